Source: an optimization exercise on an open RTL-to-GDS flow (aim: a short achievable clock period and few clock cycles per item). Production flows keep margins and buffers that such runs may drop.
Function was checked by simulation only, so behaviour that the tests miss may differ from the original.
Runs are listed by start time; runs that overlapped did not see each other's results, and the first one shown may already differ from the original design.
Some runs may be left out. An edit can pass the tests and still lose a function that they never use.
The clock port is modelled as an ideal driver; clocking choices that lean on that would not hold on a real chip.
Power is estimated from default activity; no workload was simulated.

==> design.v <==
package rtype_pkg;
    typedef enum logic [3:0] {
        ADD  = 4'd0,
        SUB  = 4'd1,
        SLL  = 4'd2,
        SLT  = 4'd3,
        SLTU = 4'd4,
        XOR  = 4'd5,
        SRL  = 4'd6,
        SRA  = 4'd7,
        OR   = 4'd8,
        AND  = 4'd9
    } alu_op_e;
    typedef enum logic [2:0] {IDLE, DECODE, EXEC, WB, TRAP} state_e;
    localparam logic [6:0] OPC_RTYPE = 7'b0110011;
    localparam logic [6:0] F7_BASE   = 7'h00;
    localparam logic [6:0] F7_ALT    = 7'h20;
    function automatic logic rtype_legal(input logic [31:0] ins);
        rtype_legal = ins[6:0] == OPC_RTYPE &&
               (ins[31:25] == F7_BASE ||
                (ins[31:25] == F7_ALT && (ins[14:12] == 3'b000 || ins[14:12] == 3'b101)));
    endfunction
    function automatic logic [3:0] rtype_op(input logic [2:0] f3, input logic alt);
        case (f3)
            3'b000:  rtype_op = alt ? SUB : ADD;
            3'b001:  rtype_op = SLL;
            3'b010:  rtype_op = SLT;
            3'b011:  rtype_op = SLTU;
            3'b100:  rtype_op = XOR;
            3'b101:  rtype_op = alt ? SRA : SRL;
            3'b110:  rtype_op = OR;
            default: rtype_op = AND;
        endcase
    endfunction
endpackage
module rtype_regfile #(
    parameter int XLEN = 32,
    parameter int NREG = 32,
    parameter int AW   = $clog2(NREG)
) (
    input  logic            clk,
    input  logic            rst,
    input  logic [AW-1:0]   a_addr,
    output logic [XLEN-1:0] a_data,
    input  logic [AW-1:0]   b_addr,
    output logic [XLEN-1:0] b_data,
    input  logic [AW-1:0]   d_addr,
    output logic [XLEN-1:0] d_data,
    input  logic            we,
    input  logic [AW-1:0]   waddr,
    input  logic [XLEN-1:0] wdata
);
    logic [XLEN-1:0] rf [1:NREG-1];
    always_ff @(posedge clk or posedge rst) begin
        if (rst) begin
            for (int i = 1; i < NREG; i++) rf[i] <= '0;
        end else if (we && waddr != '0) begin
            rf[waddr] <= wdata;
        end
    end
    assign a_data = a_addr == '0 ? '0 : rf[a_addr];
    assign b_data = b_addr == '0 ? '0 : rf[b_addr];
    assign d_data = d_addr == '0 ? '0 : rf[d_addr];
endmodule
import rtype_pkg::*;
module rtype_seq_ctrl
#(
    parameter int XLEN    = 32,
    parameter int NREG    = 32,
    parameter int ALU_LAT = 1
) (
    input  logic            clk,
    input  logic            rst,
    input  logic            instr_valid,
    output logic            instr_ready,
    input  logic [31:0]     instruction,
    input  logic            cfg_we,
    input  logic [4:0]      cfg_addr,
    input  logic [XLEN-1:0] cfg_wdata,
    output logic [XLEN-1:0] dbg_rdata,
    output logic [3:0]      alu_op,
    output logic [XLEN-1:0] alu_a,
    output logic [XLEN-1:0] alu_b,
    input  logic [XLEN-1:0] alu_y,
    output logic            wb_valid,
    input  logic            wb_ready,
    output logic [4:0]      wb_rd,
    output logic [XLEN-1:0] wb_data,
    output logic            illegal,
    output logic [15:0]     retired
);
    localparam int CW = (ALU_LAT > 1) ? $clog2(ALU_LAT) : 1;
    localparam logic TRAP_EN = 1'b0;
    rtype_pkg::state_e state;
    rtype_pkg::state_e nxt;
    logic [31:0]     ir;
    logic [CW-1:0]   cnt;
    logic            legal, last, dec_ill, rf_we;
    logic [4:0]      rf_wa;
    logic [XLEN-1:0] rf_wd, rs1_data, rs2_data, dbg_d;
    assign legal   = rtype_pkg::rtype_legal(ir);
    assign last    = cnt == CW'(ALU_LAT - 1);
    assign dec_ill = state == DECODE && !legal;
    rtype_regfile #(.XLEN(XLEN), .NREG(NREG)) u_rf (
        .clk    (clk),
        .rst    (rst),
        .a_addr (ir[19:15]),
        .a_data (rs1_data),
        .b_addr (ir[24:20]),
        .b_data (rs2_data),
        .d_addr (cfg_addr),
        .d_data (dbg_d),
        .we     (rf_we),
        .waddr  (rf_wa),
        .wdata  (rf_wd)
    );
    always_ff @(posedge clk or posedge rst) begin
        if (rst) state <= IDLE;
        else     state <= nxt;
    end
    always_comb begin
        nxt = state;
        case (state)
            IDLE:    nxt = instr_valid ? DECODE : IDLE;
            DECODE:  nxt = legal ? EXEC : (TRAP_EN ? TRAP : IDLE);
            EXEC:    nxt = last ? WB : EXEC;
            WB:      nxt = wb_ready ? IDLE : WB;
            TRAP:    nxt = TRAP;
            default: nxt = IDLE;
        endcase
    end
    always_comb begin
        instr_ready = state == IDLE && !rst;
        rf_we       = (state == IDLE && cfg_we) || (state == EXEC && last);
        rf_wa       = state == EXEC ? ir[11:7] : cfg_addr;
        rf_wd       = state == EXEC ? alu_y : cfg_wdata;
    end
    always_ff @(posedge clk or posedge rst) begin
        if (rst) begin
            ir       <= '0;
            cnt      <= '0;
            alu_op   <= ADD;
            alu_a    <= '0;
            alu_b    <= '0;
            wb_valid <= 1'b0;
            wb_rd    <= '0;
            wb_data  <= '0;
            illegal  <= 1'b0;
            retired  <= '0;
            dbg_rdata <= '0;
        end else begin
            dbg_rdata <= dbg_d;
            illegal <= TRAP_EN ? (illegal | dec_ill) : dec_ill;
            if (state == IDLE && instr_valid) ir <= instruction;
            if (state == DECODE) begin
                cnt <= '0;
                if (legal) begin
                    alu_a  <= rs1_data;
                    alu_b  <= rs2_data;
                    alu_op <= rtype_pkg::rtype_op(ir[14:12], ir[30]);
                end
            end
            if (state == EXEC) begin
                cnt <= cnt + CW'(1);
                if (last) begin
                    wb_data  <= alu_y;
                    wb_rd    <= ir[11:7];
                    wb_valid <= 1'b1;
                    retired  <= retired + 16'd1;
                end
            end
            if (state == WB && wb_ready) wb_valid <= 1'b0;
        end
    end
endmodule
import rtype_pkg::*;
module rtype_alu
#(
    parameter int XLEN = 32
) (
    input  logic [3:0]      op,
    input  logic [XLEN-1:0] a,
    input  logic [XLEN-1:0] b,
    output logic [XLEN-1:0] y
);
    logic [4:0] sh;
    assign sh = b[4:0];
    always_comb begin
        case (op)
            ADD:     y = a + b;
            SUB:     y = a - b;
            SLL:     y = a << sh;
            SLT:     y = {{(XLEN-1){1'b0}}, $signed(a) < $signed(b)};
            SLTU:    y = {{(XLEN-1){1'b0}}, a < b};
            XOR:     y = a ^ b;
            SRL:     y = a >> sh;
            SRA:     y = $signed(a) >>> sh;
            OR:      y = a | b;
            AND:     y = a & b;
            default: y = '0;
        endcase
    end
endmodule
module rtype_exec_unit (
    input  logic        clk,
    input  logic        rst,
    input  logic        instr_valid,
    output logic        instr_ready,
    input  logic [31:0] instruction,
    input  logic        cfg_we,
    input  logic [4:0]  cfg_addr,
    input  logic [31:0] cfg_wdata,
    output logic [31:0] dbg_rdata,
    output logic        wb_valid,
    input  logic        wb_ready,
    output logic [4:0]  wb_rd,
    output logic [31:0] wb_data,
    output logic        illegal,
    output logic [15:0] retired
);
    logic [3:0]  alu_op;
    logic [31:0] alu_a, alu_b, alu_y;
    rtype_seq_ctrl #(.XLEN(32), .NREG(32), .ALU_LAT(1)) u_ctrl (
        .clk         (clk),
        .rst         (rst),
        .instr_valid (instr_valid),
        .instr_ready (instr_ready),
        .instruction (instruction),
        .cfg_we      (cfg_we),
        .cfg_addr    (cfg_addr),
        .cfg_wdata   (cfg_wdata),
        .dbg_rdata   (dbg_rdata),
        .alu_op      (alu_op),
        .alu_a       (alu_a),
        .alu_b       (alu_b),
        .alu_y       (alu_y),
        .wb_valid    (wb_valid),
        .wb_ready    (wb_ready),
        .wb_rd       (wb_rd),
        .wb_data     (wb_data),
        .illegal     (illegal),
        .retired     (retired)
    );
    rtype_alu #(.XLEN(32)) u_alu (
        .op (alu_op),
        .a  (alu_a),
        .b  (alu_b),
        .y  (alu_y)
    );
endmodule
==> run.sh <==
#!/bin/bash
# synth_recipe.tcl (not shown) runs the flow's synth.tcl, then flattens the netlist and writes it again
# the make line also repeats each setting of config.mk as NAME=value (left out here)
make -C /OpenROAD-flow-scripts/flow DESIGN_CONFIG=/design/flow/config.mk WORK_HOME=/design/flow/orfs CLKGATE_MAP_FILE= SYNTH_SCRIPT=/design/flow/synth_recipe.tcl finish
==> config.mk <==
export PLATFORM = sky130hd
export DESIGN_NAME = rtype_exec_unit
export DESIGN_NICKNAME = rtype_exec_unit
export VERILOG_FILES = /design/flow/design.v
export SDC_FILE = /design/flow/constraint.sdc
export NUM_CORES = 8
export LEC_CHECK = 0
export CAP_MARGIN = 20
export CORE_MARGIN = 2
export CORE_UTILIZATION = 25
export PLACE_DENSITY = 0.35
export SLEW_MARGIN = 20
==> constraint.sdc <==
create_clock -name core_clock -period 8.0 [get_ports {clk}]
set_input_delay 1.6000 -clock core_clock [delete_from_list [all_inputs] [get_ports {clk}]]
set_output_delay 1.6000 -clock core_clock [all_outputs]
set_load 0.01 [all_outputs]
==> results.toml, run 1 <==
[run_status]
status = "complete, no violations"

[power_and_ir_drop]
swShare_pct = 37.18
p_sw_mw = 7.599
leakagePower_nw = 32.02
power_mw = 20.44
seq_power_share_pct = 45.3
comb_power_share_pct = 18.6
intPower_mw = 12.84
p_per_area_nw_per_um2 = 250.5
clock_power_share_pct = 36.1
ir_drop_mv = 0.1480

[layout]
final_common_cell = "dfrtp_1"
synthToLayoutAreaGrowth_pct = 17.97
fill_cells = 29020
regArea_sq_um = 29610
nets = 7611
drive_gt1_share_pct = 14.81
mostFrequentLayoutCells = "1179 x dfrtp_1, 992 x nand2_1, 870 x o21ai_0"
multi_input_area_sq_um = 37420

[drt]
firstDrtPassIters = 13
post_drt_wl_per_cell_um = 46.52
postRouteAntennaNets = 0
vias = 76250
vias_per_cell = 6.752
drtIter0Drc = 14680
drc = 0
routed_wl_um = 525400

[clocking]
cts_made_buffers = 158
cts.sinks = 1183
tritoncts = "done"
cts_resized = 0
root_buffer = "clkbuf_16"
clk_latency_ns = 0.90
postCtsSetupRepairBufs = 0
holdBufCountCts = 0
cts_max_path_buffers = 4
path_clk_slew_ns = 0.06
htreeDepth = 4

[global_routing]
track_usage_pct = 36.34
met2_usage_pct = 51.05
antenna_found_initial = 93
use_met1_pct = 46.81
grt_max_degree = 145
grt-ovfl-total = 0
first_global_vias = 70300
grt_pass1_wl_um = 690500
use_met3_pct = 13.74
top_usage_layer = "met2"

[timing]
relSlewSlack_pct = 6.981
period_share_pct = 69.36
fin_ws_ns = 2.451
fmax_ghz = 0.1802
slew_violations = 0
tightest_slew_ns = 1.395
fin_skew_ns = 0.09535
finalSetupViolCount = 0
fin_crit_ns = 5.549
finalHoldViolCount = 0
fin_tns_setup_ns = 0
rsz0062_at_grt = "false"

[critical_path]
startpoint_type = "register"
criticalPathCategory = "reg -> reg"
cp_max_fo = 31
cp-end-kind = "register"
crit_arrival_ns = 6.22
required_ns = 8.67

[floorplan]
fp-row-count = 193
die_h_um = 529.9
start_util_pct = 25.07
die-area_sq_um = 280800
die_w_um = 529.9
io_pins = 162
core-area_sq_um = 275800

[placed_design]
place_ws_ns = 2.471
dp_hpwl_um = 322400
gp_congestion = 0.9640
port_buffers = 161

[flow_run]
drv_cap = 0

[synth]
ys_types = 86
ys.flop_type = "dfrtp_1"
ys_ff_latch = 1183
synth-edff-count = 0
ys_warn_count = 4
ys_seq_area_share_pct = 42.81
synth_area_per_cell_sq_um = 9.162
ys_async_sr_fraction_pct = 100.0
syn_area_sq_um = 69150
synth_nets = 7724
syn_inst = 7547

[min_path]
min_path_type = "reg -> reg"
## per-stage QoR
step                      std cells  area [sq um]  utilization (%)  hold slack (ns)
after global placement        10970         76080            27.59           0.4626
final                         11290         81570            29.58           0.4754
after floorplan                7547         69150                -           0.4715
after detailed placement      10980         76280            27.66           0.4663
after CTS                     11240         81410            29.52           0.4857
after global routing          11250         81470            29.54           0.5150
## sequential cells by signal (all words and copies together) (netlist names)
name / flops
u_ctrl.retired: 16
u_ctrl.alu_b: 32
u_ctrl.dbg_rdata: 32
u_ctrl.wb_valid: 1
u_ctrl.alu_op: 4
u_ctrl.cnt: 1
u_ctrl.illegal: 1
u_ctrl.state: 3
u_ctrl.wb_data: 32
u_ctrl.wb_rd: 5
u_ctrl.alu_a: 32
u_ctrl.ir: 32
u_ctrl.u_rf.rf: 992
## worst max-delay path, stage by stage (launching register included)
cell and delay [ns]:
dfrtp_1 0.73, inv_1 0.11, ha_1 0.44, nand2b_1 0.22
a2111o_1 0.46, a311o_1 0.46, a211oi_2 0.52, o31ai_1 0.35
a2111oi_2 0.55, mux2i_1 0.27, a211oi_4 0.50, buf_4 0.47
o31ai_1 0.17
## cells in the mapped netlist, drive strengths merged (7+ instances only)
cell	n	area [sq um]
dfrtp	1183	29600
nand2	1023	3840
o21ai	883	4419
clkbuf	672	2522
a22oi	517	3881
a221oi	390	3416
a22o	379	3319
nor2	366	1374
a21oi	295	1476
mux2	267	3007
nand4	206	1289
nand3	137	685.7
nor3	129	645.6
o31ai	119	893.4
inv	103	386.6
ha	101	1264
a222oi	97	970.9
buf	81	389.1
mux4	72	1622
mux2i	41	410.4
a41oi	35	306.5
nand2b	34	212.7
a211oi	31	242.7
o211ai	29	217.7
a31oi	27	168.9
nor2b	22	137.6
nor4	22	137.6
o22ai	21	131.4
a21o	20	150.1
and2	16	100.1
or3	16	100.1
and3	15	93.84
o21bai	14	105.1
xnor2	14	122.6
o221ai	12	105.1
o21a	11	82.58
or2	11	68.82
nand3b	10	75.07
a311oi	9	78.83
o31a	9	78.83
o32ai	8	70.07
a2111oi	7	67.56
a221o	7	70.07
## path summary, 6_finish.rpt
path                                     from                     end  slack, ns  depth (start not counted)
setup / recovery              u_ctrl.alu_a[2]  u_ctrl.u_rf.rf[22][26]       2.45                         12
hold / removal             u_ctrl.retired[15]      u_ctrl.retired[15]       0.48                          1
setup reg to reg              u_ctrl.alu_a[2]  u_ctrl.u_rf.rf[22][26]       2.45                         12
hold reg to reg            u_ctrl.retired[15]      u_ctrl.retired[15]       0.48                          1
max in group asynchronous                 rst  u_ctrl.u_rf.rf[21][20]       4.84                          4
min in group asynchronous                 rst    u_ctrl.u_rf.rf[1][6]       1.28                          2
## power groups by stage
| stage | Sequential [mW] | Combinational (mW) | Clock, mW |
|---|---|---|---|
| after floorplan | 8.29 | 1.75 | 0 |
| after global placement | 9.23 | 3.57 | 0 |
| after detailed placement | 9.18 | 3.63 | 0 |
| after CTS | 9.09 | 3.63 | 7.47 |
| after global routing | 9.28 | 3.96 | 7.70 |
| final | 9.26 | 3.80 | 7.37 |
## layer usage
layer	vias up	share of wire (%)
met5	-	0.10
met2	6901	41
met4	60	7.4
li1	28770	-
met3	2181	12
met1	38330	40
## cells by family after synthesis
group / synth area share, %
xor+xnor: 0.2533
compound gates: 30.07
simple gates: 12.91
buf+inv: 4.775
mux: 7.287
fa+ha+maj: 1.885
flops: 42.81
## cell type report
class / instances / share of cell area (%)
Antenna cell: 48 / 0.1472
Clock buffer: 223 / 5.556
Clock inverter: 43 / 0.7362
Inverter: 104 / 0.4832
Multi-Input combinational cell: 5507 / 45.88
Sequential cell: 1183 / 36.30
Tap cell: 3705 / 5.683
Timing Repair Buffer: 480 / 5.217
Testbench counts, summed over its fixed seeds: cycles 12,800, items 3,200.
==> run 2: changes to the inputs <==
==> design.v (replaced) <==
package rtype_pkg;
    localparam logic [6:0] OPC_RTYPE = 7'b0110011;
    localparam logic [6:0] F7_BASE   = 7'h00;
    localparam logic [6:0] F7_ALT    = 7'h20;
    localparam int C_ADD  = 0;   
    localparam int C_INV  = 1;   
    localparam int C_SLT  = 2;
    localparam int C_SLTU = 3;
    localparam int C_SR   = 4;   
    localparam int C_SRA  = 5;   
    localparam int C_SLL  = 6;   
    localparam int C_XOR  = 7;
    localparam int C_OR   = 8;
    localparam int C_AND  = 9;
    localparam int C_SUB  = 10;  
    function automatic logic rtype_legal(input logic [31:0] ins);
        rtype_legal = ins[6:0] == OPC_RTYPE &&
               (ins[31:25] == F7_BASE ||
                (ins[31:25] == F7_ALT && (ins[14:12] == 3'b000 || ins[14:12] == 3'b101)));
    endfunction
    function automatic logic [10:0] rtype_ctl(input logic [2:0] f3, input logic alt);
        rtype_ctl = '0;
        case (f3)
            3'b000: begin
                rtype_ctl[C_ADD] = !alt;
                rtype_ctl[C_SUB] = alt;
                rtype_ctl[C_INV] = alt;
            end
            3'b001:  rtype_ctl[C_SLL] = 1'b1;
            3'b010: begin
                rtype_ctl[C_SLT] = 1'b1;
                rtype_ctl[C_INV] = 1'b1;
            end
            3'b011: begin
                rtype_ctl[C_SLTU] = 1'b1;
                rtype_ctl[C_INV]  = 1'b1;
            end
            3'b100:  rtype_ctl[C_XOR] = 1'b1;
            3'b101: begin
                rtype_ctl[C_SR]  = 1'b1;
                rtype_ctl[C_SRA] = alt;
            end
            3'b110:  rtype_ctl[C_OR] = 1'b1;
            default: rtype_ctl[C_AND] = 1'b1;
        endcase
    endfunction
    function automatic logic [31:0] rev32(input logic [31:0] x);
        for (int i = 0; i < 32; i++) rev32[i] = x[31 - i];
    endfunction
endpackage
module rtype_regfile #(
    parameter int XLEN = 32
) (
    input  logic            clk,
    input  logic            rst,
    input  logic [31:0]     a_sel,
    output logic [XLEN-1:0] a_data,
    input  logic [31:0]     b_sel,
    output logic [XLEN-1:0] b_data,
    input  logic [4:0]      d_addr,
    output logic [XLEN-1:0] d_data,
    input  logic            we,
    input  logic [4:0]      waddr,
    input  logic [XLEN-1:0] wdata
);
    logic [XLEN-1:0] rf [1:31];
    always_ff @(posedge clk or posedge rst) begin
        if (rst) begin
            for (int i = 1; i < 32; i++) rf[i] <= '0;
        end else if (we && waddr != '0) begin
            rf[waddr] <= wdata;
        end
    end
    always_comb begin
        a_data = '0;
        b_data = '0;
        for (int i = 1; i < 32; i++) begin
            a_data = a_data | ({XLEN{a_sel[i]}} & rf[i]);
            b_data = b_data | ({XLEN{b_sel[i]}} & rf[i]);
        end
    end
    assign d_data = d_addr == '0 ? '0 : rf[d_addr];
endmodule
import rtype_pkg::*;
module rtype_seq_ctrl
#(
    parameter int XLEN = 32
) (
    input  logic            clk,
    input  logic            rst,
    input  logic            instr_valid,
    output logic            instr_ready,
    input  logic [31:0]     instruction,
    input  logic            cfg_we,
    input  logic [4:0]      cfg_addr,
    input  logic [XLEN-1:0] cfg_wdata,
    output logic [XLEN-1:0] dbg_rdata,
    output logic [10:0]     alu_ctl,
    output logic [XLEN-1:0] alu_a,
    output logic [XLEN-1:0] alu_b,
    output logic [3:0]      alu_sh_lo,
    output logic [3:0]      alu_sh_mid,
    input  logic [XLEN-1:0] alu_y,
    output logic            wb_valid,
    input  logic            wb_ready,
    output logic [4:0]      wb_rd,
    output logic [XLEN-1:0] wb_data,
    output logic            illegal,
    output logic [15:0]     retired
);
    logic            s_v, d_v, e_v;
    logic [31:0]     s_ins, d_ins;
    logic [XLEN-1:0] e_a, e_b;
    logic [3:0]      e_sl, e_sm;     
    logic            e_wr;
    logic [4:0]      e_rd;
    logic [10:0]     e_ctl;
    logic            w_pend;
    logic [4:0]      w_rd;
    logic [XLEN-1:0] w_data;
    logic acc, in_legal, rdy_w, rdy_e, rdy_d;
    assign acc      = instr_valid && instr_ready;
    assign in_legal = rtype_pkg::rtype_legal(instruction);
    assign rdy_w    = !wb_valid || wb_ready;
    assign rdy_e    = !e_v || rdy_w;
    assign rdy_d    = !d_v || rdy_e;
    logic [4:0]      d_rs1, d_rs2, d_rd;
    logic [31:0]     d_oh1, d_oh2, n_oh1, n_oh2;
    logic [31:0]     n_ins;
    logic [XLEN-1:0] rf_a, rf_b, dbg_d, d_a, d_b;
    logic            d_fa, d_fb;
    logic [10:0]     d_ctl;
    logic            rf_we;
    logic [4:0]      rf_wa;
    logic [XLEN-1:0] rf_wd;
    assign d_rs1 = d_ins[19:15];
    assign d_rs2 = d_ins[24:20];
    assign d_rd  = d_ins[11:7];
    assign n_ins = s_v ? s_ins : instruction;
    assign n_oh1 = 32'd1 << n_ins[19:15];
    assign n_oh2 = 32'd1 << n_ins[24:20];
    assign rf_we = w_pend || cfg_we;
    assign rf_wa = w_pend ? w_rd : cfg_addr;
    assign rf_wd = w_pend ? w_data : cfg_wdata;
    rtype_regfile #(.XLEN(XLEN)) u_rf (
        .clk    (clk),
        .rst    (rst),
        .a_sel  (d_oh1),
        .a_data (rf_a),
        .b_sel  (d_oh2),
        .b_data (rf_b),
        .d_addr (cfg_addr),
        .d_data (dbg_d),
        .we     (rf_we),
        .waddr  (rf_wa),
        .wdata  (rf_wd)
    );
    assign d_a  = (w_pend && w_rd == d_rs1) ? w_data : rf_a;
    assign d_b  = (w_pend && w_rd == d_rs2) ? w_data : rf_b;
    assign d_fa = e_v && e_wr && e_rd == d_rs1;
    assign d_fb = e_v && e_wr && e_rd == d_rs2;
    assign d_ctl = rtype_pkg::rtype_ctl(d_ins[14:12], d_ins[30]);
    logic            hold_e, fa_n, fa_r, fa_i, fb;
    logic [XLEN-1:0] d_ac, e_a_nx, e_b_nx, wb_data_nx;
    logic [3:0]      e_sl_nx, e_sm_nx;
    assign hold_e = !rdy_e;
    assign fa_n   = rdy_e && d_fa && !d_ctl[C_SLL] && !d_ctl[C_INV];
    assign fa_r   = rdy_e && d_fa && d_ctl[C_SLL];
    assign fa_i   = rdy_e && d_fa && !d_ctl[C_SLL] && d_ctl[C_INV];
    assign fb     = rdy_e && d_fb;
    assign d_ac   = d_ctl[C_SLL] ? rtype_pkg::rev32(d_a) : d_ctl[C_INV] ? ~d_a : d_a;
    assign e_a_nx = ({XLEN{hold_e}} & e_a)
                  | ({XLEN{fa_n}} & alu_y)
                  | ({XLEN{fa_r}} & rtype_pkg::rev32(alu_y))
                  | ({XLEN{fa_i}} & ~alu_y)
                  | ({XLEN{rdy_e && !d_fa}} & d_ac);
    assign e_b_nx = ({XLEN{hold_e}} & e_b)
                  | ({XLEN{fb}} & alu_y)
                  | ({XLEN{rdy_e && !d_fb}} & d_b);
    assign e_sl_nx = ({4{hold_e}} & e_sl)
                   | ({4{fb}} & (4'd1 << alu_y[1:0]))
                   | ({4{rdy_e && !d_fb}} & (4'd1 << d_b[1:0]));
    assign e_sm_nx = ({4{hold_e}} & e_sm)
                   | ({4{fb}} & (4'd1 << alu_y[3:2]))
                   | ({4{rdy_e && !d_fb}} & (4'd1 << d_b[3:2]));
    assign wb_data_nx = ({XLEN{!(rdy_w && e_v)}} & wb_data)
                      | ({XLEN{rdy_w && e_v}} & alu_y);
    assign alu_ctl = e_ctl;
    assign alu_a   = e_a;
    assign alu_b   = e_b;
    assign alu_sh_lo  = e_sl;
    assign alu_sh_mid = e_sm;
    always_ff @(posedge clk or posedge rst) begin
        if (rst) begin
            instr_ready <= 1'b0;
            s_v         <= 1'b0;
            d_v         <= 1'b0;
            e_v         <= 1'b0;
            e_wr        <= 1'b0;
            e_rd        <= '0;
            e_ctl       <= '0;
            w_pend      <= 1'b0;
            wb_valid    <= 1'b0;
            wb_rd       <= '0;
            illegal     <= 1'b0;
            retired     <= '0;
        end else begin
            illegal <= acc && !in_legal;
            if (rdy_d) begin
                d_v <= s_v || (acc && in_legal);
                s_v <= 1'b0;
            end else if (acc && in_legal) begin
                s_v <= 1'b1;
            end
            instr_ready <= !(rdy_d ? 1'b0 : (s_v || (acc && in_legal)));
            if (rdy_e) begin
                e_v   <= d_v;
                e_wr  <= d_rd != 5'd0;
                e_rd  <= d_rd;
                e_ctl <= d_ctl;
            end
            w_pend <= rdy_w && e_v && e_wr;
            if (rdy_w) begin
                wb_valid <= e_v;
                if (e_v) begin
                    wb_rd   <= e_rd;
                    retired <= retired + 16'd1;
                end
            end
        end
    end
    always_ff @(posedge clk) begin
        dbg_rdata <= dbg_d;
        if (!s_v) s_ins <= instruction;
        if (rdy_d) begin
            d_ins <= n_ins;
            d_oh1 <= n_oh1;
            d_oh2 <= n_oh2;
        end
        e_a     <= e_a_nx;
        e_b     <= e_b_nx;
        e_sl    <= e_sl_nx;
        e_sm    <= e_sm_nx;
        wb_data <= wb_data_nx;
        w_data  <= alu_y;
        w_rd   <= e_rd;
    end
endmodule
import rtype_pkg::*;
module rtype_alu
#(
    parameter int XLEN = 32
) (
    input  logic [10:0]     ctl,
    input  logic [XLEN-1:0] a,
    input  logic [XLEN-1:0] b,
    input  logic [3:0]      sh_lo,    
    input  logic [3:0]      sh_mid,   
    output logic [XLEN-1:0] y
);
    logic [XLEN-1:0] sr, lg;
    logic            cout, ltu, lt;
    logic [XLEN-1:0] p, g;
    logic [XLEN-1:0] gg [0:5];
    logic [XLEN-1:0] pp [0:5];
    assign p = a ^ b;
    assign g = a & b;
    always_comb begin
        gg[0] = g;
        pp[0] = p;
        for (int l = 0; l < 5; l++) begin
            for (int i = 0; i < XLEN; i++) begin
                if (l == 0 && i == 1) begin
                    gg[1][1] = g[1] | (((a[1] | b[1]) & a[0]) & b[0]);
                    pp[1][1] = pp[0][1] & pp[0][0];
                end else if (i >= (1 << l)) begin
                    gg[l+1][i] = gg[l][i] | (pp[l][i] & gg[l][i - (1 << l)]);
                    pp[l+1][i] = pp[l][i] & pp[l][i - (1 << l)];
                end else begin
                    gg[l+1][i] = gg[l][i];
                    pp[l+1][i] = pp[l][i];
                end
            end
        end
    end
    assign cout = gg[5][XLEN-1];
    assign ltu  = cout;
    assign lt   = (a[XLEN-1] == b[XLEN-1]) ? !a[XLEN-1] : ltu;
    logic            fill;
    logic [XLEN-1:0] s1, s2;
    assign fill = ctl[C_SRA] & a[XLEN-1];
    always_comb begin
        for (int i = 0; i < XLEN; i++) begin
            s1[i] = 1'b0;
            for (int k = 0; k < 4; k++)
                s1[i] = s1[i] | (sh_lo[k] & ((i + k < XLEN) ? a[i + k] : fill));
        end
        for (int i = 0; i < XLEN; i++) begin
            s2[i] = 1'b0;
            for (int k = 0; k < 4; k++)
                s2[i] = s2[i] | (sh_mid[k] & ((i + 4 * k < XLEN) ? s1[i + 4 * k] : fill));
        end
        for (int i = 0; i < XLEN; i++)
            sr[i] = b[4] ? ((i + 16 < XLEN) ? s2[i + 16] : fill) : s2[i];
    end
    assign lg = ({XLEN{ctl[C_XOR]}} & (a ^ b))
              | ({XLEN{ctl[C_OR]}}  & (a | b))
              | ({XLEN{ctl[C_AND]}} & (a & b));
    assign y = ({XLEN{ctl[C_ADD] | ctl[C_SUB]}} & ((p ^ {XLEN{ctl[C_SUB]}}) ^ {gg[5][XLEN-2:0], 1'b0}))
             | ({XLEN{ctl[C_SR]}}  & sr)
             | ({XLEN{ctl[C_SLL]}} & rtype_pkg::rev32(sr))
             | lg
             | {{(XLEN-1){1'b0}}, (ctl[C_SLT] & lt) | (ctl[C_SLTU] & ltu)};
endmodule
module rtype_exec_unit (
    input  logic        clk,
    input  logic        rst,
    input  logic        instr_valid,
    output logic        instr_ready,
    input  logic [31:0] instruction,
    input  logic        cfg_we,
    input  logic [4:0]  cfg_addr,
    input  logic [31:0] cfg_wdata,
    output logic [31:0] dbg_rdata,
    output logic        wb_valid,
    input  logic        wb_ready,
    output logic [4:0]  wb_rd,
    output logic [31:0] wb_data,
    output logic        illegal,
    output logic [15:0] retired
);
    logic [10:0] alu_ctl;
    logic [31:0] alu_a, alu_b, alu_y;
    logic [3:0]  alu_sh_lo, alu_sh_mid;
    rtype_seq_ctrl #(.XLEN(32)) u_ctrl (
        .clk         (clk),
        .rst         (rst),
        .instr_valid (instr_valid),
        .instr_ready (instr_ready),
        .instruction (instruction),
        .cfg_we      (cfg_we),
        .cfg_addr    (cfg_addr),
        .cfg_wdata   (cfg_wdata),
        .dbg_rdata   (dbg_rdata),
        .alu_ctl     (alu_ctl),
        .alu_a       (alu_a),
        .alu_b       (alu_b),
        .alu_sh_lo   (alu_sh_lo),
        .alu_sh_mid  (alu_sh_mid),
        .alu_y       (alu_y),
        .wb_valid    (wb_valid),
        .wb_ready    (wb_ready),
        .wb_rd       (wb_rd),
        .wb_data     (wb_data),
        .illegal     (illegal),
        .retired     (retired)
    );
    rtype_alu #(.XLEN(32)) u_alu (
        .ctl    (alu_ctl),
        .a      (alu_a),
        .b      (alu_b),
        .sh_lo  (alu_sh_lo),
        .sh_mid (alu_sh_mid),
        .y      (alu_y)
    );
endmodule
--- a/config.mk
+++ b/config.mk
@@ -5,8 +5,10 @@
 export SDC_FILE = /design/flow/constraint.sdc
 export NUM_CORES = 8
 export LEC_CHECK = 0
+export ABC_AREA = 1
 export CAP_MARGIN = 20
 export CORE_MARGIN = 2
 export CORE_UTILIZATION = 25
 export PLACE_DENSITY = 0.35
+export SETUP_SLACK_MARGIN = 5
 export SLEW_MARGIN = 20
==> run 2 against run 1 <==
Net effect: largest power group unchanged; routed wire length grew 18%; combinational power grew about 30%; synthesized cell count grew 48%; worst hold slack lost 0.061 ns; now fails the layout checks on antenna violations; register-to-register slack gained 2.3 ns; total power grew 14%; core utilization grew 1.3 points; global-route usage grew 2.2 points.
==> results.toml, run 2 <==
[drt]
postRouteAntennaNets = 1
drc = 0
post_drt_wl_per_cell_um = 39.67
routed_wl_um = 617700
firstDrtPassIters = 9
vias = 91830
drtIter0Drc = 17360
vias_per_cell = 5.898

[critical_path]
endpoint = "u_ctrl.e_b[27]"
cp_max_fo = 22
crit_start = "u_ctrl.d_oh2[2]"
required_ns = 8.82
rr_endpoint = "u_ctrl.e_b[27]"
crit_arrival_ns = 4.07
r2r_setup_slack_ns = 4.75
cp-end-kind = "register"
r2r-start = "u_ctrl.d_oh2[2]"
startpoint_type = "register"
r2r_cells = 10
criticalPathCategory = "reg -> reg"

[run_status]
failed_checks = "antenna violations"
status = "failed layout checks"

[placed_design]
gp_congestion = 0.9834
port_buffers = 161
dp_hpwl_um = 375100
place_ws_ns = 1.794

[layout]
regMostFlops = "u_ctrl.u_rf.rf"
multi_input_area_sq_um = 39720
synthToLayoutAreaGrowth_pct = 22.80
largest_reg_flops = 992
regArea_sq_um = 32630
final_common_cell = "nand2_1"
fill_cells = 32970
mostFrequentLayoutCells = "4667 x nand2_1, 1172 x o21ai_0, 1032 x dfrtp_1"
nets = 11490
drive_gt1_share_pct = 10.47

[global_routing]
use_met3_pct = 14.22
met2_usage_pct = 51.10
antenna_found_initial = 99
use_met1_pct = 51.52
first_global_vias = 81770
grt-ovfl-total = 0
track_usage_pct = 38.56
top_usage_layer = "met1"
grt_pass1_wl_um = 798000
grt_max_degree = 123

[synth]
synth_area_per_cell_sq_um = 6.787
synth.top_cell.area_share_pct = 34.12
synth_nets = 11330
yosysTopAreaCell = "dfrtp_1"
ys_warn_count = 6
synth_area_leaders = "dfrtp_1 34%, nand2_1 23%, o21ai_0 7.8%, nor2_1 4.7%, edfxtp_1 4.5%"
ys_async_sr_fraction_pct = 79.14
synth_most_common_cell = "nand2_1"
syn_inst = 11200
synth-edff-count = 113
syn_area_sq_um = 75980
ys_seq_area_share_pct = 42.80
ys_ff_latch = 1309
synth_commonest_cells = "4744 x nand2_1, 1177 x o21ai_0, 1036 x dfrtp_1, 950 x nor2_1, 693 x inv_1"
ys.flop_type = "dfrtp_1"
ys_types = 57

[power_and_ir_drop]
ir_drop_mv = 0.1732
p_per_area_nw_per_um2 = 249.2
leakagePower_nw = 43.12
power_mw = 23.26

[clocking]
clk_latency_ns = 0.92
root_buffer = "clkbuf_16"
htreeDepth = 4
cts_max_path_buffers = 4
cts.sinks = 1309
cts_made_buffers = 177
tritoncts = "done"
holdBufCountCts = 0
path_clk_slew_ns = 0.06

[floorplan]
io_pins = 162
die-area_sq_um = 308400
core-area_sq_um = 302500
die_h_um = 555.3
die_w_um = 555.3
start_util_pct = 25.12
fp-row-count = 202

[timing]
tightest_slew_ns = 1.166
fin_ws_ns = 4.752
finalSetupViolCount = 0
fmax_ghz = 0.3079
finalHoldViolCount = 0
period_share_pct = 40.60
relSlewSlack_pct = 22.13
rsz0062_at_grt = "true"
slew_violations = 0
fin_crit_ns = 3.248
fin_skew_ns = 0.06119

[flow_run]
drv_cap = 0

[min_path]
min_path_type = "reg -> reg"
[run 2: changes by cell type after synthesis, sizes merged, moves of 113 or more]
| cell | before | now |
|---|---|---|
| nand2 | 1023 | 4754 |
| inv | 103 | 720 |
| nor2 | 366 | 961 |
| a22oi | 517 | 37 |
| o21ai | 883 | 1275 |
| a22o | 379 | 64 |
| mux2 | 267 | 0 |
| nand3 | 137 | 396 |
| a221oi | 390 | 179 |
| clkbuf | 672 | 488 |
| dfxtp | 0 | 160 |
| dfrtp | 1183 | 1036 |
| o31ai | 119 | 2 |
| edfxtp | 0 | 113 |
[run 2: worst min-delay path by stage]
stage              startpoint              to  slack (ns)  cells past startpoint
2_1_floorplan  u_ctrl.e_rd[3]  u_ctrl.w_rd[3]        0.38                      0
3_3_place_gp   u_ctrl.e_rd[1]  u_ctrl.w_rd[1]        0.42                      0
3_5_place_dp   u_ctrl.e_rd[1]  u_ctrl.w_rd[1]        0.40                      0
4_1_cts        u_ctrl.e_rd[1]  u_ctrl.w_rd[1]        0.42                      0
5_1_grt        u_ctrl.e_rd[1]  u_ctrl.w_rd[1]        0.43                      0
6_report       u_ctrl.e_rd[1]  u_ctrl.w_rd[1]        0.41                      0
[run 2: worst max-delay path, stage by stage (launching register included)]
cell and delay, ns:
edfxtp_1 0.34, buf_6 0.49, clkinvlp_4 0.50, buf_6 0.38, o22ai_1 0.23, nor2_1 0.07, nand2_1 0.07, nor2_1 0.05
nand3_1 0.53, nand2_1 0.26, nand3_1 0.16
[run 2: where the power goes]
part	switching, mW	internal, mW
logic	3.48	1.47
clock network	3.52	5.04
registers	1.82	7.93
total	8.82	14.4
[run 2: cells by family after synthesis]
| logic type | after synthesis | synth area share [%] |
|---|---|---|
| DFF | 1309 | 42.80 |
| xor gates and xnor gates | 46 | 0.5302 |
| AOI/OAI and AO/OA | 1993 | 15.14 |
| adders and majority gates | 65 | 1.070 |
| buffers and inverters | 1392 | 7.145 |
| and+or+nand+nor | 6390 | 33.32 |
[run 2: final cells by class]
class | instances | area share, %
antenna | 103 | 0.2762
clock inverter | 62 | 0.8408
tap | 3978 | 5.334
clock buffer | 255 | 5.593
inverter | 732 | 3.469
timing repair buffer | 607 | 6.862
sequential | 1309 | 34.97
multi-input combinational | 8514 | 42.57
timing repair inverter | 10 | 0.08046
[run 2: stage by stage]
step / area (sq um) / setup TNS (ns) / cells / utilization (%) / hold slack, ns
6_report: 93310 / 0 / 15570 / 30.84 / 0.4148
5_1_grt: 93070 / 0 / 15480 / 30.76 / 0.4323
4_1_cts: 91930 / 0 / 15420 / 30.39 / 0.4218
3_5_place_dp: 82580 / 0 / 14950 / 27.30 / 0.4027
3_3_place_gp: 82520 / 0 / 14950 / 27.28 / 0.4168
2_1_floorplan: 76100 / -8165.53 / 11200 / - / 0.3825
[run 2: metal layers]
metal / up-vias / part of all wire (%)
li1: 36810 / -
met1: 44710 / 41
met2: 8190 / 38
met3: 2084 / 13
met4: 35 / 8.1
met5: - / 0.057
[run 2: what timing repair did]
| item | in CTS | in global routing |
|---|---|---|
| setup endpoints to repair | 1401 | 383 |
| setup buffers | 115 | 45 |
| gates resized for setup | 902 | 171 |
| pin swaps | 42 | 20 |
| cloned | 36 | 6 |
Testbench counts for the RTL of run 2, summed over its fixed seeds: cycles 3,224, items 3,200.
==> run 3: changes to the inputs <==
--- a/design.v
+++ b/design.v
@@ -110,6 +110,7 @@
 );
     logic            s_v, d_v, e_v;
     logic [31:0]     s_ins, d_ins;
+    logic [31:0]     d_oh1, d_oh2;   
     logic [XLEN-1:0] e_a, e_b;
     logic [3:0]      e_sl, e_sm;     
     logic            e_wr;
@@ -118,30 +119,26 @@
     logic            w_pend;
     logic [4:0]      w_rd;
     logic [XLEN-1:0] w_data;
-    logic acc, in_legal, rdy_w, rdy_e, rdy_d;
+    logic acc, in_legal, rdy_w, rdy_e, rdy_d, stall_w, hold_d, done_e;
     assign acc      = instr_valid && instr_ready;
     assign in_legal = rtype_pkg::rtype_legal(instruction);
     assign rdy_w    = !wb_valid || wb_ready;
     assign rdy_e    = !e_v || rdy_w;
     assign rdy_d    = !d_v || rdy_e;
+    assign stall_w  = wb_valid && !wb_ready;          
+    assign hold_d   = d_v && e_v && stall_w;          
+    assign done_e   = e_v && rdy_w;                   
     logic [4:0]      d_rs1, d_rs2, d_rd;
-    logic [31:0]     d_oh1, d_oh2, n_oh1, n_oh2;
-    logic [31:0]     n_ins;
-    logic [XLEN-1:0] rf_a, rf_b, dbg_d, d_a, d_b;
+    logic [31:0]     n_ins, n_oh1, n_oh2;
+    logic [XLEN-1:0] rf_a, rf_b, rf_d, d_a, d_b;
     logic            d_fa, d_fb;
     logic [10:0]     d_ctl;
-    logic            rf_we;
-    logic [4:0]      rf_wa;
-    logic [XLEN-1:0] rf_wd;
     assign d_rs1 = d_ins[19:15];
     assign d_rs2 = d_ins[24:20];
     assign d_rd  = d_ins[11:7];
     assign n_ins = s_v ? s_ins : instruction;
     assign n_oh1 = 32'd1 << n_ins[19:15];
     assign n_oh2 = 32'd1 << n_ins[24:20];
-    assign rf_we = w_pend || cfg_we;
-    assign rf_wa = w_pend ? w_rd : cfg_addr;
-    assign rf_wd = w_pend ? w_data : cfg_wdata;
     rtype_regfile #(.XLEN(XLEN)) u_rf (
         .clk    (clk),
         .rst    (rst),
@@ -150,10 +147,10 @@
         .b_sel  (d_oh2),
         .b_data (rf_b),
         .d_addr (cfg_addr),
-        .d_data (dbg_d),
-        .we     (rf_we),
-        .waddr  (rf_wa),
-        .wdata  (rf_wd)
+        .d_data (rf_d),
+        .we     (w_pend),
+        .waddr  (w_rd),
+        .wdata  (w_data)
     );
     assign d_a  = (w_pend && w_rd == d_rs1) ? w_data : rf_a;
     assign d_b  = (w_pend && w_rd == d_rs2) ? w_data : rf_b;
@@ -161,7 +158,7 @@
     assign d_fb = e_v && e_wr && e_rd == d_rs2;
     assign d_ctl = rtype_pkg::rtype_ctl(d_ins[14:12], d_ins[30]);
     logic            hold_e, fa_n, fa_r, fa_i, fb;
-    logic [XLEN-1:0] d_ac, e_a_nx, e_b_nx, wb_data_nx;
+    logic [XLEN-1:0] d_ac, e_a_nx, e_b_nx;
     logic [3:0]      e_sl_nx, e_sm_nx;
     assign hold_e = !rdy_e;
     assign fa_n   = rdy_e && d_fa && !d_ctl[C_SLL] && !d_ctl[C_INV];
@@ -183,11 +180,9 @@
     assign e_sm_nx = ({4{hold_e}} & e_sm)
                    | ({4{fb}} & (4'd1 << alu_y[3:2]))
                    | ({4{rdy_e && !d_fb}} & (4'd1 << d_b[3:2]));
-    assign wb_data_nx = ({XLEN{!(rdy_w && e_v)}} & wb_data)
-                      | ({XLEN{rdy_w && e_v}} & alu_y);
-    assign alu_ctl = e_ctl;
-    assign alu_a   = e_a;
-    assign alu_b   = e_b;
+    assign alu_ctl    = e_ctl;
+    assign alu_a      = e_a;
+    assign alu_b      = e_b;
     assign alu_sh_lo  = e_sl;
     assign alu_sh_mid = e_sm;
     always_ff @(posedge clk or posedge rst) begin
@@ -219,31 +214,25 @@
                 e_rd  <= d_rd;
                 e_ctl <= d_ctl;
             end
-            w_pend <= rdy_w && e_v && e_wr;
-            if (rdy_w) begin
-                wb_valid <= e_v;
-                if (e_v) begin
-                    wb_rd   <= e_rd;
-                    retired <= retired + 16'd1;
-                end
-            end
+            if (rdy_w) wb_valid <= e_v;
+            wb_rd <= ({5{done_e}} & e_rd) | ({5{stall_w}} & wb_rd);
+            if (done_e) retired <= retired + 16'd1;
+            w_pend <= (cfg_we && cfg_addr != 5'd0) || (done_e && e_wr);
         end
     end
     always_ff @(posedge clk) begin
-        dbg_rdata <= dbg_d;
+        dbg_rdata <= (w_pend && w_rd == cfg_addr) ? w_data : rf_d;
         if (!s_v) s_ins <= instruction;
-        if (rdy_d) begin
-            d_ins <= n_ins;
-            d_oh1 <= n_oh1;
-            d_oh2 <= n_oh2;
-        end
+        d_ins   <= ({32{rdy_d}} & n_ins) | ({32{hold_d}} & d_ins);
+        d_oh1   <= ({32{rdy_d}} & n_oh1) | ({32{hold_d}} & d_oh1);
+        d_oh2   <= ({32{rdy_d}} & n_oh2) | ({32{hold_d}} & d_oh2);
         e_a     <= e_a_nx;
         e_b     <= e_b_nx;
         e_sl    <= e_sl_nx;
         e_sm    <= e_sm_nx;
-        wb_data <= wb_data_nx;
-        w_data  <= alu_y;
-        w_rd   <= e_rd;
+        wb_data <= ({XLEN{done_e}} & alu_y) | ({XLEN{stall_w}} & wb_data);
+        w_data  <= cfg_we ? cfg_wdata : alu_y;
+        w_rd    <= cfg_we ? cfg_addr : e_rd;
     end
 endmodule
 import rtype_pkg::*;
==> flow/run.sh (new file) <==
#!/bin/bash
# Own layout flow: the standard ORFS flow (standard.sh, unchanged synthesis) with
#  - plain sky130_fd_sc_hd__buf_4 port buffers instead of buffer_ports' default delay cells,
#  - extra setup-repair passes after CTS (post_cts.tcl),
#  - antenna repair with a ratio margin after global routing (post_grt.tcl),
#  - a last antenna check-and-repair loop after detailed routing (post_drt.tcl).
# make's output goes to run_make.log; each ORFS step keeps its own log under orfs/logs/.
set -euo pipefail
W=$(pwd)
F="$W/flow"
bash "$W/standard.sh" \
  "BUFFER_PORTS_ARGS=-buffer_cell sky130_fd_sc_hd__buf_4" \
  "POST_CTS_TCL=$F/post_cts.tcl" \
  "POST_GLOBAL_ROUTE_TCL=$F/post_grt.tcl" \
  "POST_DETAIL_ROUTE_TCL=$F/post_drt.tcl" \
  finish > "$W/run_make.log" 2>&1
==> flow/post_cts.tcl (new file) <==
# After CTS: further setup repair at rising margins (the period stays the design's), then
# legalise the placement again.
estimate_parasitics -placement
foreach m {4.0 4.5 5.0 5.5} {
  puts "post_cts: repair_timing -setup -setup_margin $m"
  repair_timing -setup -setup_margin $m -repair_tns 100
  estimate_parasitics -placement
  report_worst_slack -max
}
detailed_placement
check_placement -verbose
estimate_parasitics -placement
report_worst_slack -max
report_worst_slack -min
==> flow/post_drt.tcl (new file) <==
# After detailed routing and ORFS's own antenna loop: while antenna violations remain, repair
# them with a ratio margin and route again.
set post_drt_iter 0
while { [check_antennas] > 0 && $post_drt_iter < 6 } {
  incr post_drt_iter
  puts "post_drt: antenna repair round $post_drt_iter"
  repair_antennas -ratio_margin [expr {10 * $post_drt_iter}]
  detailed_route {*}$::all_args
}
puts "post_drt: antenna violations left [check_antennas]"
==> flow/post_grt.tcl (new file) <==
# After global routing: antenna repair again, aiming 20% below the rule ratios, so that few
# violations are left for the repair after detailed routing.
puts "post_grt: repair_antennas -ratio_margin 20"
repair_antennas -iterations 5 -ratio_margin 20
check_placement -verbose
estimate_parasitics -global_routing
==> standard.sh (new file) <==
#!/bin/bash
# synth_recipe.tcl (not shown) runs the flow's synth.tcl, then flattens the netlist and writes it again
# the make line also repeats each setting of config.mk as NAME=value (left out here)
make -C /OpenROAD-flow-scripts/flow DESIGN_CONFIG=/design/flow/config.mk WORK_HOME=/design/flow/orfs CLKGATE_MAP_FILE= SYNTH_SCRIPT=/design/flow/synth_recipe.tcl "${@:-finish}"
--- a/config.mk
+++ b/config.mk
@@ -8,7 +8,7 @@
 export ABC_AREA = 1
 export CAP_MARGIN = 20
 export CORE_MARGIN = 2
-export CORE_UTILIZATION = 25
-export PLACE_DENSITY = 0.35
+export CORE_UTILIZATION = 35
+export PLACE_DENSITY = 0.5
 export SETUP_SLACK_MARGIN = 5
 export SLEW_MARGIN = 20
removed: run.sh
==> run 3 against run 2 <==
Net effect: now clean on timing, DRC and antenna; synthesized cell count up 2.7%; final cell count is 5.1% lower; core utilization increased by 13 points; sequential cell count stayed put; first-iteration DRC count is 23% higher; clock-buffer cell count is 30 lower; sequential power increased by 12%; area after synthesis grew 0.65%; global-route usage up 14 points; clock skew down 0.016 ns.
==> results.toml, run 3 <==
[run_status]
status = "complete, no violations"

[placed_design]
place_area_sq_um = 80620
port_buffers = 161
placed_cells = 14050
dp_hpwl_um = 370200
place_ws_ns = 2.954
gp_congestion = 1.074

[critical_path]
crit_arrival_ns = 1.43
startpoint_type = "register"
r2r_cells = 8
cp_max_fo = 2
r2r-start = "u_ctrl.d_oh2[24]"
crit_family = "flip-flops"
slowest_delay_ns = 0.42
r2r_setup_slack_ns = 5.00
cp_slowest_cell = "dfrtp_1"
cp.buffers_inverters = 1
path_cells = "buf_6"
cp-end-kind = "output pin"
criticalPathCategory = "reg -> out"
required_ns = 6.40
rr_endpoint = "u_ctrl.e_b[30]"

[clocking]
tritoncts = "done"
clk_latency_ns = 0.89
path_clk_slew_ns = 0.07
cts.sinks = 1309

[timing]
fin_crit_ns = 3.034
tightest_slew_ns = 1.135
whs_ns = 0.4508
fin_tns_setup_ns = 0
slew_violations = 0
finalSetupViolCount = 0
relSlewSlack_pct = 23.83
fmax_ghz = 0.3296
period_share_pct = 37.93
finalHoldViolCount = 0
fin_ws_ns = 4.966
fin_skew_ns = 0.04477

[layout]
final_common_cell = "nand2_1"
drive_gt1_share_pct = 13.31
final_cell_area_sq_um = 94200
synthToLayoutAreaGrowth_pct = 23.18
fin_util_pct = 43.38
nets = 11790
regMostFlops = "u_ctrl.u_rf.rf"
instances_no_fill = 14780
mostFrequentLayoutCells = "4695 x nand2_1, 1321 x o21ai_0, 1032 x dfrtp_1"
largest_reg_flops = 992

[synth]
synth_area_per_cell_sq_um = 6.652
synth.top_cell.area_share_pct = 33.90
ys_ff_latch = 1309
syn_area_sq_um = 76480
ys_async_sr_fraction_pct = 79.14
synth_commonest_cells = "4784 x nand2_1, 1331 x o21ai_0, 1036 x dfrtp_1, 957 x nor2_1, 726 x inv_1"
ys_seq_area_share_pct = 41.05
ys.flop_type = "dfrtp_1"
synth_area_leaders = "dfrtp_1 34%, nand2_1 23%, o21ai_0 8.7%, dfxtp_1 7.1%, nor2_1 4.7%"
synth_nets = 11640
yosysTopAreaCell = "dfrtp_1"
ys_types = 59
ys_warn_count = 6
syn_inst = 11500
synth_most_common_cell = "nand2_1"
synth-edff-count = 0

[flow_run]
drv_cap = 0

[global_routing]
use_met3_pct = 25.58
met2_usage_pct = 68.82
grt_max_degree = 146
use_met1_pct = 64.10
first_global_vias = 84210
antenna_found_initial = 101
track_usage_pct = 52.22
grt_pass1_wl_um = 784500
grt-ovfl-total = 0
top_usage_layer = "met2"

[floorplan]
core-area_sq_um = 217200
die_w_um = 471.4
start_util_pct = 35.22
fp-row-count = 171
die_h_um = 471.4
io_pins = 162
die-area_sq_um = 222300

[min_path]
min_path_type = "reg -> reg"
min-delay-start = "u_ctrl.w_data[6]"
hold_end = "u_ctrl.dbg_rdata[6]"
hold-path-cell-count = 2

[power_and_ir_drop]
p_sw_mw = 11.00
seq_power_share_pct = 42.4
p_per_area_nw_per_um2 = 272.6
leakagePower_nw = 44.05
clock_power_share_pct = 30.3
ir_drop_mv = 0.2682
swShare_pct = 42.85
comb_power_share_pct = 27.3
intPower_mw = 14.68
power_mw = 25.68

[drt]
routed_wl_um = 598600
postRouteAntennaNets = 0
drc = 0
vias = 96660
vias_per_cell = 6.540
post_drt_wl_per_cell_um = 40.50
drtIter0Drc = 21400
firstDrtPassIters = 16
==> run 3: changes by cell type after synthesis, sizes merged, moves of 18 or more <==
cell and change:
a211oi -18, edfxtp -113, buf +30, a221oi -18, nor2 +20, a31oi +18, inv +52, nand2 +48
o22ai +91, a21oi -24, dfxtp +113, o21ai +86
==> run 3: per-layer routing <==
layer / up-vias / wire length [um]
met2: 9829 / 224800
met4: 66 / 59920
met5: - / 1697
met3: 3001 / 96400
met1: 46000 / 215700
li1: 37760 / -
==> run 3: kinds of logic after synthesis <==
family                   share of synthesized area, %
XOR/XNOR                                       0.5497
adder cells (fa/ha/maj)                         1.063
multiplexers                                  0.02618
buffers and inverters                           7.719
AO/OA/AOI/OAI                                   16.02
AND/OR/NAND/NOR                                 33.58
flip-flops                                      41.05
==> run 3: worst min-delay path, stage by stage (launching register included) <==
cell and delay, ns:
dfxtp_1 0.33, nand2_1 0.07, nand2_1 0.04
==> run 3: worst max-delay path by stage <==
stage | cells after the start | to | slack [ns] | startpoint
2_1_floorplan | 1 | u_ctrl.d_v | -7.88 | rst
3_3_place_gp | 10 | u_ctrl.dbg_rdata[15] | 2.90 | cfg_addr[4]
3_5_place_dp | 10 | u_ctrl.dbg_rdata[9] | 2.95 | cfg_addr[4]
6_report | 1 | wb_valid | 4.97 | u_ctrl.wb_valid
==> run 3: cell type report <==
| type | instances | area, sq um |
|---|---|---|
| clock buffers | 225 | 4626 |
| inverters | 782 | 3412 |
| clock inverters | 76 | 785.8 |
| flip-flops and latches | 1309 | 31800 |
| well taps | 2854 | 3571 |
| diodes | 139 | 347.8 |
| fillers | 22590 | 123000 |
| multi-input cells | 8705 | 41410 |
| repair inverters | 2 | 16.27 |
| repair buffers | 688 | 8228 |
==> run 3: power by group through the flow <==
| stage | registers [mW] | clock network [mW] | logic, mW |
|---|---|---|---|
| after global placement | 10.7 | 0 | 5.96 |
| after detailed placement | 10.7 | 0 | 6.01 |
| after floorplan | 9.51 | 0 | 3.64 |
| final | 10.9 | 7.77 | 7.02 |
Testbench counts for the RTL of run 3, summed over its fixed seeds: cycles 3,224, items 3,200.
==> run 4: changes to the inputs <==
--- a/design.v
+++ b/design.v
@@ -54,8 +54,10 @@
     input  logic            clk,
     input  logic            rst,
     input  logic [31:0]     a_sel,
+    input  logic [31:0]     a_sel_hi,
     output logic [XLEN-1:0] a_data,
     input  logic [31:0]     b_sel,
+    input  logic [31:0]     b_sel_hi,
     output logic [XLEN-1:0] b_data,
     input  logic [4:0]      d_addr,
     output logic [XLEN-1:0] d_data,
@@ -75,8 +77,8 @@
         a_data = '0;
         b_data = '0;
         for (int i = 1; i < 32; i++) begin
-            a_data = a_data | ({XLEN{a_sel[i]}} & rf[i]);
-            b_data = b_data | ({XLEN{b_sel[i]}} & rf[i]);
+            a_data = a_data | ({{(XLEN-XLEN/2){a_sel_hi[i]}}, {(XLEN/2){a_sel[i]}}} & rf[i]);
+            b_data = b_data | ({{(XLEN-XLEN/2){b_sel_hi[i]}}, {(XLEN/2){b_sel[i]}}} & rf[i]);
         end
     end
     assign d_data = d_addr == '0 ? '0 : rf[d_addr];
@@ -111,6 +113,7 @@
     logic            s_v, d_v, e_v;
     logic [31:0]     s_ins, d_ins;
     logic [31:0]     d_oh1, d_oh2;   
+    logic [31:0]     d_oh1h, d_oh2h;  
     logic [XLEN-1:0] e_a, e_b;
     logic [3:0]      e_sl, e_sm;     
     logic            e_wr;
@@ -129,7 +132,7 @@
     assign hold_d   = d_v && e_v && stall_w;          
     assign done_e   = e_v && rdy_w;                   
     logic [4:0]      d_rs1, d_rs2, d_rd;
-    logic [31:0]     n_ins, n_oh1, n_oh2;
+    logic [31:0]     n_ins, n_oh1, n_oh2, n_oh1h, n_oh2h;
     logic [XLEN-1:0] rf_a, rf_b, rf_d, d_a, d_b;
     logic            d_fa, d_fb;
     logic [10:0]     d_ctl;
@@ -139,12 +142,20 @@
     assign n_ins = s_v ? s_ins : instruction;
     assign n_oh1 = 32'd1 << n_ins[19:15];
     assign n_oh2 = 32'd1 << n_ins[24:20];
+    always_comb begin
+        for (int k = 0; k < 32; k++) begin
+            n_oh1h[k] = n_ins[19:15] == 5'(k);
+            n_oh2h[k] = n_ins[24:20] == 5'(k);
+        end
+    end
     rtype_regfile #(.XLEN(XLEN)) u_rf (
         .clk    (clk),
         .rst    (rst),
         .a_sel  (d_oh1),
+        .a_sel_hi (d_oh1h),
         .a_data (rf_a),
         .b_sel  (d_oh2),
+        .b_sel_hi (d_oh2h),
         .b_data (rf_b),
         .d_addr (cfg_addr),
         .d_data (rf_d),
@@ -226,6 +237,8 @@
         d_ins   <= ({32{rdy_d}} & n_ins) | ({32{hold_d}} & d_ins);
         d_oh1   <= ({32{rdy_d}} & n_oh1) | ({32{hold_d}} & d_oh1);
         d_oh2   <= ({32{rdy_d}} & n_oh2) | ({32{hold_d}} & d_oh2);
+        d_oh1h  <= ({32{rdy_d}} & n_oh1h) | ({32{hold_d}} & d_oh1h);
+        d_oh2h  <= ({32{rdy_d}} & n_oh2h) | ({32{hold_d}} & d_oh2h);
         e_a     <= e_a_nx;
         e_b     <= e_b_nx;
         e_sl    <= e_sl_nx;
--- a/flow/run.sh
+++ b/flow/run.sh
@@ -1,9 +1,10 @@
 #!/bin/bash
 # Own layout flow: the standard ORFS flow (standard.sh, unchanged synthesis) with
 #  - plain sky130_fd_sc_hd__buf_4 port buffers instead of buffer_ports' default delay cells,
-#  - extra setup-repair passes after CTS (post_cts.tcl),
+#  - plain inverters for ABC's low-power clock inverters and extra setup-repair passes
+#    after CTS (post_cts.tcl),
 #  - antenna repair with a ratio margin after global routing (post_grt.tcl),
-#  - a last antenna check-and-repair loop after detailed routing (post_drt.tcl).
+#  - more rounds of ORFS's antenna repair-and-route loop after detailed routing (post_drt.tcl).
 # make's output goes to run_make.log; each ORFS step keeps its own log under orfs/logs/.
 set -euo pipefail
 W=$(pwd)
--- a/flow/post_cts.tcl
+++ b/flow/post_cts.tcl
@@ -1,5 +1,12 @@
-# After CTS: further setup repair at rising margins (the period stays the design's), then
-# legalise the placement again.
+# After CTS: logic inverters mapped to low-power clock inverters become plain inverters, then
+# further setup repair at rising margins (the period stays the design's), then legalise the
+# placement again.
+foreach inst [get_cells *] {
+  if {[string match "sky130_fd_sc_hd__clkinvlp_*" [get_property $inst ref_name]] &&
+      [string match "_*" [get_full_name $inst]]} {
+    replace_cell $inst sky130_fd_sc_hd__inv_4
+  }
+}
 estimate_parasitics -placement
 foreach m {4.0 4.5 5.0 5.5} {
   puts "post_cts: repair_timing -setup -setup_margin $m"
==> flow/post_drt.tcl (replaced) <==
# After detailed routing and ORFS's own antenna loop: while antenna violations remain, repair
# them again (as ORFS's loop does, without a ratio margin) and route again.
set post_drt_iter 0
while { [check_antennas] > 0 && $post_drt_iter < 6 } {
  incr post_drt_iter
  puts "post_drt: antenna repair round $post_drt_iter"
  repair_antennas
  detailed_route {*}$::all_args
}
puts "post_drt: antenna violations left [check_antennas]"
==> run 4 against run 3 <==
Net effect: critical path type is now reg -> reg; total power increased by 0.33%; via count increased by 0.63%; still clean on timing, DRC and antenna; clock skew increased by 0.0077 ns; sequential share of layout area increased by 1.0 points; largest power group unchanged; fmax decreased by 7.8%; register-to-register slack got worse by 0.29 ns; core utilization decreased by 0.52 points; combinational power decreased by 5.4%; clock power increased by 2.8%.
==> results.toml, run 4 <==
[run_status]
status = "complete, no violations"

[synth]
ys_ff_latch = 1371
synth_most_common_cell = "nand2_1"
synth_area_per_cell_sq_um = 6.646
ys.flop_type = "dfrtp_1"
synth_commonest_cells = "4940 x nand2_1, 1392 x o21ai_0, 1036 x dfrtp_1, 949 x nor2_1, 772 x inv_1"
synth_nets = 11860
ys_seq_area_share_pct = 41.88
syn_inst = 11720
yosysTopAreaCell = "dfrtp_1"
ys_warn_count = 6
synth.top_cell.area_share_pct = 33.28
ys_types = 51
ys_async_sr_fraction_pct = 75.57
synth_area_leaders = "dfrtp_1 33%, nand2_1 24%, o21ai_0 8.9%, dfxtp_1 8.6%, nor2_1 4.6%"
synth-edff-count = 0
syn_area_sq_um = 77910

[layout]
multi_input_area_sq_um = 41400
mostFrequentLayoutCells = "4851 x nand2_1, 1378 x o21ai_0, 1033 x dfrtp_1"
fin_util_pct = 42.86
regMostFlops = "u_ctrl.u_rf.rf"
regArea_sq_um = 33080
drive_gt1_share_pct = 12.55
final_common_cell = "nand2_1"
instances_no_fill = 15110
nets = 12020
largest_reg_flops = 992
fill_cells = 23080
synthToLayoutAreaGrowth_pct = 22.05

[drt]
post_drt_wl_per_cell_um = 38.51
routed_wl_um = 581800
postRouteAntennaNets = 0
drtIter0Drc = 19760
vias = 97260
drc = 0
vias_per_cell = 6.437
firstDrtPassIters = 13

[critical_path]
cp.buffers_inverters = 1
cp_slowest_cell = "inv_1"
criticalPathCategory = "reg -> reg"
startpoint_type = "register"
slowest_delay_ns = 0.69
crit_family = "simple AND/OR/NAND/NOR gates"
required_ns = 8.69
cp_max_fo = 15
crit_arrival_ns = 3.98
crit_top_cell = "nor2_1"
path_cells = "inv_1 > o21ai_0 > nor2_1 > nand2_1 > nor2_1 > nand3b_1 > nand2_2 > o211ai_1"
cp-end-kind = "register"

[power_and_ir_drop]
leakagePower_nw = 44.55
power_mw = 25.77
p_per_area_nw_per_um2 = 271.0
ir_drop_mv = 0.1927

[placed_design]
port_buffers = 161
gp_congestion = 1.061
dp_hpwl_um = 353900
placed_cells = 14400
place_ws_ns = 2.759

[global_routing]
first_global_vias = 84960
antenna_found_initial = 86
grt-ovfl-total = 0
track_usage_pct = 50.05
grt_max_degree = 138
grt_pass1_wl_um = 765500

[timing]
tightest_slew_ns = 1.285
fin_ws_ns = 4.710
fmax_ghz = 0.3040
fin_tns_setup_ns = 0
relSlewSlack_pct = 14.32
slew_violations = 0
finalHoldViolCount = 0
finalSetupViolCount = 0
fin_crit_ns = 3.290
period_share_pct = 41.12
fin_skew_ns = 0.05244

[min_path]
min_path_type = "reg -> reg"

[floorplan]
die_h_um = 475.8
die-area_sq_um = 226400
die_w_um = 475.8
core-area_sq_um = 221900
io_pins = 162
start_util_pct = 35.11
fp-row-count = 173

[clocking]
path_clk_slew_ns = 0.06
tritoncts = "done"
cts.sinks = 1371
clk_latency_ns = 0.87

[flow_run]
drv_cap = 0
[run 4: cell types whose count changed after synthesis, moves of 18 or more]
cell,previous run,this run
dfxtp_1,273,335
o21ai_0,1331,1392
o22ai_1,164,111
nand2_1,4784,4940
nand4_1,175,193
clkbuf_1,503,584
buf_2,143,88
a221oi_1,161,132
inv_1,726,772
[run 4: metrics by stage]
stage,hold WS [ns],instance area (sq um)
2_1_floorplan,0.4223,78020
3_3_place_gp,0.4304,82490
3_5_place_dp,0.4315,82520
6_report,0.4463,95090
[run 4: per-layer routing]
layer | global-route usage [%] | wire length, um | share of wire [%]
met1 | 60.27 | 206600 | 36
met2 | 65.00 | 215400 | 37
met3 | 26.47 | 96900 | 17
met4 | 40.16 | 62120 | 11
met5 | 2.857 | 791 | 0.14
[run 4: cells by family (layout without fill, tap and decap cells)]
kind of cell	after synthesis	in the layout	share of synthesized area (%)
compound gates	2136	2136	15.62
simple gates	6601	6605	33.52
fa+ha+maj	65	65	1.044
flops	1371	1371	41.88
other cells	0	121	0
buf+inv	1502	1789	7.407
xor+xnor	47	47	0.5284
[run 4: tightest hold or removal path, delay by kind of cell, from the launching register on]
kind	cells	cell delay, ns
DFF	1	0.32
and+or+nand+nor	2	0.10
[run 4: final timing paths]
kind / start / end / slack [ns] / depth (start not counted)
worst max-delay path: u_ctrl.d_oh2[17] / u_ctrl.e_b[6] / 4.71 / 8
worst min-delay path: u_ctrl.d_oh1h[20] / u_ctrl.d_oh1h[20] / 0.45 / 2
worst max register to register: u_ctrl.d_oh2[17] / u_ctrl.e_b[6] / 4.71 / 8
worst min register to register: u_ctrl.d_oh1h[20] / u_ctrl.d_oh1h[20] / 0.45 / 2
max in group asynchronous: rst / u_ctrl.u_rf.rf[24][15] / 5.45 / 4
min in group asynchronous: rst / u_ctrl.u_rf.rf[3][30] / 0.79 / 2
[run 4: layout make-up]
class,count,share of cell area [%]
antenna,121,0.3184
clock buffer,247,5.203
clock inverter,55,0.6619
inverter,808,3.591
multi-input combinational,8853,43.54
sequential,1371,34.78
tap,2975,3.915
timing repair buffer,678,7.982
timing repair inverter,1,0.007895
[run 4: where the power goes]
group          internal (mW)  total, mW  switching (mW)
Combinational           1.99       6.64            4.65
Sequential              8.57       11.1            2.57
Clock                   4.60       7.99            3.39
Total                   15.2       25.8            10.6
Testbench counts for the RTL of run 4, summed over its fixed seeds: cycles 3,224, items 3,200.
==> run 5: changes to the inputs <==
--- a/config.mk
+++ b/config.mk
@@ -8,7 +8,7 @@
 export ABC_AREA = 1
 export CAP_MARGIN = 20
 export CORE_MARGIN = 2
-export CORE_UTILIZATION = 35
-export PLACE_DENSITY = 0.5
+export CORE_UTILIZATION = 30
+export PLACE_DENSITY = 0.45
 export SETUP_SLACK_MARGIN = 5
 export SLEW_MARGIN = 20
==> run 5 against run 4 <==
Net effect: still clean; largest cell class unchanged; final area grew 1.8%; clock power is 5.0% higher; sequential power barely moved; critical path type is now reg -> out; largest power group unchanged; critical endpoint is now dbg_rdata[13].
==> results.toml, run 5 <==
[layout]
final_common_cell = "nand2_1"
multi_input_area_sq_um = 41770
instances_no_fill = 15630
regMostFlops = "u_ctrl.u_rf.rf"
fill_cells = 27630
synthToLayoutAreaGrowth_pct = 24.22
nets = 12080
fin_util_pct = 37.37
regArea_sq_um = 33080
largest_reg_flops = 992
drive_gt1_share_pct = 13.61
mostFrequentLayoutCells = "4840 x nand2_1, 1376 x o21ai_0, 1034 x dfrtp_1"

[run_status]
status = "complete, no violations"

[clocking]
clk_latency_ns = 0.87
path_clk_slew_ns = 0.06
cts.sinks = 1371
tritoncts = "done"

[timing]
fin_crit_ns = 3.059
finalHoldViolCount = 0
finalSetupViolCount = 0
slew_violations = 0
period_share_pct = 38.24
relSlewSlack_pct = 15.01
fmax_ghz = 0.3269
fin_skew_ns = 0.03866
whs_ns = 0.4562
tightest_slew_ns = 1.275

[synth]
synth.top_cell.area_share_pct = 33.28
syn_area_sq_um = 77910
ys_seq_area_share_pct = 41.88
synth-edff-count = 0
syn_inst = 11720
ys_async_sr_fraction_pct = 75.57
ys.flop_type = "dfrtp_1"
synth_area_per_cell_sq_um = 6.646
ys_ff_latch = 1371
yosysTopAreaCell = "dfrtp_1"
synth_most_common_cell = "nand2_1"
synth_nets = 11860
synth_area_leaders = "dfrtp_1 33%, nand2_1 24%, o21ai_0 8.9%, dfxtp_1 8.6%, nor2_1 4.6%"
synth_commonest_cells = "4940 x nand2_1, 1392 x o21ai_0, 1036 x dfrtp_1, 949 x nor2_1, 772 x inv_1"
ys_types = 51
ys_warn_count = 6

[critical_path]
cp_max_fo = 1
slowest_delay_ns = 0.44
crit_family = "flip-flops"
criticalPathCategory = "reg -> out"
crit_arrival_ns = 1.46
cp-end-kind = "output pin"
startpoint_type = "register"
cp_slowest_cell = "dfxtp_4"
path_cells = "buf_6"
cp.buffers_inverters = 1
required_ns = 6.40

[drt]
firstDrtPassIters = 10
postRouteAntennaNets = 0
drc = 0
post_drt_wl_per_cell_um = 39.98
routed_wl_um = 624800
vias_per_cell = 6.267
vias = 97950
drtIter0Drc = 20050

[power_and_ir_drop]
ir_drop_mv = 0.2552
power_mw = 26.55
p_per_area_nw_per_um2 = 274.4
leakagePower_nw = 45.16

[floorplan]
core-area_sq_um = 259000
die-area_sq_um = 263800
die_h_um = 513.6
start_util_pct = 30.08
die_w_um = 513.6
io_pins = 162
fp-row-count = 187

[flow_run]
drv_cap = 0

[global_routing]
antenna_found_initial = 99
track_usage_pct = 45.93
first_global_vias = 86960
grt-ovfl-total = 0
grt_max_degree = 151
grt_pass1_wl_um = 817000

[placed_design]
port_buffers = 161
placed_cells = 14860
dp_hpwl_um = 378700
gp_congestion = 1.042

[min_path]
min_path_type = "reg -> reg"
run 5: cell counts after synthesis:
Identical to the previous run, type by type.
run 5: path summary, 6_finish.rpt:
kind / slack (ns) / cells after the start / start / endpoint
worst min-delay path: 0.46 / 2 / u_ctrl.wb_data[18] / u_ctrl.wb_data[18]
worst min register to register: 0.46 / 2 / u_ctrl.wb_data[18] / u_ctrl.wb_data[18]
worst max register to register: 5.00 / 7 / u_ctrl.d_oh2h[24] / u_ctrl.e_b[19]
max in group asynchronous: 5.57 / 4 / rst / u_ctrl.u_rf.rf[10][21]
worst max-delay path: 4.94 / 1 / u_ctrl.dbg_rdata[13] / dbg_rdata[13]
min in group asynchronous: 0.79 / 2 / rst / u_ctrl.u_rf.rf[10][31]
run 5: cell families after synthesis:
logic type / synth area share (%)
compound gates: 15.62
xor+xnor: 0.5284
fa+ha+maj: 1.044
buf+inv: 7.407
flops: 41.88
simple gates: 33.52
run 5: metrics by stage:
| step | setup slack [ns] | area, sq um | TNS [ns] |
|---|---|---|---|
| after global placement | 3.070 | 83350 | 0 |
| after detailed placement | 3.008 | 83350 | 0 |
| final | 4.941 | 96780 | 0 |
| after floorplan | -7.882 | 78020 | -8165.53 |
run 5: final cells by class:
type / instances / area share, %
multi-input cells: 8856 / 43.16
flip-flops and latches: 1371 / 34.18
repair buffers: 729 / 8.243
clock buffers: 248 / 5.229
well taps: 3402 / 4.398
inverters: 808 / 3.549
clock inverters: 64 / 0.8261
diodes: 147 / 0.3801
repair inverters: 3 / 0.03361
run 5: per-layer routing:
metal  track usage, %  wire [um]  vias up  share of wire [%]
met5            2.064       1318        -               0.21
met4            36.60      61890       74                9.9
met3            20.85      93270     2900                 15
met2            61.24     237900     9386                 38
met1            56.23     230500    47070                 37
li1                 -          -    38510                  -
run 5: power breakdown:
part	internal (mW)	switching, mW	total, mW
Sequential	8.57	2.64	11.2
Combinational	2.07	4.88	6.95
Clock	4.87	3.52	8.39
Total	15.5	11.0	26.6
run 5: worst min-delay path: cells and delay by family (launching register included):
kind             cells  cell delay, ns
AND/OR/NAND/NOR      2            0.10
flip-flops           1            0.32

-- separate check: timing with driven ports --
Ports are ideal in the flow. The routed layouts listed here were re-timed in OpenROAD. Step 1 assumes that a clkbuf_16 drives the clock port and a buf_2 every other input. Step 2 adds t to the input delays and takes it off the output delays; t is the mean of the earliest and latest rising clock arrival at the registers after step 1. Input paths then give back, and output paths get back, about the clock's delay inside the block. a / b / c = no drivers / after step 1 / after step 2; a / b = the first two.
run	t, ns	setup WS [ns]	latest minus earliest clock arrival (ns)	worst slew at a driven data input, ns	cell pins on the clock port's net
run 1	0.960	2.451 / 2.451 / 2.179	0.096 / 0.096	0.13	1
run 2	0.995	4.752 / 4.752 / 3.863	0.076 / 0.075	0.20	1
run 3	0.971	4.966 / 4.859 / 4.160	0.056 / 0.056	0.41	1
run 4	0.958	4.710 / 4.710 / 4.072	0.055 / 0.055	0.31	1
run 5	0.959	4.941 / 4.840 / 4.218	0.043 / 0.043	0.35	1
The setup slack of run 2, which loses most, moves by 0.000 ns with the drivers and by -0.889 ns with both steps.
